This design comes from an exercise in tuning for small area and a short achievable clock period on the open sky130 flow, not from production work. The RTL was checked by simulation tests, not by an equivalence proof against the original design. Runs are listed by start time; runs that overlapped did not see each other's results, and the first one shown may already differ from the original design. Not every run is shown, and edits may drop behaviour that the tests do not exercise. No activity file was given, so power comes from the tool's default toggle rates.

### flow/config.mk
export PLATFORM = sky130hd
export DESIGN_NAME = tile_writeback
export DESIGN_NICKNAME = tile_writeback
export VERILOG_FILES = /design/flow/design.v
export SDC_FILE = /design/flow/constraint.sdc
export NUM_CORES = 4
export LEC_CHECK = 0
export CAP_MARGIN = 20
export CORE_MARGIN = 2
export CORE_UTILIZATION = 40
export SLEW_MARGIN = 20
### flow/constraint.sdc
create_clock -name core_clock -period 8.0 [get_ports {clk}]
set_input_delay 1.6000 -clock core_clock [delete_from_list [all_inputs] [get_ports {clk}]]
set_output_delay 1.6000 -clock core_clock [all_outputs]
set_load 0.01 [all_outputs]
### flow/run.sh
#!/bin/bash
# synth_recipe.tcl (not shown) runs the flow's synth.tcl, then flattens the netlist and writes it again
# the make line also repeats each setting of config.mk as NAME=value (left out here)
make -C /OpenROAD-flow-scripts/flow DESIGN_CONFIG=/design/flow/config.mk WORK_HOME=/design/flow/orfs CLKGATE_MAP_FILE= SYNTH_SCRIPT=/design/flow/synth_recipe.tcl finish
### flow/design.v
`default_nettype none
module tile_writeback #(
  parameter int TILE_SIZE   = 16,
  parameter int DATA_WIDTH  = 32,
  parameter int FRAC_BITS   = 16,
  parameter int COORD_WIDTH = 16
) (
  input  logic                   clk,
  input  logic                   rst,
  input  logic                   in_valid,
  output logic                   in_ready,
  input  logic [DATA_WIDTH-1:0]  in_data,
  input  logic                   in_last,
  input  logic [COORD_WIDTH-1:0] tile_x,
  input  logic [COORD_WIDTH-1:0] tile_y,
  output logic                   out_valid,
  input  logic                   out_ready,
  output logic [7:0]             out_pixel,
  output logic [COORD_WIDTH-1:0] out_x,
  output logic [COORD_WIDTH-1:0] out_y,
  output logic                   out_last,
  output logic                   short_tile
);
  localparam int R = 16;    
  localparam int L = 16;    
  typedef enum logic [1:0] {
    BANK_EMPTY    = 2'd0,
    BANK_FILLING  = 2'd1,
    BANK_FULL     = 2'd2,
    BANK_DRAINING = 2'd3
  } bank_state_e;
  bank_state_e            bank_st_q  [2];
  logic [7:0]             bank_li_q  [2];    
  logic [3:0]             bank_al_q  [2];    
  logic [COORD_WIDTH-1:0] bank_x_q   [2];
  logic [COORD_WIDTH-1:0] bank_y_q   [2];
  logic       wp_q;
  logic [7:0] wr_idx_q;
  logic       short_q;
  logic             rp_q;
  logic             drain_q;
  logic [7:0]       rd_idx_q;
  logic             out_valid_q;
  logic [7:0]       out_pixel_q;
  logic [COORD_WIDTH-1:0] out_x_q;
  logic [COORD_WIDTH-1:0] out_y_q;
  logic             out_last_q;
  logic       w_neg;
  logic       w_sat;
  logic [7:0] w_qpix;
  assign w_neg  = in_data[DATA_WIDTH-1];
  assign w_sat  = |in_data[DATA_WIDTH-2:FRAC_BITS];
  assign w_qpix = w_neg ? 8'h00 : (w_sat ? 8'hFF : in_data[FRAC_BITS-1 -: 8]);
  logic w_accept;
  logic w_close;
  assign in_ready = ~bank_st_q[wp_q][1];
  assign w_accept = in_valid && in_ready;
  assign w_close  = w_accept && (in_last || (wr_idx_q == 8'hFF));
  logic       w_hs;
  logic       w_ld;
  logic       w_free;
  logic       w_ld_bank;
  logic [7:0] w_ld_idx;
  logic       w_ld_last;
  logic [7:0] w_ld_pix;
  always_comb begin
    w_hs      = out_valid_q && out_ready;
    w_ld      = 1'b0;
    w_free    = 1'b0;
    w_ld_bank = rp_q;
    w_ld_idx  = '0;
    if (!drain_q) begin
      if (bank_st_q[rp_q] == BANK_FULL) w_ld = 1'b1;
    end else if (w_hs) begin
      if (out_last_q) begin
        w_free    = 1'b1;
        w_ld_bank = ~rp_q;
        if (bank_st_q[~rp_q] == BANK_FULL) w_ld = 1'b1;
      end else begin
        w_ld     = 1'b1;
        w_ld_idx = rd_idx_q + 1'b1;
      end
    end
  end
  assign w_ld_last = (w_ld_idx == bank_li_q[w_ld_bank]);
  logic [7:0] head [2][R];
  logic [7:0] r0pix [2];
  for (genvar b = 0; b < 2; b++) begin : g_bank
    logic [3:0] rpos;
    assign rpos = (bank_li_q[b][7:4] == 4'd0) ? ~bank_li_q[b][3:0] : 4'd0;
    for (genvar r = 0; r < R; r++) begin : g_row
      logic [7:0] p [L];
      logic       en;
      assign en = (w_accept && (wp_q == b) && (wr_idx_q[7:4] == r)) ||
                  (w_ld && (w_ld_bank == b) && (w_ld_idx[7:4] == r)) ||
                  ((bank_al_q[b] != 4'hF) && (bank_li_q[b][7:4] == r));
      always_ff @(posedge clk) begin
        if (en) begin
          for (int j = 0; j < L-1; j++) p[j] <= p[j+1];
          p[L-1] <= w_qpix;
        end
      end
      assign head[b][r] = p[0];
      if (r == 0) begin : g_r0
        assign r0pix[b] = p[rpos];
      end
    end
  end
  assign w_ld_pix = (w_ld_idx[7:4] == 4'd0) ? r0pix[w_ld_bank] : head[w_ld_bank][w_ld_idx[7:4]];
  always_ff @(posedge clk) begin
    if (rst) begin
      bank_st_q[0]  <= BANK_EMPTY;
      bank_st_q[1]  <= BANK_EMPTY;
      bank_li_q[0]  <= '0;
      bank_li_q[1]  <= '0;
      bank_al_q[0]  <= 4'hF;
      bank_al_q[1]  <= 4'hF;
      bank_x_q[0]   <= '0;
      bank_x_q[1]   <= '0;
      bank_y_q[0]   <= '0;
      bank_y_q[1]   <= '0;
      wp_q          <= 1'b0;
      wr_idx_q      <= '0;
      short_q       <= 1'b0;
      rp_q          <= 1'b0;
      drain_q       <= 1'b0;
      rd_idx_q      <= '0;
      out_valid_q   <= 1'b0;
      out_pixel_q   <= 8'h00;
      out_x_q       <= '0;
      out_y_q       <= '0;
      out_last_q    <= 1'b0;
    end else begin
      for (int b = 0; b < 2; b++) begin
        if (bank_al_q[b] != 4'hF) bank_al_q[b] <= bank_al_q[b] + 1'b1;
      end
      if (w_accept) begin
        if (bank_st_q[wp_q] == BANK_EMPTY) begin
          bank_x_q[wp_q]  <= tile_x;
          bank_y_q[wp_q]  <= tile_y;
          bank_st_q[wp_q] <= BANK_FILLING;
        end
        if (w_close) begin
          bank_li_q[wp_q]  <= wr_idx_q;
          bank_al_q[wp_q]  <= (wr_idx_q[7:4] == 4'd0) ? 4'hF : wr_idx_q[3:0];
          bank_st_q[wp_q]  <= BANK_FULL;
          wp_q             <= ~wp_q;
          wr_idx_q         <= '0;
          if (in_last && (wr_idx_q != 8'hFF)) short_q <= 1'b1;
        end else begin
          wr_idx_q <= wr_idx_q + 1'b1;
        end
      end
      if (w_free) begin
        bank_st_q[rp_q] <= BANK_EMPTY;
        rp_q            <= ~rp_q;
      end
      if (w_ld) begin
        bank_st_q[w_ld_bank] <= BANK_DRAINING;
        drain_q     <= 1'b1;
        rd_idx_q    <= w_ld_idx;
        out_valid_q <= 1'b1;
        out_pixel_q <= w_ld_pix;
        out_x_q     <= bank_x_q[w_ld_bank] + COORD_WIDTH'(w_ld_idx[3:0]);
        out_y_q     <= bank_y_q[w_ld_bank] + COORD_WIDTH'(w_ld_idx[7:4]);
        out_last_q  <= w_ld_last;
      end else if (w_free) begin
        drain_q     <= 1'b0;
        out_valid_q <= 1'b0;
        out_last_q  <= 1'b0;
      end
    end
  end
  assign out_valid  = out_valid_q;
  assign out_pixel  = out_pixel_q;
  assign out_x      = out_x_q;
  assign out_y      = out_y_q;
  assign out_last   = out_last_q;
  assign short_tile = short_q;
endmodule
`default_nettype wire
==> flow_summary.json, run 1 <==
{
  "run_status": "no timing/DRC/antenna violations",
  "netlist-cell-type-count": 88,
  "overflow": 0,
  "ir_drop_uv": 201,
  "ys.flop_type": "edfxtp_1",
  "startpoint_type": "input pin",
  "leakage_nw": 48.5,
  "yosys.area_share.simple_pct": 2.53,
  "seq_area_frac_synth_pct": 93.4,
  "slew_headroom_pct": 23.3,
  "required_ps": 8530,
  "hold_viol": 0,
  "async_flop_share_pct": 0,
  "num_io_pins": 113,
  "routabilityCongestion": 0.852,
  "fin_cells": 11008,
  "place.port_buffers": 104,
  "synthAdderAreaFrac_pct": 0.116,
  "clk_pin_slew_ps": 60,
  "cts_tree": "done",
  "cts_setup_buffers": 0,
  "hold_ws_ps": 364,
  "grt_max_degree": 129,
  "synth_nets": 5739,
  "cts_buffer_depth": 4,
  "grt_pass1_wl_um": 343000,
  "avgRoutedWirePerCell_um": 21.3,
  "die_h_um": 587,
  "detail-route-antenna-nets": 0,
  "worstMarginPinSlew_ps": 1140,
  "drt_wl_total_um": 234000,
  "cts_hold_buf": 0,
  "die_area_mm2": 0.344,
  "hpwlAfterDp_um": 134000,
  "layout-drive-gt1-share_pct": 11.6,
  "crit_type": "input pin to register",
  "synth_xor_area_share_pct": 0.305,
  "synth_compound_area_share_pct": 2.53,
  "clk_latency_ps": 940,
  "cp_cell_sequence": "clkdlybuf4s50_1 > nand3_4 > o21ai_0 > o31a_1 > and3_1 > inv_1 > o221ai_4 > buf_4 > buf_4",
  "drt-pass1-iter-count": 6,
  "worst_ep_arrival_time_ps": 5990,
  "ys_seq_elements": 4251,
  "route.detailed.drc": 0,
  "rsz0062_at_grt": "no",
  "clock-sinks": 4251,
  "cp_max_fo": 86,
  "slowest_stage": "buf_4",
  "initial_core_util_pct": 40.1,
  "post-route-util_pct": 46.2,
  "cp_slowest_stage_delay_ps": 890,
  "viasPerCell": 4.76,
  "drt_iter0_markers": 5629,
  "cts_max_level": 5,
  "cp_common_cell": "buf_4",
  "synthMuxAreaShare_pct": 0.637,
  "period_needed_ps": 5460,
  "num_vias": 52367,
  "die_w_um": 587,
  "fmax_ghz": 0.183,
  "holdCritPathClass": "register to register",
  "dp_cells": 10272,
  "grt_pass1_vias": 51441,
  "setup_viol": 0,
  "core-area_mm2": 0.339,
  "synth_edf_count": 4184,
  "cts-root-buf": "clkbuf_16",
  "syn_avg_cell_area_um2": 24.0,
  "powerDensity_mw_per_mm2": 296,
  "nNetsFinal": 6219,
  "synth_comb_area_leader": "compound AO/OA/AOI/OAI gates",
  "cp-end-kind": "register",
  "finalCritPeriodShare_pct": 68.2,
  "syn_area_mm2": 0.136,
  "floorplan.rows": 214,
  "finClkSkew_ps": 83.1,
  "netlist_instances": 5658,
  "maxCapViolCount": 0,
  "numCtsBuffers": 399,
  "antenna_found_initial": 25,
  "ys_warn_count": 35,
  "syn_to_final_growth_pct": 15.3,
  "maxSlewViolCount": 0,
  "ctsResizeCount": 0,
  "grt_usage_pct": 13.3,
  "tns_ps": 0
}
[path summary, 6_finish.rpt]
check                                         from                                    end  slack (ps)  depth (start not counted)
max                                      out_ready  g_bank[0].g_row[12].p[9][6]$_DFFE_PP_        2540                          9
min          g_bank[1].g_row[1].p[15][5]$_DFFE_PP_  g_bank[1].g_row[1].p[14][5]$_DFFE_PP_         360                          0
max reg2reg               rd_idx_q[0]$_SDFFE_PP0P_   g_bank[0].g_row[8].p[9][5]$_DFFE_PP_        2960                          9
min reg2reg  g_bank[1].g_row[1].p[15][5]$_DFFE_PP_  g_bank[1].g_row[1].p[14][5]$_DFFE_PP_         360                          0
[logic make-up (layout without fill, tap and decap cells)]
family                   after synthesis  after routing
buffers and inverters                158            963
AND/OR/NAND/NOR                      650            650
adder cells (fa/ha/maj)               12             12
other                                  0              9
XOR/XNOR                              43             43
multiplexers                          78             78
flip-flops                          4251           4251
AO/OA/AOI/OAI                        466            466
[cells in the final DEF (no fill, tap or decap), types with 29 or more instances in the layout]
master	instances
clkbuf_1	91
nand4_1	32
nor2_1	102
buf_4	71
mux2i_1	55
clkinv_1	92
clkinv_2	67
bufinv_16	31
a22oi_1	58
a22o_1	29
clkdlybuf4s50_1	103
and2_1	89
a32oi_1	37
edfxtp_1	4184
o21ai_0	50
nand2_1	157
clkbuf_16	402
dfxtp_1	67
nor3_1	37
a21oi_1	71
nand3_1	72
[registers in the layout (all words and copies together) (netlist names), named ones only]
signal	flops
out_y_q	16
short_q	1
rp_q	1
bank_al_q	8
out_last_q	1
out_pixel_q	8
bank_y_q	32
g_bank.g_row.p	4096
drain_q	1
bank_li_q	16
out_x_q	16
rd_idx_q	8
wr_idx_q	8
bank_st_q	4
wp_q	1
bank_x_q	32
[power by group]
group / switching [W] / leakage [nW] / internal (W)
Sequential: 0.000543 / 38.6 / 0.0259
Clock: 0.00780 / 6.19 / 0.0103
Combinational: 0.00130 / 3.64 / 0.000459
[stage by stage]
| stage | cell area (µm²) | worst slack [ps] | total power (W) |
|---|---|---|---|
| 2_1_floorplan | 136000 | -1260 | 0.0279 |
| 3_3_place_gp | 144000 | 1880 | 0.0286 |
| 3_5_place_dp | 144000 | 1720 | 0.0287 |
| 4_1_cts | 157000 | 2730 | 0.0470 |
| 5_1_grt | 157000 | 2400 | 0.0480 |
| 6_report | 157000 | 2540 | 0.0463 |
[critical path: cells and delay by family]
family                 cells  cell delay [ps]
AO/OA/AOI/OAI              3             1490
buffers and inverters      4             2210
AND/OR/NAND/NOR            2              580
[cell type report]
class | instances | area (µm²)
clock inverters | 232 | 2350
diodes | 9 | 22.5
inverters | 30 | 115
clock buffers | 494 | 10400
well taps | 4536 | 5680
fillers | 27600 | 182000
repair buffers | 207 | 2190
multi-input cells | 1249 | 8960
flip-flops and latches | 4251 | 127000
[synthesized netlist by cell type (8+ instances only)]
library cell	count	area (µm²)
and2_1	89	557
and2_0	8	50.1
ha_1	11	138
dfxtp_1	67	1340
nor2_1	112	420
xnor2_1	28	245
o221ai_1	36	315
nand2b_1	12	75.1
and3_1	14	87.6
a32o_1	11	110
nand2_1	157	589
mux2i_1	55	551
a21oi_1	72	360
mux2_2	18	203
a22o_1	29	254
o21ai_0	53	265
o31ai_1	11	82.6
a221oi_1	18	158
a22oi_1	58	435
nand4_1	32	200
a31oi_1	28	175
nand3b_1	12	90.1
o22ai_1	13	81.3
buf_2	19	95.1
xor2_1	13	114
and4_1	12	105
or3_1	11	68.8
inv_1	28	105
nor4_1	24	150
o211ai_1	12	90.1
a222oi_1	9	90.1
a211oi_1	21	158
edfxtp_1	4184	126000
nand3_1	72	360
buf_1	15	56.3
a32oi_1	37	324
nor2b_1	11	68.8
or4_1	8	60.1
nor3_1	41	205
clkbuf_1	93	349
[routing by layer]
layer | up-vias | wire length [µm] | global-route usage (%)
li1 | 23915 | - | -
met1 | 26628 | 105000 | 19.2
met2 | 1385 | 107000 | 20.2
met3 | 433 | 14000 | 2.48
met4 | 6 | 8410 | 5.10
met5 | - | 37 | 0
==> run 2: changes to the inputs <==
--- a/flow/design.v
+++ b/flow/design.v
@@ -38,7 +38,7 @@
   logic [7:0] wr_idx_q;
   logic       short_q;
+  logic       in_ready_q;
   logic             rp_q;
-  logic             drain_q;
-  logic [7:0]       rd_idx_q;
+  logic [7:0]       nidx_q;       
   logic             out_valid_q;
   logic [7:0]       out_pixel_q;
@@ -54,34 +54,24 @@
   logic w_accept;
   logic w_close;
-  assign in_ready = ~bank_st_q[wp_q][1];
-  assign w_accept = in_valid && in_ready;
+  assign in_ready = in_ready_q;
+  assign w_accept = in_valid && in_ready_q;
   assign w_close  = w_accept && (in_last || (wr_idx_q == 8'hFF));
-  logic       w_hs;
+  logic       s_adv;
+  logic       s_sbank;
+  logic       s_sok;
   logic       w_ld;
   logic       w_free;
-  logic       w_ld_bank;
-  logic [7:0] w_ld_idx;
-  logic       w_ld_last;
-  logic [7:0] w_ld_pix;
-  always_comb begin
-    w_hs      = out_valid_q && out_ready;
-    w_ld      = 1'b0;
-    w_free    = 1'b0;
-    w_ld_bank = rp_q;
-    w_ld_idx  = '0;
-    if (!drain_q) begin
-      if (bank_st_q[rp_q] == BANK_FULL) w_ld = 1'b1;
-    end else if (w_hs) begin
-      if (out_last_q) begin
-        w_free    = 1'b1;
-        w_ld_bank = ~rp_q;
-        if (bank_st_q[~rp_q] == BANK_FULL) w_ld = 1'b1;
-      end else begin
-        w_ld     = 1'b1;
-        w_ld_idx = rd_idx_q + 1'b1;
-      end
-    end
-  end
-  assign w_ld_last = (w_ld_idx == bank_li_q[w_ld_bank]);
+  logic       s_ld_bank;
+  logic [7:0] s_ld_idx;
+  logic       s_ld_last;
+  logic [7:0] s_ld_pix;
+  assign s_adv     = out_valid_q && !out_last_q;
+  assign s_sbank   = out_valid_q ? ~rp_q : rp_q;
+  assign s_sok     = (bank_st_q[s_sbank] == BANK_FULL);
+  assign w_ld      = s_adv ? out_ready : (s_sok && (!out_valid_q || out_ready));
+  assign w_free    = out_valid_q && out_last_q && out_ready;
+  assign s_ld_bank = s_adv ? rp_q : s_sbank;
+  assign s_ld_idx  = s_adv ? nidx_q : 8'd0;
+  assign s_ld_last = (s_ld_idx == bank_li_q[s_ld_bank]);
   logic [7:0] head [2][R];
   logic [7:0] r0pix [2];
@@ -91,8 +81,19 @@
     for (genvar r = 0; r < R; r++) begin : g_row
       logic [7:0] p [L];
+      logic       wsel;    
+      logic       rsel;    
+      logic       usel;    
       logic       en;
-      assign en = (w_accept && (wp_q == b) && (wr_idx_q[7:4] == r)) ||
-                  (w_ld && (w_ld_bank == b) && (w_ld_idx[7:4] == r)) ||
-                  ((bank_al_q[b] != 4'hF) && (bank_li_q[b][7:4] == r));
+      assign wsel = in_ready_q && (wp_q == b) && (wr_idx_q[7:4] == r);
+      if (r == 0) begin : g_sel0
+        assign rsel = out_valid_q && (s_adv ? ((rp_q == b) && (nidx_q[7:4] == 4'd0))
+                                            : ((s_sbank == b) && s_sok));
+        assign usel = (!out_valid_q && (rp_q == b) && s_sok) ||
+                      ((bank_al_q[b] != 4'hF) && (bank_li_q[b][7:4] == r));
+      end else begin : g_seln
+        assign rsel = s_adv && (rp_q == b) && (nidx_q[7:4] == r);
+        assign usel = (bank_al_q[b] != 4'hF) && (bank_li_q[b][7:4] == r);
+      end
+      assign en = (in_valid && wsel) || (out_ready && rsel) || usel;
       always_ff @(posedge clk) begin
         if (en) begin
@@ -107,5 +108,20 @@
     end
   end
-  assign w_ld_pix = (w_ld_idx[7:4] == 4'd0) ? r0pix[w_ld_bank] : head[w_ld_bank][w_ld_idx[7:4]];
+  logic [7:0] w_adv_pix;
+  assign w_adv_pix = (nidx_q[7:4] == 4'd0) ? r0pix[rp_q] : head[rp_q][nidx_q[7:4]];
+  assign s_ld_pix  = s_adv ? w_adv_pix : r0pix[s_sbank];
+  bank_state_e st_n [2];
+  logic        wp_n;
+  always_comb begin
+    st_n[0] = bank_st_q[0];
+    st_n[1] = bank_st_q[1];
+    if (w_accept) begin
+      if (w_close)                            st_n[wp_q] = BANK_FULL;
+      else if (bank_st_q[wp_q] == BANK_EMPTY) st_n[wp_q] = BANK_FILLING;
+    end
+    if (w_free) st_n[rp_q]      = BANK_EMPTY;
+    if (w_ld)   st_n[s_ld_bank] = BANK_DRAINING;
+    wp_n = w_close ? ~wp_q : wp_q;
+  end
   always_ff @(posedge clk) begin
     if (rst) begin
@@ -123,7 +139,7 @@
       wr_idx_q      <= '0;
       short_q       <= 1'b0;
+      in_ready_q    <= 1'b1;
       rp_q          <= 1'b0;
-      drain_q       <= 1'b0;
-      rd_idx_q      <= '0;
+      nidx_q        <= '0;
       out_valid_q   <= 1'b0;
       out_pixel_q   <= 8'h00;
@@ -132,4 +148,8 @@
       out_last_q    <= 1'b0;
     end else begin
+      bank_st_q[0] <= st_n[0];
+      bank_st_q[1] <= st_n[1];
+      wp_q         <= wp_n;
+      in_ready_q   <= ~st_n[wp_n][1];
       for (int b = 0; b < 2; b++) begin
         if (bank_al_q[b] != 4'hF) bank_al_q[b] <= bank_al_q[b] + 1'b1;
@@ -139,11 +159,8 @@
           bank_x_q[wp_q]  <= tile_x;
           bank_y_q[wp_q]  <= tile_y;
-          bank_st_q[wp_q] <= BANK_FILLING;
         end
         if (w_close) begin
           bank_li_q[wp_q]  <= wr_idx_q;
           bank_al_q[wp_q]  <= (wr_idx_q[7:4] == 4'd0) ? 4'hF : wr_idx_q[3:0];
-          bank_st_q[wp_q]  <= BANK_FULL;
-          wp_q             <= ~wp_q;
           wr_idx_q         <= '0;
           if (in_last && (wr_idx_q != 8'hFF)) short_q <= 1'b1;
@@ -152,19 +169,13 @@
         end
       end
-      if (w_free) begin
-        bank_st_q[rp_q] <= BANK_EMPTY;
-        rp_q            <= ~rp_q;
-      end
+      if (w_free) rp_q <= ~rp_q;
       if (w_ld) begin
-        bank_st_q[w_ld_bank] <= BANK_DRAINING;
-        drain_q     <= 1'b1;
-        rd_idx_q    <= w_ld_idx;
+        nidx_q      <= s_ld_idx + 1'b1;
         out_valid_q <= 1'b1;
-        out_pixel_q <= w_ld_pix;
-        out_x_q     <= bank_x_q[w_ld_bank] + COORD_WIDTH'(w_ld_idx[3:0]);
-        out_y_q     <= bank_y_q[w_ld_bank] + COORD_WIDTH'(w_ld_idx[7:4]);
-        out_last_q  <= w_ld_last;
+        out_pixel_q <= s_ld_pix;
+        out_x_q     <= bank_x_q[s_ld_bank] + COORD_WIDTH'(s_ld_idx[3:0]);
+        out_y_q     <= bank_y_q[s_ld_bank] + COORD_WIDTH'(s_ld_idx[7:4]);
+        out_last_q  <= s_ld_last;
       end else if (w_free) begin
-        drain_q     <= 1'b0;
         out_valid_q <= 1'b0;
         out_last_q  <= 1'b0;
--- a/flow/config.mk
+++ b/flow/config.mk
@@ -8,4 +8,5 @@
 export CAP_MARGIN = 20
 export CORE_MARGIN = 2
-export CORE_UTILIZATION = 40
+export CORE_UTILIZATION = 65
+export PLACE_DENSITY = 0.72
 export SLEW_MARGIN = 20
==> run 2 against run 1 <==
Compared with the run above: register-to-register slack improved by 780 ps; count of clock-buffer cells in the layout shrank 1; clock skew increased by 6.3 ps; worst setup slack better by 1000 ps; combinational power is 24% higher; final cell count fell by 17%; largest power group unchanged; synthesized cell count shrank 1.5%.
==> flow_summary.json, run 2 <==
{
  "cts_tree": "done",
  "hp-start": "g_bank[0].g_row[4].p[11][4]$_DFFE_PP_",
  "cp-end-kind": "register",
  "placed_area_mm2": 0.141,
  "hpwlAfterDp_um": 128000,
  "rsz0062_at_grt": "no",
  "hold_viol": 0,
  "synth_edf_count": 4184,
  "route.detailed.drc": 0,
  "maxCapViolCount": 0,
  "fmax_ghz": 0.225,
  "cts_hold_buf": 0,
  "hold-path-endpoint": "g_bank[0].g_row[4].p[10][4]$_DFFE_PP_",
  "core-area_mm2": 0.207,
  "hold_depth": 0,
  "antenna_found_initial": 19,
  "layout-drive-gt1-share_pct": 11.6,
  "fin_cells": 9177,
  "powerDensity_mw_per_mm2": 312,
  "place.port_buffers": 104,
  "viasPerCell": 5.97,
  "fin_area_mm2": 0.154,
  "ys_top_cells_by_count": "4184 x edfxtp_1, 171 x nand2_1, 137 x a22oi_1",
  "crit_type": "input pin to register",
  "netlist_instances": 5571,
  "grt_max_degree": 129,
  "top_register": "g_bank.g_row.p",
  "hold_ws_ps": 391,
  "netlist-cell-type-count": 81,
  "ys.flop_type": "edfxtp_1",
  "worstMarginPinSlew_ps": 1220,
  "synth_most_common_cell": "edfxtp_1",
  "die_h_um": 460,
  "syn_to_final_growth_pct": 13.6,
  "nNetsFinal": 6158,
  "required_ps": 8570,
  "setup_viol": 0,
  "async_flop_share_pct": 0,
  "r2r-start": "nidx_q[5]$_SDFFE_PP0P_",
  "ys_seq_elements": 4250,
  "cp_max_fo": 68,
  "grt_usage_pct": 25.6,
  "num_io_pins": 113,
  "ctsResizeCount": 0,
  "drt-pass1-iter-count": 8,
  "largest_reg_flops": 4096,
  "routabilityCongestion": 0.934,
  "floorplan.rows": 167,
  "seq_area_frac_synth_pct": 93.8,
  "final_common_cell": "edfxtp_1",
  "grt_pass1_vias": 55931,
  "leakage_nw": 48.5,
  "num_vias": 54831,
  "holdCritPathClass": "register to register",
  "cts-root-buf": "clkbuf_16",
  "power_w": 0.0479,
  "rr_worst_depth": 5,
  "cts_setup_buffers": 0,
  "ir_drop_uv": 342,
  "cts_buffer_depth": 4,
  "r2r_end": "g_bank[0].g_row[6].p[5][3]$_DFFE_PP_",
  "dp_cells": 8458,
  "netlist.area_leader.share_pct": 92.9,
  "detail-route-antenna-nets": 0,
  "run_status": "no timing/DRC/antenna violations",
  "grt_pass1_wl_um": 386000,
  "ys_warn_count": 37,
  "finalCritPeriodShare_pct": 55.5,
  "drt_wl_total_um": 265000,
  "fillers": 10607,
  "layout_common_cells": "4184 x edfxtp_1, 409 x clkbuf_16, 167 x nand2_1, 137 x a22oi_1, 116 x nor2_1",
  "synth_area_leaders": "edfxtp_1 93%, dfxtp_1 0.98%, a22oi_1 0.76%, nand2_1 0.47%, and2_1 0.41%",
  "die_w_um": 460,
  "cts_max_level": 5,
  "overflow": 0,
  "startpoint_type": "input pin",
  "clk_pin_slew_ps": 70,
  "post-route-util_pct": 74.2,
  "numCtsBuffers": 400,
  "finClkSkew_ps": 89.4,
  "maxSlewViolCount": 0,
  "avgRoutedWirePerCell_um": 28.9,
  "syn_avg_cell_area_um2": 24.3,
  "syn_area_mm2": 0.135,
  "die_area_mm2": 0.212,
  "slew_headroom_pct": 18.1,
  "ff2ff_setup_slack_ps": 3740,
  "period_needed_ps": 4440,
  "clock-sinks": 4250,
  "worst_ep_arrival_time_ps": 5010,
  "initial_core_util_pct": 65.3,
  "yosys.area.top_type": "edfxtp_1",
  "drt_iter0_markers": 7941,
  "reg_top3": "g_bank.g_row.p: 4096 flops, bank_x_q: 32 flops, bank_y_q: 32 flops",
  "synth_nets": 5656,
  "clk_latency_ps": 970
}
[run 2: cell types whose count changed in the layout (fill, tap and decap cells not counted), sizes merged, moves of 11 or more]
cell / change
bufinv: +11
a22oi: +79
nand2: +14
clkinv: -27
a32oi: -31
o221ai: -23
nor2: +16
inv: -14
a22o: -14
nand2b: +12
a31oi: -20
[run 2: metrics by stage]
stage	worst slack, ps	setup TNS, ps
2_1_floorplan	-2660	-2538620
3_5_place_dp	2660	0
4_1_cts	3680	0
3_3_place_gp	2700	0
6_report	3560	0
5_1_grt	3360	0
[run 2: cells by family after synthesis]
family	after synthesis	synth area share, %
fa+ha+maj	16	0.159
compound gates	414	2.15
mux	68	0.632
buf+inv	116	0.376
flops	4250	93.8
xor+xnor	41	0.265
simple gates	666	2.57
[run 2: layout make-up]
cell class	instances	area [µm²]	area share, %
clock buffers	493	10600	6.89
inverters	18	67.6	0.0440
repair buffers	198	2120	1.38
well taps	2788	3490	2.27
diodes	11	27.5	0.0179
clock inverters	214	2130	1.39
flip-flops and latches	4250	127000	82.6
multi-input cells	1205	8320	5.41
[run 2: worst max-delay path: stages]
cell             delay (ps)
clkdlybuf4s50_1         630
and2_1                  370
nand2_1                 310
nor3_1                  490
nand3_1                 200
nand2_4                 680
buf_4                   640
[run 2: power breakdown]
| group | switching (W) | total [W] | internal [W] |
|---|---|---|---|
| sequential | 0.000717 | 0.0270 | 0.0262 |
| clock | 0.00803 | 0.0188 | 0.0107 |
| combinational | 0.00154 | 0.00217 | 0.000629 |
| total | 0.0103 | 0.0479 | 0.0376 |
[run 2: how the worst max path moves through the flow]
stage,from,end,slack [ps],depth (start not counted)
2_1_floorplan,bank_al_q[1][0]$_DFFE_PP_,g_bank[1].g_row[11].p[0][0]$_DFFE_PP_,-2660,4
3_3_place_gp,in_valid,g_bank[1].g_row[12].p[15][1]$_DFFE_PP_,2700,7
3_5_place_dp,in_valid,g_bank[1].g_row[12].p[14][1]$_DFFE_PP_,2660,7
4_1_cts,in_valid,g_bank[1].g_row[12].p[15][1]$_DFFE_PP_,3680,7
5_1_grt,in_valid,g_bank[1].g_row[12].p[13][0]$_DFFE_PP_,3360,7
6_report,in_valid,g_bank[1].g_row[12].p[15][1]$_DFFE_PP_,3560,7
[run 2: layer usage]
| metal | GRT usage [%] | share of wire (%) | up-vias |
|---|---|---|---|
| met5 | 0 | 0.021 | - |
| met2 | 40.1 | 49 | 2713 |
| met3 | 4.66 | 7.9 | 608 |
| li1 | - | - | 23483 |
| met1 | 35.8 | 39 | 28019 |
| met4 | 11.7 | 4.9 | 8 |
==> run 3: changes to the inputs <==
--- a/flow/config.mk
+++ b/flow/config.mk
@@ -10,3 +10,4 @@
 export CORE_UTILIZATION = 65
 export PLACE_DENSITY = 0.72
+export SETUP_SLACK_MARGIN = 4.6
 export SLEW_MARGIN = 20
==> run 3 against run 2 <==
Compared with the run above: still clean; final cell count increased by 0.53%; area after synthesis unchanged; count of clock-buffer cells in the layout decreased by 32; sequential power about the same; worst hold slack got worse by 53 ps; utilization increased by 0.65 points; maximum frequency increased by 20%; flip-flop and latch count unchanged; cell area increased by 0.88%; clock power about the same; global-route usage increased by 1.5 points; critical path type is now register to register; critical endpoint is now out_pixel_q[4]$_SDFFE_PP0P_.
==> flow_summary.json, run 3 <==
{
  "run_status": "no timing/DRC/antenna violations",
  "routabilityCongestion": 0.905,
  "ir_drop_uv": 265,
  "rsz0062_at_grt": "yes",
  "die_h_um": 460,
  "syn_to_final_growth_pct": 14.6,
  "overflow": 0,
  "cts_max_level": 5,
  "clock-sinks": 4250,
  "detail-route-antenna-nets": 0,
  "seq_area_frac_synth_pct": 93.8,
  "core-area_mm2": 0.207,
  "r2r_end": "out_pixel_q[4]$_SDFFE_PP0P_",
  "worst_ep_arrival_time_ps": 4570,
  "avgRoutedWirePerCell_um": 31.8,
  "reg_top3": "g_bank.g_row.p: 4096 flops, bank_x_q: 32 flops, bank_y_q: 32 flops",
  "clk_pin_slew_ps": 70,
  "holdCritPathClass": "register to register",
  "highest_layer": "met5",
  "met3_length_um": 27400,
  "tns_ps": 0,
  "async_flop_share_pct": 0,
  "cp_max_fo": 9,
  "setup_viol": 0,
  "cp_cell_sequence": "buf_4 > nand2b_1 > nor2_1 > a22oi_1 > nand4_1 > a2111oi_0 > nand3_1 > a32o_1",
  "drt_wl_total_um": 294000,
  "syn_area_mm2": 0.135,
  "cp_slowest_stage_delay_ps": 850,
  "layout_common_cells": "4184 x edfxtp_1, 412 x clkbuf_16, 160 x nand2_1, 127 x a22oi_1, 98 x nor2_1",
  "ys_top_cells_by_count": "4184 x edfxtp_1, 171 x nand2_1, 137 x a22oi_1",
  "drt-pass1-iter-count": 8,
  "powerDensity_mw_per_mm2": 312,
  "ys_warn_count": 37,
  "synth_edf_count": 4184,
  "netlist_instances": 5571,
  "leakage_nw": 49.2,
  "num_vias": 56722,
  "cts_hold_buf": 0,
  "route.detailed.drc": 0,
  "numCtsBuffers": 398,
  "grt_max_degree": 129,
  "netlist.area_leader.share_pct": 92.9,
  "initial_core_util_pct": 65.3,
  "layout-drive-gt1-share_pct": 13.8,
  "maxSlewViolCount": 0,
  "ys_seq_elements": 4250,
  "grt_usage_pct": 27.0,
  "cts_tree": "done",
  "drt_iter0_markers": 9343,
  "place.port_buffers": 104,
  "floorplan.rows": 167,
  "final_common_cell": "edfxtp_1",
  "rr_worst_depth": 8,
  "finClkSkew_ps": 82.4,
  "worst-path-buf-inv": 1,
  "startpoint_type": "register",
  "cts_buffer_depth": 4,
  "synth_area_leaders": "edfxtp_1 93%, dfxtp_1 0.98%, a22oi_1 0.76%, nand2_1 0.47%, and2_1 0.41%",
  "slew_headroom_pct": 20.0,
  "period_needed_ps": 3710,
  "crit_type": "register to register",
  "cp-end-kind": "register",
  "antenna_found_initial": 24,
  "setup_ws_ps": 4290,
  "nNetsFinal": 6216,
  "die_w_um": 460,
  "finalCritPeriodShare_pct": 46.4,
  "r2r-start": "rp_q$_SDFFE_PP0P_",
  "slowest_stage": "a22oi_1",
  "die_area_mm2": 0.212,
  "yosys.area.top_type": "edfxtp_1",
  "num_io_pins": 113,
  "startpoint": "rp_q$_SDFFE_PP0P_",
  "largest_reg_flops": 4096,
  "worstMarginPinSlew_ps": 1190,
  "grt_pass1_vias": 56610,
  "clk_latency_ps": 1010,
  "hpwlAfterDp_um": 127000,
  "dr_wl_met2_um": 140000,
  "endpoint": "out_pixel_q[4]$_SDFFE_PP0P_",
  "ff2ff_setup_slack_ps": 4290,
  "viasPerCell": 6.15,
  "syn_avg_cell_area_um2": 24.3,
  "grt_pass1_wl_um": 405000,
  "fmax_ghz": 0.269,
  "met1_length_um": 110000,
  "required_ps": 8860,
  "critical_path.top_delay_family": "compound AO/OA/AOI/OAI gates",
  "synth_nets": 5656,
  "synth_most_common_cell": "edfxtp_1",
  "post-place-ws_ps": 2720,
  "top_register": "g_bank.g_row.p",
  "maxCapViolCount": 0,
  "hold_viol": 0,
  "cp_num_cells": 8,
  "cts-root-buf": "clkbuf_16",
  "netlist-cell-type-count": 81,
  "ys.flop_type": "edfxtp_1"
}
-- run 3: changes by cell type in the layout (fill, tap and decap cells not counted), moves of 9 or more --
cell	change
a221o_2	+10
a22oi_1	-10
a22oi_2	+10
buf_8	+9
clkbuf_1	-21
clkdlybuf4s50_1	-44
clkinv_2	+16
clkinvlp_4	+12
dfxtp_1	-10
dlygate4sd2_1	+43
nor2_1	-18
nor2_2	+12
-- run 3: layout make-up --
cell class / count / area [µm²]
Clock buffer: 461 / 10300
Fill cell: 10607 / 52000
Clock inverter: 237 / 2340
Tap cell: 2788 / 3490
Antenna cell: 9 / 22.5
Sequential cell: 4250 / 127000
Timing Repair Buffer: 237 / 2840
Inverter: 18 / 71.3
Multi-Input combinational cell: 1226 / 9030
-- run 3: repair_timing --
| item | CTS | global route |
|---|---|---|
| setup buffers | 24 | 7 |
| setup endpoints to repair | 2513 | 2939 |
| pin swaps | 17 | 8 |
| resized for setup | 155 | 97 |
| gates cloned | 24 | 13 |
-- run 3: where the power goes --
| part | internal (W) | switching, W | leakage, nW |
|---|---|---|---|
| clock | 0.0106 | 0.00838 | 6.17 |
| combinational | 0.000710 | 0.00166 | 4.37 |
| sequential | 0.0262 | 0.000740 | 38.6 |
-- run 3: metrics by stage --
| step | cells | power [W] | hold slack [ps] | utilization, % | cell area [µm²] |
|---|---|---|---|---|---|
| after floorplan | 5571 | 0.0286 | 400 | - | 136000 |
| after global placement | 8450 | 0.0293 | 400 | 68.0 | 141000 |
| after detailed placement | 8451 | 0.0295 | 405 | 68.0 | 141000 |
| after CTS | 9197 | 0.0483 | 342 | 74.6 | 154000 |
| after global routing | 9219 | 0.0496 | 341 | 74.9 | 155000 |
| final | 9226 | 0.0483 | 338 | 74.9 | 155000 |
-- run 3: worst min-delay path by stage --
stage	start	end	slack, ps	cells after the start
after floorplan	g_bank[0].g_row[10].p[1][0]$_DFFE_PP_	g_bank[0].g_row[10].p[0][0]$_DFFE_PP_	400	0
after global placement	g_bank[0].g_row[11].p[10][7]$_DFFE_PP_	g_bank[0].g_row[11].p[9][7]$_DFFE_PP_	400	0
after detailed placement	g_bank[0].g_row[10].p[1][3]$_DFFE_PP_	g_bank[0].g_row[10].p[0][3]$_DFFE_PP_	400	0
after CTS	g_bank[1].g_row[3].p[2][1]$_DFFE_PP_	g_bank[1].g_row[3].p[1][1]$_DFFE_PP_	340	0
after global routing	g_bank[1].g_row[3].p[2][1]$_DFFE_PP_	g_bank[1].g_row[3].p[1][1]$_DFFE_PP_	340	0
final	g_bank[1].g_row[3].p[2][1]$_DFFE_PP_	g_bank[1].g_row[3].p[1][1]$_DFFE_PP_	340	0
-- run 3: cell families (layout without fill, tap and decap cells) --
kind of cell / after synthesis / count (layout) / synth area share [%]
flops: 4250 / 4250 / 93.8
simple gates: 666 / 673 / 2.57
compound gates: 414 / 427 / 2.15
buf+inv: 116 / 953 / 0.376
mux: 68 / 69 / 0.632
xor+xnor: 41 / 41 / 0.265
fa+ha+maj: 16 / 16 / 0.159
other cells: 0 / 9 / 0
-- run 3: metal layers --
| metal | vias up | GRT usage, % |
|---|---|---|
| met5 | - | 0 |
| met4 | 8 | 11.7 |
| met3 | 722 | 5.62 |
| met2 | 3443 | 42.3 |
| met1 | 28875 | 37.8 |
| li1 | 23674 | - |
==> run 4: changes to the inputs <==
==> flow/flow/run.sh (new file) <==
#!/bin/bash
# Standard ORFS layout, with the port buffers made from sky130_fd_sc_hd__buf_4
# instead of the delay-cell buffer buffer_ports picks by default.
set -euo pipefail
export BUFFER_PORTS_ARGS="-buffer_cell sky130_fd_sc_hd__buf_4"
bash standard.sh finish > standard_flow.log 2>&1
==> flow/standard.sh (new file) <==
#!/bin/bash
# synth_recipe.tcl (not shown) runs the flow's synth.tcl, then flattens the netlist and writes it again
# the make line also repeats each setting of config.mk as NAME=value (left out here)
make -C /OpenROAD-flow-scripts/flow DESIGN_CONFIG=/design/flow/config.mk WORK_HOME=/design/flow/orfs CLKGATE_MAP_FILE= SYNTH_SCRIPT=/design/flow/synth_recipe.tcl "${@:-finish}"
removed: flow/run.sh
==> run 4 against run 3 <==
Compared with the run above: still clean on timing, DRC and antenna; die area stayed put; utilization is 0.80 points lower; critical path depth decreased by 2; area after synthesis did not move; global-route usage decreased by 2.1 points; largest cell class unchanged; highest routed layer unchanged.
==> flow_summary.json, run 4 <==
{
  "run_status": "no timing/DRC/antenna violations",
  "syn_area_mm2": 0.135,
  "finalCritPeriodShare_pct": 43.7,
  "worst_ep_arrival_time_ps": 4070,
  "setup_ws_ps": 4500,
  "grt_usage_pct": 25.0,
  "fillers": 10789,
  "cp_slowest_stage_delay_ps": 790,
  "worstMarginPinSlew_ps": 1080,
  "cts_max_level": 5,
  "grt_max_degree": 129,
  "synth_nets": 5656,
  "rr_worst_depth": 4,
  "final_common_cell": "edfxtp_1",
  "fmax_ghz": 0.286,
  "antenna_found_initial": 14,
  "die_area_mm2": 0.212,
  "slowest_stage": "a221o_4",
  "slew_headroom_pct": 27.5,
  "nNetsFinal": 6168,
  "numCtsBuffers": 397,
  "detail-route-antenna-nets": 0,
  "netlist.area_leader.share_pct": 92.9,
  "holdCritPathClass": "register to register",
  "leakage_nw": 48.5,
  "yosys.area.top_type": "edfxtp_1",
  "clk_pin_slew_ps": 70,
  "maxSlewViolCount": 0,
  "syn_to_final_growth_pct": 13.4,
  "hold_viol": 0,
  "fin_area_mm2": 0.153,
  "cp_cell_sequence": "buf_4 > nand2_8 > nor2_2 > buf_4 > a221o_4 > clkbuf_8",
  "drt_iter0_markers": 7776,
  "finClkSkew_ps": 82.9,
  "period_needed_ps": 3500,
  "synth_edf_count": 4184,
  "place.port_buffers": 104,
  "ys.flop_type": "edfxtp_1",
  "die_w_um": 460,
  "maxCapViolCount": 0,
  "layout-drive-gt1-share_pct": 14.3,
  "grt_pass1_vias": 55807,
  "cp-end-kind": "register",
  "num_vias": 54989,
  "layout_common_cells": "4184 x edfxtp_1, 401 x clkbuf_16, 163 x nand2_1, 163 x buf_4, 134 x a22oi_1",
  "floorplan.rows": 167,
  "reg_top3": "g_bank.g_row.p: 4096 flops, bank_x_q: 32 flops, bank_y_q: 32 flops",
  "async_flop_share_pct": 0,
  "fin_cells": 9181,
  "placed_area_mm2": 0.140,
  "powerDensity_mw_per_mm2": 309,
  "hp-start": "g_bank[1].g_row[1].p[14][4]$_DFFE_PP_",
  "clock-sinks": 4250,
  "post-route-util_pct": 74.1,
  "cts-root-buf": "clkbuf_16",
  "clk_latency_ps": 990,
  "ys_warn_count": 37,
  "ff2ff_setup_slack_ps": 4510,
  "setup_viol": 0,
  "r2r_end": "g_bank[1].g_row[4].p[14][7]$_DFFE_PP_",
  "routabilityCongestion": 0.883,
  "tns_ps": 0,
  "hold_depth": 0,
  "ir_drop_uv": 414,
  "hpwlAfterDp_um": 123000,
  "cp_common_cell": "buf_4",
  "required_ps": 8570,
  "num_io_pins": 113,
  "drt-pass1-iter-count": 8,
  "core-area_mm2": 0.207,
  "crit_type": "input pin to register",
  "startpoint_type": "input pin",
  "post-place-ws_ps": 3400,
  "largest_reg_flops": 4096,
  "drt_wl_total_um": 262000,
  "viasPerCell": 5.99,
  "netlist-cell-type-count": 81,
  "ys_seq_elements": 4250,
  "syn_avg_cell_area_um2": 24.3,
  "die_h_um": 460,
  "cts_buffer_depth": 4,
  "dp_cells": 8446,
  "ys_top_cells_by_count": "4184 x edfxtp_1, 171 x nand2_1, 137 x a22oi_1",
  "rsz0062_at_grt": "yes",
  "r2r-start": "bank_li_q[1][6]$_SDFFCE_PN0P_",
  "seq_area_frac_synth_pct": 93.8,
  "grt_pass1_wl_um": 381000,
  "hold-path-endpoint": "g_bank[1].g_row[1].p[13][4]$_DFFE_PP_",
  "top_register": "g_bank.g_row.p",
  "initial_core_util_pct": 65.3,
  "cp_max_fo": 77,
  "overflow": 0,
  "avgRoutedWirePerCell_um": 28.6,
  "cts_tree": "done",
  "synth_most_common_cell": "edfxtp_1",
  "route.detailed.drc": 0,
  "synth_area_leaders": "edfxtp_1 93%, dfxtp_1 0.98%, a22oi_1 0.76%, nand2_1 0.47%, and2_1 0.41%",
  "netlist_instances": 5571
}
==> run 4: worst max path at each step <==
| stage | from | to | slack (ps) | depth (start not counted) |
|---|---|---|---|---|
| 3_3_place_gp | in_valid | g_bank[1].g_row[2].p[15][1]$_DFFE_PP_ | 3390 | 6 |
| 6_report | out_ready | g_bank[1].g_row[3].p[15][2]$_DFFE_PP_ | 4500 | 6 |
| 2_1_floorplan | bank_al_q[1][0]$_DFFE_PP_ | g_bank[1].g_row[14].p[0][0]$_DFFE_PP_ | 490 | 4 |
| 4_1_cts | nidx_q[5]$_SDFFE_PP0P_ | g_bank[1].g_row[10].p[8][3]$_DFFE_PP_ | 4290 | 4 |
| 3_5_place_dp | in_valid | g_bank[1].g_row[12].p[14][1]$_DFFE_PP_ | 3400 | 7 |
| 5_1_grt | bank_al_q[1][0]$_DFFE_PP_ | g_bank[1].g_row[3].p[9][6]$_DFFE_PP_ | 4460 | 6 |
==> run 4: kinds of logic (layout without fill, tap and decap cells) <==
group           after synthesis  count (layout)  synth area share [%]
simple gates                666             666                  2.57
xor+xnor                     41              41                 0.265
compound gates              414             420                  2.15
buf+inv                     116             924                 0.376
flops                      4250            4250                  93.8
mux                          68              69                 0.632
other cells                   0               7                     0
fa+ha+maj                    16              16                 0.159
==> run 4: cell type report <==
type	instances	area, µm²	area share (%)
inverters	18	71.3	0.0465
clock buffers	484	10400	6.75
flip-flops and latches	4250	127000	82.8
clock inverters	218	1870	1.22
multi-input cells	1212	8730	5.69
well taps	2788	3490	2.27
diodes	7	17.5	0.0114
repair buffers	204	1880	1.22
==> run 4: per-stage QoR <==
step,power (W),hold slack [ps]
finish,0.0474,361
global route,0.0488,355
CTS,0.0478,345
detailed placement,0.0294,405
global placement,0.0293,400
floorplan,0.0286,400
==> run 4: per-layer routing <==
metal | track usage, % | part of all wire (%)
met1 | 34.7 | 38
met2 | 39.5 | 49
met3 | 4.57 | 8.2
met4 | 11.4 | 4.9
met5 | 0 | 0.010
==> run 4: power breakdown <==
group	switching [W]	internal (W)
Clock	0.00807	0.0102
Sequential	0.000722	0.0262
Combinational	0.00160	0.000651
==> run 4: repair_timing <==
action                                   CTS  global route
gates resized for setup                   66            49
pin swaps                                  5             4
cloned                                     3             4
endpoints found under the setup margin  2107          1805
hold buffers                               0             0
setup buffers                             10             8
==> run 4: critical path: cells and delay by family <==
family | cells | cell delay (ps)
AND/OR/NAND/NOR | 2 | 200
AO/OA/AOI/OAI | 1 | 790
buffers and inverters | 3 | 1340
==> run 5: changes to the inputs <==
--- a/flow/design.v
+++ b/flow/design.v
@@ -33,4 +33,5 @@
   logic [7:0]             bank_li_q  [2];    
   logic [3:0]             bank_al_q  [2];    
+  logic [3:0]             bank_rp_q  [2];    
   logic [COORD_WIDTH-1:0] bank_x_q   [2];
   logic [COORD_WIDTH-1:0] bank_y_q   [2];
@@ -46,4 +47,5 @@
   logic [COORD_WIDTH-1:0] out_y_q;
   logic             out_last_q;
+  logic [2*R-1:0]   sel_q;        
   logic       w_neg;
   logic       w_sat;
@@ -75,25 +77,13 @@
   assign s_ld_last = (s_ld_idx == bank_li_q[s_ld_bank]);
   logic [7:0] head [2][R];
-  logic [7:0] r0pix [2];
   for (genvar b = 0; b < 2; b++) begin : g_bank
-    logic [3:0] rpos;
-    assign rpos = (bank_li_q[b][7:4] == 4'd0) ? ~bank_li_q[b][3:0] : 4'd0;
     for (genvar r = 0; r < R; r++) begin : g_row
       logic [7:0] p [L];
       logic       wsel;    
-      logic       rsel;    
-      logic       usel;    
+      logic       asel;    
       logic       en;
       assign wsel = in_ready_q && (wp_q == b) && (wr_idx_q[7:4] == r);
-      if (r == 0) begin : g_sel0
-        assign rsel = out_valid_q && (s_adv ? ((rp_q == b) && (nidx_q[7:4] == 4'd0))
-                                            : ((s_sbank == b) && s_sok));
-        assign usel = (!out_valid_q && (rp_q == b) && s_sok) ||
-                      ((bank_al_q[b] != 4'hF) && (bank_li_q[b][7:4] == r));
-      end else begin : g_seln
-        assign rsel = s_adv && (rp_q == b) && (nidx_q[7:4] == r);
-        assign usel = (bank_al_q[b] != 4'hF) && (bank_li_q[b][7:4] == r);
-      end
-      assign en = (in_valid && wsel) || (out_ready && rsel) || usel;
+      assign asel = (bank_al_q[b] != 4'hF) && (bank_li_q[b][7:4] == r);
+      assign en   = (in_valid && wsel) || (w_ld && sel_q[b*R+r]) || asel;
       always_ff @(posedge clk) begin
         if (en) begin
@@ -102,13 +92,25 @@
         end
       end
-      assign head[b][r] = p[0];
       if (r == 0) begin : g_r0
-        assign r0pix[b] = p[rpos];
-      end
-    end
-  end
-  logic [7:0] w_adv_pix;
-  assign w_adv_pix = (nidx_q[7:4] == 4'd0) ? r0pix[rp_q] : head[rp_q][nidx_q[7:4]];
-  assign s_ld_pix  = s_adv ? w_adv_pix : r0pix[s_sbank];
+        assign head[b][r] = p[bank_rp_q[b]];
+      end else begin : g_rn
+        assign head[b][r] = p[0];
+      end
+    end
+  end
+  always_comb begin
+    s_ld_pix = 8'h00;
+    for (int i = 0; i < 2*R; i++) begin
+      s_ld_pix = s_ld_pix | ({8{sel_q[i]}} & head[i/R][i%R]);
+    end
+  end
+  logic [2*R-1:0] w_sel_adv;
+  logic [2*R-1:0] w_sel_nb;
+  logic [2*R-1:0] w_sel_free;
+  logic [7:0]     w_ld_nidx;
+  assign w_ld_nidx  = s_ld_idx + 1'b1;
+  assign w_sel_adv  = (2*R)'(1) << {s_ld_bank, w_ld_nidx[7:4]};
+  assign w_sel_nb   = (2*R)'(1) << {~s_ld_bank, 4'd0};
+  assign w_sel_free = (2*R)'(1) << {~rp_q, 4'd0};
   bank_state_e st_n [2];
   logic        wp_n;
@@ -132,4 +134,7 @@
       bank_al_q[0]  <= 4'hF;
       bank_al_q[1]  <= 4'hF;
+      bank_rp_q[0]  <= '0;
+      bank_rp_q[1]  <= '0;
+      sel_q         <= (2*R)'(1);
       bank_x_q[0]   <= '0;
       bank_x_q[1]   <= '0;
@@ -163,4 +168,5 @@
           bank_li_q[wp_q]  <= wr_idx_q;
           bank_al_q[wp_q]  <= (wr_idx_q[7:4] == 4'd0) ? 4'hF : wr_idx_q[3:0];
+          bank_rp_q[wp_q]  <= (wr_idx_q[7:4] == 4'd0) ? ~wr_idx_q[3:0] : 4'd0;
           wr_idx_q         <= '0;
           if (in_last && (wr_idx_q != 8'hFF)) short_q <= 1'b1;
@@ -171,5 +177,6 @@
       if (w_free) rp_q <= ~rp_q;
       if (w_ld) begin
-        nidx_q      <= s_ld_idx + 1'b1;
+        nidx_q      <= w_ld_nidx;
+        sel_q       <= s_ld_last ? w_sel_nb : w_sel_adv;
         out_valid_q <= 1'b1;
         out_pixel_q <= s_ld_pix;
@@ -178,4 +185,5 @@
         out_last_q  <= s_ld_last;
       end else if (w_free) begin
+        sel_q       <= w_sel_free;
         out_valid_q <= 1'b0;
         out_last_q  <= 1'b0;
==> run 5 against run 4 <==
Compared with the run above: sequential share of layout area decreased by 0.52 points; final cell count increased by 1.4%; via count increased by 2.9%; area after synthesis increased by 1.2%; clock skew decreased by 26 ps; critical path depth decreased by 1; maximum frequency increased by 0.74%; total power decreased by 0.37%; synthesized cell count increased by 2.5%; worst setup slack improved by 26 ps; largest power group unchanged.
==> flow_summary.json, run 5 <==
{
  "viasPerCell": 6.08,
  "cp-end-kind": "register",
  "clk_pin_slew_ps": 70,
  "drt_iter0_markers": 7650,
  "place.port_buffers": 104,
  "leakage_nw": 49.3,
  "post-route-util_pct": 74.2,
  "maxSlewViolCount": 0,
  "hold_ws_ps": 382,
  "synth_area_leaders": "edfxtp_1 92%, dfxtp_1 1.4%, a22oi_1 0.55%, and2_1 0.48%, nand2_1 0.48%",
  "largest_reg_flops": 4096,
  "synth_edf_count": 4192,
  "detail-route-antenna-nets": 0,
  "overflow": 0,
  "num_vias": 56592,
  "met1_usage_pct": 36.4,
  "setup_viol": 0,
  "slew_headroom_pct": 20.6,
  "ys.flop_type": "edfxtp_1",
  "rsz0062_at_grt": "yes",
  "critical_path.top_delay_family": "simple AND/OR/NAND/NOR gates",
  "num_io_pins": 113,
  "cts_max_level": 5,
  "finClkSkew_ps": 56.6,
  "netlist-cell-type-count": 89,
  "maxCapViolCount": 0,
  "slowest_stage": "buf_4",
  "power_w": 0.0473,
  "drt-pass1-iter-count": 8,
  "grt_pass1_vias": 57846,
  "ys_top_cells_by_count": "4192 x edfxtp_1, 174 x nand2_1, 112 x clkbuf_1",
  "cts_hold_buf": 0,
  "cp_max_fo": 54,
  "numCtsBuffers": 406,
  "initial_core_util_pct": 65.4,
  "endpoint": "g_bank[1].g_row[1].p[14][5]$_DFFE_PP_",
  "grt_max_degree": 129,
  "antenna_found_initial": 16,
  "startpoint": "in_valid",
  "clock-sinks": 4290,
  "die_w_um": 463,
  "required_ps": 8570,
  "syn_avg_cell_area_um2": 24.0,
  "grt_pass1_wl_um": 404000,
  "startpoint_type": "input pin",
  "drt_wl_total_um": 277000,
  "netlist.area_leader.share_pct": 92.0,
  "powerDensity_mw_per_mm2": 304,
  "synth_nets": 5791,
  "ff2ff_setup_slack_ps": 4590,
  "run_status": "no timing/DRC/antenna violations",
  "netlist_instances": 5708,
  "tns_ps": 0,
  "cts_buffer_depth": 4,
  "cts_tree": "done",
  "grt_usage_pct": 26.1,
  "dp_cells": 8564,
  "syn_area_mm2": 0.137,
  "use_met3_pct": 4.95,
  "yosys.area.top_type": "edfxtp_1",
  "worst-path-buf-inv": 2,
  "holdCritPathClass": "register to register",
  "route.detailed.drc": 0,
  "die_h_um": 463,
  "met2_usage_pct": 41.4,
  "cts-root-buf": "clkbuf_16",
  "die_area_mm2": 0.214,
  "hold_viol": 0,
  "worstMarginPinSlew_ps": 1190,
  "synth_most_common_cell": "edfxtp_1",
  "top_register": "g_bank.g_row.p",
  "cp_slowest_stage_delay_ps": 700,
  "layout-drive-gt1-share_pct": 14.0,
  "core-area_mm2": 0.209,
  "nNetsFinal": 6272,
  "clk_latency_ps": 980,
  "syn_to_final_growth_pct": 13.6,
  "routabilityCongestion": 0.859,
  "rr_worst_depth": 6,
  "period_needed_ps": 3470,
  "avgRoutedWirePerCell_um": 29.7,
  "top_usage_layer": "met2",
  "ir_drop_uv": 223,
  "ys_warn_count": 36,
  "cp_num_cells": 5,
  "final_common_cell": "edfxtp_1",
  "fmax_ghz": 0.288,
  "seq_area_frac_synth_pct": 93.4,
  "r2r-start": "sel_q[17]$_SDFFE_PP0P_",
  "r2r_end": "out_pixel_q[4]$_SDFFE_PP0P_",
  "fin_cells": 9311,
  "hpwlAfterDp_um": 125000,
  "worst_ep_arrival_time_ps": 4040,
  "async_flop_share_pct": 0,
  "crit_type": "input pin to register",
  "layout_common_cells": "4192 x edfxtp_1, 414 x clkbuf_16, 173 x buf_4, 169 x nand2_1, 105 x and2_1",
  "finalCritPeriodShare_pct": 43.4,
  "cp_common_cell": "buf_4",
  "cp_cell_sequence": "buf_4 > and3_1 > nand2_1 > o221ai_4 > buf_4",
  "ys_seq_elements": 4290,
  "floorplan.rows": 168
}
## run 5: layout make-up
class	count	area, µm²
sequential	4290	128000
fill	10912	53900
clock buffer	494	10700
multi-input combinational	1265	9230
tap	2805	3510
clock inverter	224	2030
timing repair buffer	211	1990
inverter	15	60.1
antenna	7	17.5
## run 5: per-stage QoR
step / instance area [µm²] / worst slack (ps)
2_1_floorplan: 137000 / 3280
3_3_place_gp: 142000 / 3210
3_5_place_dp: 142000 / 3120
4_1_cts: 155000 / 4550
5_1_grt: 155000 / 4550
6_report: 155000 / 4530
## run 5: logic make-up (layout without fill, tap and decap cells)
kind of cell	count (synthesis)	in the layout	synth area share (%)
other	0	7	0
adders and majority gates	14	14	0.139
muxes	85	85	0.706
buffers and inverters	157	944	0.472
AOI/OAI and AO/OA	499	503	2.71
and+or+nand+nor	630	630	2.35
DFF	4290	4290	93.4
xor gates and xnor gates	33	33	0.222
## run 5: worst min path at each step
stage / startpoint / depth (start not counted) / endpoint / slack, ps
6_report: g_bank[0].g_row[7].p[5][0]$_DFFE_PP_ / 0 / g_bank[0].g_row[7].p[4][0]$_DFFE_PP_ / 380
5_1_grt: g_bank[0].g_row[7].p[11][5]$_DFFE_PP_ / 0 / g_bank[0].g_row[7].p[10][5]$_DFFE_PP_ / 380
4_1_cts: g_bank[0].g_row[7].p[11][5]$_DFFE_PP_ / 0 / g_bank[0].g_row[7].p[10][5]$_DFFE_PP_ / 370
3_5_place_dp: g_bank[0].g_row[10].p[1][6]$_DFFE_PP_ / 0 / g_bank[0].g_row[10].p[0][6]$_DFFE_PP_ / 400
3_3_place_gp: g_bank[1].g_row[9].p[12][7]$_DFFE_PP_ / 0 / g_bank[1].g_row[9].p[11][7]$_DFFE_PP_ / 400
2_1_floorplan: g_bank[0].g_row[10].p[1][0]$_DFFE_PP_ / 0 / g_bank[0].g_row[10].p[0][0]$_DFFE_PP_ / 400
## run 5: routing by layer
| layer | share of wire, % | routed length, µm |
|---|---|---|
| met1 | 38 | 106000 |
| met2 | 49 | 135000 |
| met3 | 8.1 | 22500 |
| met4 | 4.6 | 12700 |
| met5 | 0.0047 | 13 |
## run 5: repair_timing
item,CTS,global route
pin swaps,4,2
cloned,3,2
endpoints found under the setup margin,606,313
gates resized for setup,34,15
setup buffers,7,9
## run 5: where the power goes
group	total, W	switching [W]	leakage, nW	internal, W
clock	0.0189	0.00824	6.24	0.0107
sequential	0.0267	0.000569	39.0	0.0261
combinational	0.00167	0.00124	4.04	0.000430
==> run 6: changes to the inputs <==
--- a/flow/design.v
+++ b/flow/design.v
@@ -41,5 +41,6 @@
   logic       in_ready_q;
   logic             rp_q;
-  logic [7:0]       nidx_q;       
+  logic             lb_q;         
+  logic [7:0]       lx_q;         
   logic             out_valid_q;
   logic [7:0]       out_pixel_q;
@@ -47,5 +48,5 @@
   logic [COORD_WIDTH-1:0] out_y_q;
   logic             out_last_q;
-  logic [2*R-1:0]   sel_q;        
+  logic [2*R-1:0]   sel;          
   logic       w_neg;
   logic       w_sat;
@@ -60,5 +61,4 @@
   assign w_close  = w_accept && (in_last || (wr_idx_q == 8'hFF));
   logic       s_adv;
-  logic       s_sbank;
   logic       s_sok;
   logic       w_ld;
@@ -69,10 +69,10 @@
   logic [7:0] s_ld_pix;
   assign s_adv     = out_valid_q && !out_last_q;
-  assign s_sbank   = out_valid_q ? ~rp_q : rp_q;
-  assign s_sok     = (bank_st_q[s_sbank] == BANK_FULL);
+  assign s_sok     = (bank_st_q[lb_q] == BANK_FULL);
   assign w_ld      = s_adv ? out_ready : (s_sok && (!out_valid_q || out_ready));
   assign w_free    = out_valid_q && out_last_q && out_ready;
-  assign s_ld_bank = s_adv ? rp_q : s_sbank;
-  assign s_ld_idx  = s_adv ? nidx_q : 8'd0;
+  assign s_ld_bank = lb_q;
+  assign s_ld_idx  = lx_q;
+  assign sel       = (2*R)'(1) << {lb_q, lx_q[7:4]};
   assign s_ld_last = (s_ld_idx == bank_li_q[s_ld_bank]);
   logic [7:0] head [2][R];
@@ -85,5 +85,5 @@
       assign wsel = in_ready_q && (wp_q == b) && (wr_idx_q[7:4] == r);
       assign asel = (bank_al_q[b] != 4'hF) && (bank_li_q[b][7:4] == r);
-      assign en   = (in_valid && wsel) || (w_ld && sel_q[b*R+r]) || asel;
+      assign en   = (in_valid && wsel) || (w_ld && sel[b*R+r]) || asel;
       always_ff @(posedge clk) begin
         if (en) begin
@@ -102,15 +102,7 @@
     s_ld_pix = 8'h00;
     for (int i = 0; i < 2*R; i++) begin
-      s_ld_pix = s_ld_pix | ({8{sel_q[i]}} & head[i/R][i%R]);
+      s_ld_pix = s_ld_pix | ({8{sel[i]}} & head[i/R][i%R]);
     end
   end
-  logic [2*R-1:0] w_sel_adv;
-  logic [2*R-1:0] w_sel_nb;
-  logic [2*R-1:0] w_sel_free;
-  logic [7:0]     w_ld_nidx;
-  assign w_ld_nidx  = s_ld_idx + 1'b1;
-  assign w_sel_adv  = (2*R)'(1) << {s_ld_bank, w_ld_nidx[7:4]};
-  assign w_sel_nb   = (2*R)'(1) << {~s_ld_bank, 4'd0};
-  assign w_sel_free = (2*R)'(1) << {~rp_q, 4'd0};
   bank_state_e st_n [2];
   logic        wp_n;
@@ -136,5 +128,4 @@
       bank_rp_q[0]  <= '0;
       bank_rp_q[1]  <= '0;
-      sel_q         <= (2*R)'(1);
       bank_x_q[0]   <= '0;
       bank_x_q[1]   <= '0;
@@ -146,5 +137,6 @@
       in_ready_q    <= 1'b1;
       rp_q          <= 1'b0;
-      nidx_q        <= '0;
+      lb_q          <= 1'b0;
+      lx_q          <= '0;
       out_valid_q   <= 1'b0;
       out_pixel_q   <= 8'h00;
@@ -177,6 +169,6 @@
       if (w_free) rp_q <= ~rp_q;
       if (w_ld) begin
-        nidx_q      <= w_ld_nidx;
-        sel_q       <= s_ld_last ? w_sel_nb : w_sel_adv;
+        lb_q        <= s_ld_last ? ~lb_q : lb_q;
+        lx_q        <= s_ld_last ? 8'd0 : lx_q + 1'b1;
         out_valid_q <= 1'b1;
         out_pixel_q <= s_ld_pix;
@@ -185,5 +177,6 @@
         out_last_q  <= s_ld_last;
       end else if (w_free) begin
-        sel_q       <= w_sel_free;
+        lb_q        <= ~rp_q;
+        lx_q        <= 8'd0;
         out_valid_q <= 1'b0;
         out_last_q  <= 1'b0;
==> run 6 against run 5 <==
Compared with the run above: still clean on timing, DRC and antenna; via count shrank 2.2%; clock skew grew 2.2 ps; synthesized cell count shrank 0.53%; sequential share of layout area grew 0.18 points; global-route usage shrank 0.090 points; first-iteration DRC count grew 0.94%; total power shrank 0.94%; largest power group unchanged; highest routed layer unchanged.
==> flow_summary.json, run 6 <==
{
  "seq_area_frac_synth_pct": 93.3,
  "rsz0062_at_grt": "yes",
  "avgRoutedWirePerCell_um": 29.5,
  "async_flop_share_pct": 0,
  "syn_area_mm2": 0.136,
  "maxSlewViolCount": 0,
  "antenna_found_initial": 20,
  "detail-route-antenna-nets": 0,
  "num_vias": 55331,
  "num_io_pins": 113,
  "run_status": "no timing/DRC/antenna violations",
  "clock-sinks": 4260,
  "reg_top3": "g_bank.g_row.p: 4096 flops, bank_x_q: 32 flops, bank_y_q: 32 flops",
  "netlist.area_leader.share_pct": 92.3,
  "routabilityCongestion": 0.894,
  "hold_viol": 0,
  "ys.flop_type": "edfxtp_1",
  "cts_max_level": 5,
  "layout_common_cells": "4192 x edfxtp_1, 404 x clkbuf_16, 149 x buf_4, 113 x nand2_1, 107 x nor2_1",
  "cts_tree": "done",
  "placed_area_mm2": 0.141,
  "power_w": 0.0468,
  "die_w_um": 462,
  "cp_max_fo": 128,
  "initial_core_util_pct": 65.2,
  "synth_edf_count": 4192,
  "crit_type": "register to register",
  "cts_buffer_depth": 4,
  "cp_slowest_stage_delay_ps": 640,
  "largest_reg_flops": 4096,
  "slew_headroom_pct": 25.8,
  "syn_to_final_growth_pct": 13.2,
  "route.detailed.drc": 0,
  "drt_iter0_markers": 7722,
  "ys_seq_elements": 4260,
  "fillers": 11042,
  "period_needed_ps": 3400,
  "die_h_um": 462,
  "worstMarginPinSlew_ps": 1110,
  "synth_most_common_cell": "edfxtp_1",
  "cp_cell_sequence": "buf_8 > nand3b_1 > nor2_1 > nand2_1 > o221ai_4 > buf_12",
  "worst_ep_arrival_time_ps": 4000,
  "finClkSkew_ps": 58.8,
  "powerDensity_mw_per_mm2": 303,
  "leakage_nw": 48.8,
  "setup_viol": 0,
  "ys_warn_count": 36,
  "drt-pass1-iter-count": 8,
  "syn_avg_cell_area_um2": 24.0,
  "maxCapViolCount": 0,
  "grt_pass1_vias": 56734,
  "place.port_buffers": 104,
  "worst-path-buf-inv": 2,
  "fin_area_mm2": 0.154,
  "grt_max_degree": 129,
  "overflow": 0,
  "yosys.area.top_type": "edfxtp_1",
  "grt_usage_pct": 26.0,
  "holdCritPathClass": "register to register",
  "synth_nets": 5761,
  "floorplan.rows": 168,
  "hpwlAfterDp_um": 132000,
  "grt_pass1_wl_um": 395000,
  "startpoint_type": "register",
  "drt_wl_total_um": 273000,
  "netlist_instances": 5678,
  "synth_area_leaders": "edfxtp_1 92%, dfxtp_1 1.0%, mux2i_1 0.45%, and2_1 0.44%, nor2_1 0.35%",
  "cts-root-buf": "clkbuf_16",
  "slowest_stage": "nor2_1",
  "clk_pin_slew_ps": 60,
  "ff2ff_setup_slack_ps": 4600,
  "numCtsBuffers": 397,
  "clk_latency_ps": 990,
  "die_area_mm2": 0.213,
  "core-area_mm2": 0.209,
  "cp-end-kind": "register",
  "layout-drive-gt1-share_pct": 13.6,
  "finalCritPeriodShare_pct": 42.5,
  "fmax_ghz": 0.294,
  "top_register": "g_bank.g_row.p",
  "ir_drop_uv": 280,
  "netlist-cell-type-count": 85,
  "ys_top_cells_by_count": "4192 x edfxtp_1, 126 x nor2_1, 118 x nand2_1",
  "final_common_cell": "edfxtp_1",
  "viasPerCell": 5.98,
  "required_ps": 8590,
  "nNetsFinal": 6240,
  "critical_path.top_delay_family": "simple AND/OR/NAND/NOR gates"
}
run 6: worst reg2reg max path, cell delays in order (launching register included):
cell and delay [ps]:
dfxtp_2 610, buf_8 380, nand3b_1 340, nor2_1 640
nand2_1 200, o221ai_4 120, buf_12 460
run 6: metal layers:
layer | wire length [µm] | vias to the layer above | global-route usage, %
met1 | 109000 | 28469 | 36.7
met4 | 11800 | 10 | 10.7
met5 | 60 | - | 0
li1 | - | 23876 | -
met3 | 19500 | 550 | 4.86
met2 | 133000 | 2426 | 41.0
run 6: repair_timing:
item / in CTS / in global routing
endpoints found under the setup margin: 2326 / 1393
hold buffers: 0 / 0
setup buffers: 4 / 2
resized for setup: 77 / 35
cloned: 6 / 0
pin swaps: 7 / 3
run 6: final timing paths:
kind / startpoint / endpoint / cells after the start
setup / recovery: lx_q[6]$_SDFFE_PP0P_ / g_bank[0].g_row[13].p[14][7]$_DFFE_PP_ / 6
hold / removal: g_bank[1].g_row[15].p[5][3]$_DFFE_PP_ / g_bank[1].g_row[15].p[4][3]$_DFFE_PP_ / 0
setup reg to reg: lx_q[6]$_SDFFE_PP0P_ / g_bank[0].g_row[13].p[14][7]$_DFFE_PP_ / 6
hold reg to reg: g_bank[1].g_row[15].p[5][3]$_DFFE_PP_ / g_bank[1].g_row[15].p[4][3]$_DFFE_PP_ / 0
run 6: logic make-up (layout without fill, tap and decap cells):
group / count (synthesis) / count (layout) / synth area share (%)
and+or+nand+nor: 697 / 698 / 2.74
muxes: 100 / 100 / 0.795
buffers and inverters: 147 / 909 / 0.478
AOI/OAI and AO/OA: 429 / 433 / 2.32
xor gates and xnor gates: 31 / 31 / 0.199
DFF: 4260 / 4260 / 93.3
other: 0 / 3 / 0
adders and majority gates: 14 / 14 / 0.140
run 6: area by class of cell:
cell class	instances	area, µm²	area share, %
Timing Repair Buffer	198	1960	1.27
Clock inverter	205	1920	1.24
Sequential cell	4260	127000	82.4
Inverter	24	104	0.0673
Antenna cell	3	7.51	0.00486
Multi-Input combinational cell	1276	9200	5.96
Tap cell	2805	3510	2.27
Clock buffer	482	10400	6.73
run 6: power breakdown:
group	switching (W)	internal, W	total (W)	leakage, nW
Sequential	0.000566	0.0259	0.0265	38.7
Combinational	0.00139	0.000509	0.00190	4.05
Clock	0.00805	0.0104	0.0184	6.03
Total	0.0100	0.0368	0.0468	48.8
run 6: through the flow:
step | cells | setup slack (ps) | utilization [%] | hold WS, ps | setup TNS (ps)
finish | 9253 | 4600 | 73.9 | 374 | 0
global route | 9251 | 4590 | 73.9 | 381 | 0
CTS | 9248 | 4530 | 73.8 | 373 | 0
detailed placement | 8551 | 3240 | 67.7 | 405 | 0
global placement | 8550 | 3290 | 67.7 | 400 | 0
floorplan | 5678 | -794 | - | 400 | -567310
==> run 7: changes to the inputs <==
--- a/flow/config.mk
+++ b/flow/config.mk
@@ -9,5 +9,7 @@
 export CORE_MARGIN = 2
 export CORE_UTILIZATION = 65
+export CTS_CLUSTER_DIAMETER = 100
+export CTS_CLUSTER_SIZE = 30
 export PLACE_DENSITY = 0.72
-export SETUP_SLACK_MARGIN = 4.6
+export SETUP_SLACK_MARGIN = 4.8
 export SLEW_MARGIN = 20
==> run 7 against run 6 <==
Compared with the run above: non-clock buffer count rose by 1; first-iteration DRC count is 24% lower; worst setup slack gained 91 ps; synthesized cell count did not move; clock skew is 1.0 ps lower; utilization decreased by 3.7 points; still clean on timing, DRC and antenna; flip-flop and latch count unchanged; maximum frequency rose by 2.7%; worst hold slack better by 15 ps; sequential share of layout area up 4.3 points; die area unchanged; cell area down 5.0%.
==> flow_summary.json, run 7 <==
{
  "run_status": "no timing/DRC/antenna violations",
  "top_register": "g_bank.g_row.p",
  "die_w_um": 462,
  "core-area_mm2": 0.209,
  "largest_reg_flops": 4096,
  "drt_iter0_markers": 5889,
  "cp-end-kind": "register",
  "setup_ws_ps": 4690,
  "drt_wl_total_um": 239000,
  "power_w": 0.0382,
  "ir_drop_uv": 249,
  "avgRoutedWirePerCell_um": 27.2,
  "num_io_pins": 113,
  "synth_nets": 5761,
  "ys.flop_type": "edfxtp_1",
  "drt-pass1-iter-count": 5,
  "slew_headroom_pct": 26.4,
  "finalCritPeriodShare_pct": 41.4,
  "grt_max_degree": 129,
  "netlist_instances": 5678,
  "cts_tree": "done",
  "cts_buffer_depth": 3,
  "synthMuxAreaShare_pct": 0.795,
  "floorplan.rows": 168,
  "maxCapViolCount": 0,
  "powerDensity_mw_per_mm2": 261,
  "multiInputGateArea_mm2": 0.00925,
  "ff2ff_setup_slack_ps": 4690,
  "fmax_ghz": 0.302,
  "yosys.area_share.simple_pct": 2.74,
  "route.detailed.drc": 0,
  "crit_type": "register to register",
  "clk_pin_slew_ps": 110,
  "die_h_um": 462,
  "antenna_found_initial": 22,
  "seqCellArea_mm2": 0.127,
  "ys_seq_elements": 4260,
  "synth_most_common_cell": "edfxtp_1",
  "startpoint_type": "register",
  "overflow": 0,
  "hpwlAfterDp_um": 132000,
  "detail-route-antenna-nets": 0,
  "nNetsFinal": 6007,
  "worst_ep_arrival_time_ps": 3800,
  "syn_to_final_growth_pct": 7.58,
  "netlist-cell-type-count": 85,
  "final_common_cell": "edfxtp_1",
  "clock-sinks": 4260,
  "clk_latency_ps": 880,
  "layout_common_cells": "4192 x edfxtp_1, 167 x clkbuf_16, 148 x buf_4, 113 x nand2_1, 105 x nor2_1",
  "synth_area_leaders": "edfxtp_1 92%, dfxtp_1 1.0%, mux2i_1 0.45%, and2_1 0.44%, nor2_1 0.35%",
  "seq_area_frac_synth_pct": 93.3,
  "hold_viol": 0,
  "synthAdderAreaFrac_pct": 0.140,
  "maxSlewViolCount": 0,
  "async_flop_share_pct": 0,
  "required_ps": 8490,
  "netlist.area_leader.share_pct": 92.3,
  "syn_avg_cell_area_um2": 24.0,
  "synth_comb_area_leader": "simple AND/OR/NAND/NOR gates",
  "hold_ws_ps": 389,
  "holdCritPathClass": "register to register",
  "syn_area_mm2": 0.136,
  "synth_xor_area_share_pct": 0.199,
  "numCtsBuffers": 162,
  "place.port_buffers": 104,
  "yosys.area.top_type": "edfxtp_1",
  "cts_max_level": 4,
  "num_vias": 51535,
  "die_area_mm2": 0.213,
  "fillers": 12062,
  "grt_usage_pct": 22.6,
  "setup_viol": 0,
  "grt_pass1_wl_um": 344000,
  "period_needed_ps": 3310,
  "synth_edf_count": 4192,
  "cts-root-buf": "clkbuf_16",
  "synth_compound_area_share_pct": 2.32,
  "leakage_nw": 45.0,
  "rsz0062_at_grt": "yes",
  "worstMarginPinSlew_ps": 1100,
  "grt_pass1_vias": 50438,
  "ys_top_cells_by_count": "4192 x edfxtp_1, 126 x nor2_1, 118 x nand2_1",
  "post-place-ws_ps": 3240,
  "viasPerCell": 5.88,
  "reg_top3": "g_bank.g_row.p: 4096 flops, bank_x_q: 32 flops, bank_y_q: 32 flops",
  "routabilityCongestion": 0.894,
  "ys_warn_count": 36,
  "finClkSkew_ps": 57.8,
  "cp_max_fo": 128,
  "initial_core_util_pct": 65.2,
  "layout-drive-gt1-share_pct": 9.03
}
-- run 7: cell counts after synthesis --
Identical to the previous run, type by type.
-- run 7: worst max-delay path, cell delays in order (launching register included) --
cell and delay [ps]:
dfxtp_1 410, nor3b_2 640, o31a_2 780, nand2_1 210
o221ai_4 140, buf_12 440
-- run 7: final cells by class --
| type | instances | share of cell area (%) |
|---|---|---|
| diodes | 2 | 0.00341 |
| clock buffers | 178 | 2.88 |
| clock inverters | 17 | 0.166 |
| inverters | 24 | 0.0708 |
| multi-input cells | 1277 | 6.31 |
| flip-flops and latches | 4260 | 86.8 |
| well taps | 2805 | 2.39 |
| repair buffers | 199 | 1.42 |
-- run 7: final timing paths --
| kind | start | end | depth (start not counted) |
|---|---|---|---|
| worst max-delay path | lb_q$_SDFFE_PP0P_ | g_bank[0].g_row[11].p[2][4]$_DFFE_PP_ | 5 |
| worst min-delay path | g_bank[1].g_row[3].p[2][1]$_DFFE_PP_ | g_bank[1].g_row[3].p[1][1]$_DFFE_PP_ | 0 |
| worst max register to register | lb_q$_SDFFE_PP0P_ | g_bank[0].g_row[11].p[2][4]$_DFFE_PP_ | 5 |
| worst min register to register | g_bank[1].g_row[3].p[2][1]$_DFFE_PP_ | g_bank[1].g_row[3].p[1][1]$_DFFE_PP_ | 0 |
-- run 7: metal layers --
metal / vias up / global-route usage (%) / part of all wire (%) / wire length [µm]
met3: 313 / 2.94 / 5.8 / 13900
met5: - / 0 / 0.020 / 47
li1: 23097 / - / - / -
met1: 26495 / 33.0 / 42 / 99500
met4: 8 / 6.93 / 3.1 / 7400
met2: 1622 / 36.6 / 49 / 118000
-- run 7: power by group --
part	total (W)	switching, W	internal [W]
sequential	0.0264	0.000532	0.0259
combinational	0.00191	0.00138	0.000525
clock	0.00990	0.00605	0.00385
total	0.0382	0.00796	0.0303
-- run 7: logic make-up after synthesis --
| family | after synthesis |
|---|---|
| compound gates | 429 |
| xor+xnor | 31 |
| fa+ha+maj | 14 |
| buf+inv | 147 |
| flops | 4260 |
| mux | 100 |
| simple gates | 697 |
-- run 7: repair_timing --
| action | in CTS | in global routing |
|---|---|---|
| setup endpoints to repair | 3339 | 2046 |
| hold buffers | 0 | 0 |
| pin swaps | 6 | 6 |
| cloned | 7 | 1 |
| setup buffers | 4 | 2 |
| gates resized for setup | 105 | 38 |
-- run 7: through the flow --
stage | cells | util (%) | setup TNS (ps) | cell area (µm²)
detailed placement | 8551 | 67.7 | 0 | 141000
finish | 8762 | 70.2 | 0 | 147000
CTS | 8757 | 70.1 | 0 | 146000
floorplan | 5678 | - | -567310 | 137000
global route | 8761 | 70.2 | 0 | 147000
global placement | 8550 | 67.7 | 0 | 141000
==> run 8: changes to the inputs <==
--- a/flow/design.v
+++ b/flow/design.v
@@ -24,11 +24,9 @@
   localparam int R = 16;    
   localparam int L = 16;    
-  typedef enum logic [1:0] {
-    BANK_EMPTY    = 2'd0,
-    BANK_FILLING  = 2'd1,
-    BANK_FULL     = 2'd2,
-    BANK_DRAINING = 2'd3
-  } bank_state_e;
-  bank_state_e            bank_st_q  [2];
+  localparam logic [1:0] BANK_EMPTY    = 2'd0;
+  localparam logic [1:0] BANK_FILLING  = 2'd1;
+  localparam logic [1:0] BANK_FULL     = 2'd2;
+  localparam logic [1:0] BANK_DRAINING = 2'd3;
+  logic [1:0]             bank_st_q  [2];
   logic [7:0]             bank_li_q  [2];    
   logic [3:0]             bank_al_q  [2];    
@@ -38,9 +36,11 @@
   logic       wp_q;
   logic [7:0] wr_idx_q;
+  logic [R-1:0] wrow_q;     
   logic       short_q;
-  logic       in_ready_q;
+  logic       in_ready_q;   
   logic             rp_q;
   logic             lb_q;         
   logic [7:0]       lx_q;         
+  logic [R-1:0]     lrow_q;       
   logic             out_valid_q;
   logic [7:0]       out_pixel_q;
@@ -48,4 +48,8 @@
   logic [COORD_WIDTH-1:0] out_y_q;
   logic             out_last_q;
+  logic             po_valid_q;
+  logic             po_last_q;
+  logic             ld_rdy_q;     
+  logic             ld_now_q;     
   logic [2*R-1:0]   sel;          
   logic       w_neg;
@@ -58,8 +62,6 @@
   logic w_close;
   assign in_ready = in_ready_q;
-  assign w_accept = in_valid && in_ready_q;
+  assign w_accept = in_valid && !bank_st_q[wp_q][1];
   assign w_close  = w_accept && (in_last || (wr_idx_q == 8'hFF));
-  logic       s_adv;
-  logic       s_sok;
   logic       w_ld;
   logic       w_free;
@@ -68,11 +70,9 @@
   logic       s_ld_last;
   logic [7:0] s_ld_pix;
-  assign s_adv     = out_valid_q && !out_last_q;
-  assign s_sok     = (bank_st_q[lb_q] == BANK_FULL);
-  assign w_ld      = s_adv ? out_ready : (s_sok && (!out_valid_q || out_ready));
+  assign w_ld      = (out_ready && ld_rdy_q) || ld_now_q;
   assign w_free    = out_valid_q && out_last_q && out_ready;
   assign s_ld_bank = lb_q;
   assign s_ld_idx  = lx_q;
-  assign sel       = (2*R)'(1) << {lb_q, lx_q[7:4]};
+  assign sel       = lb_q ? {lrow_q, {R{1'b0}}} : {{R{1'b0}}, lrow_q};
   assign s_ld_last = (s_ld_idx == bank_li_q[s_ld_bank]);
   logic [7:0] head [2][R];
@@ -83,5 +83,5 @@
       logic       asel;    
       logic       en;
-      assign wsel = in_ready_q && (wp_q == b) && (wr_idx_q[7:4] == r);
+      assign wsel = !bank_st_q[b][1] && (wp_q == b) && wrow_q[r];
       assign asel = (bank_al_q[b] != 4'hF) && (bank_li_q[b][7:4] == r);
       assign en   = (in_valid && wsel) || (w_ld && sel[b*R+r]) || asel;
@@ -105,5 +105,5 @@
     end
   end
-  bank_state_e st_n [2];
+  logic [1:0]  st_n [2];
   logic        wp_n;
   always_comb begin
@@ -118,20 +118,20 @@
     wp_n = w_close ? ~wp_q : wp_q;
   end
+  logic ov_n, ol_n, lb_n, sok_n;
+  always_comb begin
+    ov_n  = w_ld || (out_valid_q && !w_free);
+    ol_n  = w_ld ? s_ld_last : (out_last_q && !w_free);
+    lb_n  = w_ld ? (s_ld_last ? ~lb_q : lb_q) : (w_free ? ~rp_q : lb_q);
+    sok_n = (st_n[lb_n] == BANK_FULL);
+  end
   always_ff @(posedge clk) begin
     if (rst) begin
       bank_st_q[0]  <= BANK_EMPTY;
       bank_st_q[1]  <= BANK_EMPTY;
-      bank_li_q[0]  <= '0;
-      bank_li_q[1]  <= '0;
       bank_al_q[0]  <= 4'hF;
       bank_al_q[1]  <= 4'hF;
-      bank_rp_q[0]  <= '0;
-      bank_rp_q[1]  <= '0;
-      bank_x_q[0]   <= '0;
-      bank_x_q[1]   <= '0;
-      bank_y_q[0]   <= '0;
-      bank_y_q[1]   <= '0;
       wp_q          <= 1'b0;
       wr_idx_q      <= '0;
+      wrow_q        <= R'(1);
       short_q       <= 1'b0;
       in_ready_q    <= 1'b1;
@@ -139,10 +139,19 @@
       lb_q          <= 1'b0;
       lx_q          <= '0;
+      lrow_q        <= R'(1);
       out_valid_q   <= 1'b0;
+      out_last_q    <= 1'b0;
       out_pixel_q   <= 8'h00;
       out_x_q       <= '0;
       out_y_q       <= '0;
-      out_last_q    <= 1'b0;
+      po_valid_q    <= 1'b0;
+      po_last_q     <= 1'b0;
+      ld_rdy_q      <= 1'b0;
+      ld_now_q      <= 1'b0;
     end else begin
+      po_valid_q   <= ov_n;
+      po_last_q    <= ol_n;
+      ld_rdy_q     <= (ov_n && !ol_n) || (ov_n && sok_n);
+      ld_now_q     <= !ov_n && sok_n;
       bank_st_q[0] <= st_n[0];
       bank_st_q[1] <= st_n[1];
@@ -153,16 +162,12 @@
       end
       if (w_accept) begin
-        if (bank_st_q[wp_q] == BANK_EMPTY) begin
-          bank_x_q[wp_q]  <= tile_x;
-          bank_y_q[wp_q]  <= tile_y;
-        end
         if (w_close) begin
-          bank_li_q[wp_q]  <= wr_idx_q;
           bank_al_q[wp_q]  <= (wr_idx_q[7:4] == 4'd0) ? 4'hF : wr_idx_q[3:0];
-          bank_rp_q[wp_q]  <= (wr_idx_q[7:4] == 4'd0) ? ~wr_idx_q[3:0] : 4'd0;
           wr_idx_q         <= '0;
+          wrow_q           <= R'(1);
           if (in_last && (wr_idx_q != 8'hFF)) short_q <= 1'b1;
         end else begin
           wr_idx_q <= wr_idx_q + 1'b1;
+          if (wr_idx_q[3:0] == 4'hF) wrow_q <= {wrow_q[R-2:0], wrow_q[R-1]};
         end
       end
@@ -171,12 +176,15 @@
         lb_q        <= s_ld_last ? ~lb_q : lb_q;
         lx_q        <= s_ld_last ? 8'd0 : lx_q + 1'b1;
+        if (s_ld_last)               lrow_q <= R'(1);
+        else if (lx_q[3:0] == 4'hF)  lrow_q <= {lrow_q[R-2:0], lrow_q[R-1]};
         out_valid_q <= 1'b1;
+        out_last_q  <= s_ld_last;
         out_pixel_q <= s_ld_pix;
         out_x_q     <= bank_x_q[s_ld_bank] + COORD_WIDTH'(s_ld_idx[3:0]);
         out_y_q     <= bank_y_q[s_ld_bank] + COORD_WIDTH'(s_ld_idx[7:4]);
-        out_last_q  <= s_ld_last;
       end else if (w_free) begin
         lb_q        <= ~rp_q;
         lx_q        <= 8'd0;
+        lrow_q      <= R'(1);
         out_valid_q <= 1'b0;
         out_last_q  <= 1'b0;
@@ -184,9 +192,21 @@
     end
   end
-  assign out_valid  = out_valid_q;
+  always_ff @(posedge clk) begin
+    if (w_accept) begin
+      if (bank_st_q[wp_q] == BANK_EMPTY) begin
+        bank_x_q[wp_q] <= tile_x;
+        bank_y_q[wp_q] <= tile_y;
+      end
+      if (w_close) begin
+        bank_li_q[wp_q] <= wr_idx_q;
+        bank_rp_q[wp_q] <= (wr_idx_q[7:4] == 4'd0) ? ~wr_idx_q[3:0] : 4'd0;
+      end
+    end
+  end
+  assign out_valid  = po_valid_q;
   assign out_pixel  = out_pixel_q;
   assign out_x      = out_x_q;
   assign out_y      = out_y_q;
-  assign out_last   = out_last_q;
+  assign out_last   = po_last_q;
   assign short_tile = short_q;
 endmodule
--- a/flow/config.mk
+++ b/flow/config.mk
@@ -8,8 +8,8 @@
 export CAP_MARGIN = 20
 export CORE_MARGIN = 2
-export CORE_UTILIZATION = 65
-export CTS_CLUSTER_DIAMETER = 100
-export CTS_CLUSTER_SIZE = 30
-export PLACE_DENSITY = 0.72
-export SETUP_SLACK_MARGIN = 4.8
+export CORE_UTILIZATION = 68
+export CTS_CLUSTER_DIAMETER = 80
+export CTS_CLUSTER_SIZE = 24
+export PLACE_DENSITY = 0.75
+export SETUP_SLACK_MARGIN = 5.0
 export SLEW_MARGIN = 20
==> run 8 against run 7 <==
Compared with the run above: utilization is 4.4 points higher; maximum frequency is 2.1% higher; worst setup slack better by 68 ps; first-iteration DRC count is 52% higher; cell area is 1.3% higher; via count is 5.6% higher; sequential share of layout area is 0.63 points lower; register-to-register slack better by 130 ps; worst hold slack hardly changed; total power is 8.6% higher.
==> flow_summary.json, run 8 <==
{
  "run_status": "no timing/DRC/antenna violations",
  "antenna_found_initial": 23,
  "netlist.area_leader.share_pct": 92.6,
  "syn_area_mm2": 0.136,
  "netlist_instances": 5551,
  "final_common_cell": "edfxtp_1",
  "syn_to_final_growth_pct": 9.38,
  "reg_top3": "g_bank.g_row.p: 4096 flops, bank_x_q: 32 flops, bank_y_q: 32 flops",
  "place.port_buffers": 104,
  "cts-root-buf": "clkbuf_16",
  "routabilityCongestion": 0.864,
  "synth_area_leaders": "edfxtp_1 93%, dfxtp_1 1.5%, a22oi_1 0.62%, mux2i_1 0.50%, a21oi_1 0.38%",
  "seq_power_share_pct": 65.6,
  "finalCritPeriodShare_pct": 40.5,
  "swShare_pct": 22.6,
  "avgRoutedWirePerCell_um": 32.0,
  "seq_area_frac_synth_pct": 94.2,
  "setup_viol": 0,
  "core-area_mm2": 0.199,
  "top_register": "g_bank.g_row.p",
  "syn_avg_cell_area_um2": 24.5,
  "overflow": 0,
  "leakage_nw": 46.1,
  "netSwitchingPower_w": 0.00936,
  "die_area_mm2": 0.203,
  "grt_pass1_vias": 53762,
  "maxCapViolCount": 0,
  "rsz0062_at_grt": "yes",
  "yosys.area.top_type": "edfxtp_1",
  "layout-drive-gt1-share_pct": 11.8,
  "placed_area_mm2": 0.141,
  "async_flop_share_pct": 0,
  "ys_seq_elements": 4295,
  "initial_core_util_pct": 68.2,
  "tns_ps": 0,
  "powerDensity_mw_per_mm2": 279,
  "synth_nets": 5634,
  "pwr-share-clk_pct": 28.0,
  "cp_max_fo": 11,
  "required_ps": 8670,
  "grt_usage_pct": 26.9,
  "startpoint_type": "input pin",
  "finClkSkew_ps": 46.4,
  "viasPerCell": 6.29,
  "cp_cell_sequence": "buf_12 > a21oi_4 > nor2_4 > a222oi_1 > clkinvlp_4 > buf_6 > buf_12 > buf_4 > buf_16",
  "internal_power_w": 0.0321,
  "hpwlAfterDp_um": 126000,
  "ir_drop_uv": 268,
  "grt_max_degree": 129,
  "num_vias": 54443,
  "power_w": 0.0415,
  "largest_reg_flops": 4096,
  "clk_latency_ps": 930,
  "cts_tree": "done",
  "pwr-share-comb_pct": 6.5,
  "layout_common_cells": "4192 x edfxtp_1, 212 x clkbuf_16, 155 x buf_4, 125 x nand2_1, 123 x nor2_1",
  "drt-pass1-iter-count": 10,
  "critical_path.top_delay_family": "compound AO/OA/AOI/OAI gates",
  "cp_common_cell": "buf_12",
  "slew_headroom_pct": 21.5,
  "hold_ws_ps": 389,
  "nNetsFinal": 6020,
  "cts_max_level": 4,
  "route.detailed.drc": 0,
  "detail-route-antenna-nets": 0,
  "drt_wl_total_um": 277000,
  "synth_edf_count": 4192,
  "clock-sinks": 4295,
  "hold_viol": 0,
  "netlist-cell-type-count": 73,
  "grt_pass1_wl_um": 386000,
  "maxSlewViolCount": 0,
  "numCtsBuffers": 200,
  "fmax_ghz": 0.308,
  "die_w_um": 451,
  "cp_slowest_stage_delay_ps": 940,
  "ys.flop_type": "edfxtp_1",
  "cts_hold_buf": 0,
  "fin_area_mm2": 0.149,
  "cts_buffer_depth": 3,
  "clk_pin_slew_ps": 120,
  "worst-path-buf-inv": 6,
  "slowest_stage": "a222oi_1",
  "floorplan.rows": 164,
  "synth_most_common_cell": "edfxtp_1",
  "worstMarginPinSlew_ps": 1180,
  "num_io_pins": 113,
  "crit_type": "input pin to register",
  "drt_iter0_markers": 8935,
  "post-route-util_pct": 74.6,
  "period_needed_ps": 3240,
  "ys_warn_count": 36,
  "cp-end-kind": "register",
  "worst_ep_arrival_time_ps": 3920,
  "holdCritPathClass": "register to register",
  "ys_top_cells_by_count": "4192 x edfxtp_1, 133 x nor2_1, 128 x nand2_1",
  "die_h_um": 451
}
==> run 8: worst reg2reg max path, stage by stage (launching register included) <==
cell and delay, ps:
dfxtp_1 340, buf_6 200, a222oi_1 950, nand3_1 260, a211oi_2 270, a41oi_1 170, a2111oi_4 600, a311oi_1 210
==> run 8: area by class of cell <==
| class | instances | area (µm²) |
|---|---|---|
| diodes | 8 | 20.0 |
| clock buffers | 224 | 5160 |
| clock inverters | 28 | 424 |
| fillers | 10128 | 50600 |
| inverters | 34 | 169 |
| multi-input cells | 1109 | 7930 |
| flip-flops and latches | 4295 | 128000 |
| well taps | 2656 | 3320 |
| repair buffers | 293 | 3560 |
| repair inverters | 4 | 30.0 |
==> run 8: cell families (layout without fill, tap and decap cells) <==
logic type | after synthesis | in the layout | share of synthesized area (%)
AO/OA/AOI/OAI | 494 | 497 | 2.58
XOR/XNOR | 44 | 44 | 0.284
adder cells (fa/ha/maj) | 14 | 14 | 0.140
buffers and inverters | 150 | 583 | 0.440
flip-flops | 4295 | 4295 | 94.2
multiplexers | 106 | 106 | 0.843
other | 0 | 8 | 0
AND/OR/NAND/NOR | 448 | 448 | 1.55
==> run 8: repair_timing <==
action / in CTS / in global routing
pin swaps: 15 / 9
setup buffers: 48 / 28
gates cloned: 25 / 11
gates resized for setup: 181 / 66
endpoints found under the setup margin: 2738 / 2928
==> run 8: final timing paths <==
check	depth (start not counted)	start	end	slack, ps
min reg2reg	0	g_bank[0].g_row[10].p[9][4]$_DFFE_PP_	g_bank[0].g_row[10].p[8][4]$_DFFE_PP_	390
max reg2reg	7	lrow_q[4]$_SDFFE_PP0P_	out_pixel_q[1]$_SDFFE_PP0P_	4820
min	0	g_bank[0].g_row[10].p[9][4]$_DFFE_PP_	g_bank[0].g_row[10].p[8][4]$_DFFE_PP_	390
max	9	out_ready	g_bank[0].g_row[7].p[8][3]$_DFFE_PP_	4760
==> run 8: per-stage QoR <==
step | instances | setup WS [ps]
after floorplan | 5551 | 3100
after global placement | 8276 | 2950
after detailed placement | 8278 | 3140
after CTS | 8603 | 4840
after global routing | 8644 | 4850
final | 8651 | 4760
==> run 8: power by group through the flow <==
| stage | sequential [W] | clock (W) | combinational, W |
|---|---|---|---|
| after global placement | 0.0275 | 0 | 0.00221 |
| after floorplan | 0.0274 | 0 | 0.00141 |
| after CTS | 0.0272 | 0.0115 | 0.00257 |
| after detailed placement | 0.0276 | 0 | 0.00227 |
| after global routing | 0.0273 | 0.0124 | 0.00286 |
| final | 0.0272 | 0.0116 | 0.00269 |
==> run 8: metal layers <==
layer	vias up	share of wire, %	wire (µm)	GRT usage [%]
met5	-	0.039	108	0
met4	16	4.1	11400	10.3
met3	530	8.5	23500	4.61
met2	3057	51	140000	44.2
met1	27904	37	102000	36.9
li1	22936	-	-	-
==> run 9: changes to the inputs <==
--- a/flow/design.v
+++ b/flow/design.v
@@ -36,5 +36,4 @@
   logic       wp_q;
   logic [7:0] wr_idx_q;
-  logic [R-1:0] wrow_q;     
   logic       short_q;
   logic       in_ready_q;   
@@ -42,5 +41,4 @@
   logic             lb_q;         
   logic [7:0]       lx_q;         
-  logic [R-1:0]     lrow_q;       
   logic             out_valid_q;
   logic [7:0]       out_pixel_q;
@@ -74,5 +72,5 @@
   assign s_ld_bank = lb_q;
   assign s_ld_idx  = lx_q;
-  assign sel       = lb_q ? {lrow_q, {R{1'b0}}} : {{R{1'b0}}, lrow_q};
+  assign sel       = (2*R)'(1) << {lb_q, lx_q[7:4]};
   assign s_ld_last = (s_ld_idx == bank_li_q[s_ld_bank]);
   logic [7:0] head [2][R];
@@ -83,5 +81,5 @@
       logic       asel;    
       logic       en;
-      assign wsel = !bank_st_q[b][1] && (wp_q == b) && wrow_q[r];
+      assign wsel = !bank_st_q[b][1] && (wp_q == b) && (wr_idx_q[7:4] == r);
       assign asel = (bank_al_q[b] != 4'hF) && (bank_li_q[b][7:4] == r);
       assign en   = (in_valid && wsel) || (w_ld && sel[b*R+r]) || asel;
@@ -133,5 +131,4 @@
       wp_q          <= 1'b0;
       wr_idx_q      <= '0;
-      wrow_q        <= R'(1);
       short_q       <= 1'b0;
       in_ready_q    <= 1'b1;
@@ -139,5 +136,4 @@
       lb_q          <= 1'b0;
       lx_q          <= '0;
-      lrow_q        <= R'(1);
       out_valid_q   <= 1'b0;
       out_last_q    <= 1'b0;
@@ -165,9 +161,7 @@
           bank_al_q[wp_q]  <= (wr_idx_q[7:4] == 4'd0) ? 4'hF : wr_idx_q[3:0];
           wr_idx_q         <= '0;
-          wrow_q           <= R'(1);
           if (in_last && (wr_idx_q != 8'hFF)) short_q <= 1'b1;
         end else begin
           wr_idx_q <= wr_idx_q + 1'b1;
-          if (wr_idx_q[3:0] == 4'hF) wrow_q <= {wrow_q[R-2:0], wrow_q[R-1]};
         end
       end
@@ -176,6 +170,4 @@
         lb_q        <= s_ld_last ? ~lb_q : lb_q;
         lx_q        <= s_ld_last ? 8'd0 : lx_q + 1'b1;
-        if (s_ld_last)               lrow_q <= R'(1);
-        else if (lx_q[3:0] == 4'hF)  lrow_q <= {lrow_q[R-2:0], lrow_q[R-1]};
         out_valid_q <= 1'b1;
         out_last_q  <= s_ld_last;
@@ -186,5 +178,4 @@
         lb_q        <= ~rp_q;
         lx_q        <= 8'd0;
-        lrow_q      <= R'(1);
         out_valid_q <= 1'b0;
         out_last_q  <= 1'b0;
--- a/flow/config.mk
+++ b/flow/config.mk
@@ -8,8 +8,8 @@
 export CAP_MARGIN = 20
 export CORE_MARGIN = 2
-export CORE_UTILIZATION = 68
-export CTS_CLUSTER_DIAMETER = 80
-export CTS_CLUSTER_SIZE = 24
-export PLACE_DENSITY = 0.75
+export CORE_UTILIZATION = 65
+export CTS_CLUSTER_DIAMETER = 60
+export CTS_CLUSTER_SIZE = 20
+export PLACE_DENSITY = 0.72
 export SETUP_SLACK_MARGIN = 5.0
 export SLEW_MARGIN = 20
==> run 9 against run 8 <==
Compared with the run above: global-route usage decreased by 2.6 points; sequential power decreased by 3%; die area increased by 4.4%; count of clock-buffer cells in the layout increased by 34; critical path type unchanged; combinational power decreased by 39%; synthesized cell count increased by 0.68%; largest cell class unchanged; register-to-register slack improved by 170 ps.
==> flow_summary.json, run 9 <==
{
  "run_status": "no timing/DRC/antenna violations",
  "synth_edf_count": 4192,
  "top_usage_layer": "met2",
  "pwr-share-comb_pct": 4.1,
  "cts_hold_buf": 0,
  "powerDensity_mw_per_mm2": 273,
  "nNetsFinal": 6025,
  "netlist.area_leader.share_pct": 92.8,
  "overflow": 0,
  "cts_tree": "done",
  "tns_ps": 0,
  "startpoint": "out_ready",
  "synth_area_leaders": "edfxtp_1 93%, dfxtp_1 1.0%, mux2i_1 0.51%, nand2_1 0.39%, mux2_2 0.35%",
  "drt-pass1-iter-count": 10,
  "rsz0062_at_grt": "yes",
  "netSwitchingPower_w": 0.00863,
  "maxCapViolCount": 0,
  "hold_viol": 0,
  "slew_headroom_pct": 28.1,
  "drt_iter0_markers": 7443,
  "reg_top3": "g_bank.g_row.p: 4096 flops, bank_x_q: 32 flops, bank_y_q: 32 flops",
  "clk_pin_slew_ps": 110,
  "use_met3_pct": 3.67,
  "cts_max_level": 4,
  "required_ps": 8610,
  "synth_nets": 5672,
  "place.port_buffers": 104,
  "netlist_instances": 5589,
  "grt_pass1_wl_um": 368000,
  "period_needed_ps": 3080,
  "endpoint": "g_bank[0].g_row[1].p[4][2]$_DFFE_PP_",
  "yosys.area.top_type": "edfxtp_1",
  "cp-end-kind": "register",
  "setup_viol": 0,
  "ys_top_cells_by_count": "4192 x edfxtp_1, 142 x nand2_1, 126 x nor2_1",
  "rr_worst_depth": 7,
  "routabilityCongestion": 0.904,
  "finClkSkew_ps": 52.2,
  "ys_warn_count": 36,
  "syn_avg_cell_area_um2": 24.3,
  "route.detailed.drc": 0,
  "swShare_pct": 21.2,
  "syn_area_mm2": 0.136,
  "clk_latency_ps": 940,
  "avgRoutedWirePerCell_um": 29.7,
  "ys_seq_elements": 4263,
  "power_w": 0.0407,
  "clock-sinks": 4263,
  "grt_max_degree": 129,
  "leakage_nw": 46.0,
  "floorplan.rows": 167,
  "cts_buffer_depth": 3,
  "ys.flop_type": "edfxtp_1",
  "grt_usage_pct": 24.3,
  "viasPerCell": 6.04,
  "drt_wl_total_um": 261000,
  "startpoint_type": "input pin",
  "num_io_pins": 113,
  "initial_core_util_pct": 65.5,
  "fmax_ghz": 0.325,
  "async_flop_share_pct": 0,
  "cp_max_fo": 86,
  "met1_usage_pct": 34.1,
  "die_h_um": 461,
  "r2r_end": "g_bank[0].g_row[11].p[15][2]$_DFFE_PP_",
  "hpwlAfterDp_um": 124000,
  "largest_reg_flops": 4096,
  "cts-root-buf": "clkbuf_16",
  "die_area_mm2": 0.212,
  "core-area_mm2": 0.207,
  "netlist-cell-type-count": 71,
  "met2_usage_pct": 40.4,
  "final_common_cell": "edfxtp_1",
  "worst_ep_arrival_time_ps": 3690,
  "detail-route-antenna-nets": 0,
  "synth_most_common_cell": "edfxtp_1",
  "r2r-start": "lx_q[4]$_SDFFE_PP0P_",
  "num_vias": 53045,
  "holdCritPathClass": "register to register",
  "ff2ff_setup_slack_ps": 4990,
  "layout-drive-gt1-share_pct": 11.8,
  "seq_power_share_pct": 65.2,
  "seq_area_frac_synth_pct": 93.8,
  "fillers": 11378,
  "die_w_um": 461,
  "antenna_found_initial": 16,
  "syn_to_final_growth_pct": 9.96,
  "finalCritPeriodShare_pct": 38.5,
  "pwr-share-clk_pct": 30.8,
  "maxSlewViolCount": 0,
  "layout_common_cells": "4192 x edfxtp_1, 251 x clkbuf_16, 132 x nand2_1, 113 x buf_4, 108 x nor2_1",
  "crit_type": "input pin to register",
  "grt_pass1_vias": 53160,
  "post-route-util_pct": 72.0,
  "worstMarginPinSlew_ps": 1080,
  "internal_power_w": 0.0320,
  "ir_drop_uv": 242,
  "top_register": "g_bank.g_row.p",
  "hold_ws_ps": 390,
  "numCtsBuffers": 240
}
## run 9: changes by cell type after synthesis, moves of 22 or more
| cell | previous run | this run |
|---|---|---|
| a221oi_1 | 30 | 8 |
| a222oi_1 | 23 | 1 |
| a22oi_1 | 113 | 61 |
| a32oi_1 | 10 | 32 |
| dfxtp_1 | 103 | 71 |
| nand3_1 | 46 | 75 |
| nor2b_1 | 32 | 56 |
## run 9: logic make-up after synthesis
family / after synthesis / synth area share (%)
xor+xnor: 39 / 0.252
compound gates: 462 / 2.39
flops: 4263 / 93.8
mux: 118 / 0.968
fa+ha+maj: 14 / 0.140
simple gates: 552 / 2.01
buf+inv: 141 / 0.417
## run 9: worst min path at each step
stage	from	to	slack, ps	cells after the start
floorplan	g_bank[0].g_row[10].p[1][0]$_DFFE_PP_	g_bank[0].g_row[10].p[0][0]$_DFFE_PP_	400	0
global placement	g_bank[1].g_row[6].p[15][7]$_DFFE_PP_	g_bank[1].g_row[6].p[14][7]$_DFFE_PP_	400	0
detailed placement	g_bank[0].g_row[10].p[13][3]$_DFFE_PP_	g_bank[0].g_row[10].p[12][3]$_DFFE_PP_	400	0
CTS	g_bank[0].g_row[6].p[3][6]$_DFFE_PP_	g_bank[0].g_row[6].p[2][6]$_DFFE_PP_	400	0
global route	g_bank[0].g_row[9].p[5][5]$_DFFE_PP_	g_bank[0].g_row[9].p[4][5]$_DFFE_PP_	400	0
finish	g_bank[0].g_row[9].p[5][5]$_DFFE_PP_	g_bank[0].g_row[9].p[4][5]$_DFFE_PP_	390	0
## run 9: layout make-up
class                   instances  area (µm²)  share of cell area (%)
repair buffers                224        2820                    1.89
flip-flops and latches       4263      127000                    85.4
inverters                      23        93.8                  0.0629
clock buffers                 258        6130                    4.11
multi-input cells            1190        8700                    5.83
clock inverters                38         579                   0.388
diodes                          4        10.0                 0.00671
well taps                    2788        3490                    2.34
## run 9: power groups by stage
stage          Sequential, W  Combinational [W]  Clock [W]
2_1_floorplan         0.0268           0.000876          0
3_3_place_gp          0.0268            0.00143          0
3_5_place_dp          0.0269            0.00146          0
4_1_cts               0.0265            0.00161     0.0126
5_1_grt               0.0266            0.00178     0.0134
6_report              0.0265            0.00165     0.0125
## run 9: critical path: stages
cell and delay, ps:
buf_4 130, a21oi_4 130, buf_8 280, nor2_1 70, buf_4 190, a32oi_2 580
nand2_8 280, buf_12 330
## run 9: metrics by stage
step | instances | setup WS [ps] | instance area [µm²]
6_report | 8788 | 4920 | 149000
5_1_grt | 8785 | 4900 | 149000
4_1_cts | 8763 | 4910 | 149000
3_5_place_dp | 8440 | 2880 | 141000
3_3_place_gp | 8440 | 2870 | 141000
2_1_floorplan | 5589 | 2280 | 136000
## run 9: metal layers
| metal | share of wire [%] | wire length [µm] |
|---|---|---|
| met5 | 0.022 | 58 |
| met4 | 3.3 | 8630 |
| met3 | 6.9 | 18100 |
| met2 | 51 | 132000 |
| met1 | 39 | 102000 |
## run 9: repair_timing
action,in CTS,in global routing
gates cloned,9,10
pin swaps,6,3
setup endpoints to repair,3501,1927
gates resized for setup,206,60
setup buffers,18,11

==> separate check: timing with driven ports <==
The results above use ideal ports. As a check the final layouts listed here were re-extracted and re-timed, cells and wires unchanged.
Step 1, drivers: a clkbuf_16 drives clk and a buf_2 each remaining input, both assumed.
Step 2, shift: input delay + t, output delay - t, t = (earliest + latest rising clock arrival at the registers) / 2. This alone moves slack from input paths to output paths.
Slacks: ideal ports / drivers / drivers and shift; pairs: ideal ports / drivers.
run | shift t [ns] | slack for setup (ns) | worst data-port slew with drivers (ns) | pins driven straight from the clock port
run 1 | 1.016 | 2.540 / 2.521 / 1.505 | 0.13 | 1
run 2 | 1.024 | 3.561 / 3.624 / 2.599 | 0.12 | 1
run 3 | 1.057 | 4.288 / 4.288 / 3.460 | 0.09 | 1
run 4 | 1.039 | 4.500 / 4.508 / 3.480 | 0.10 | 1
run 5 | 1.043 | 4.526 / 4.554 / 3.510 | 0.10 | 1
run 6 | 1.056 | 4.598 / 4.598 / 3.588 | 0.10 | 1
run 7 | 0.939 | 4.689 / 4.689 / 3.784 | 0.10 | 1
run 8 | 0.980 | 4.757 / 4.768 / 3.789 | 0.16 | 1
run 9 | 0.994 | 4.919 / 4.904 / 3.980 | 0.15 | 1
After both steps setup and hold are still met in every run listed. The setup slack of run 1, which loses most, moves by -0.019 ns with the drivers and by -1.035 ns with both steps.
